Context: an optimization exercise on an open-source flow, tuned for small area, a short achievable clock period and few clock cycles. The choices shown serve that exercise and are no tape-out recipe.
At most, simulation tests tie the RTL to the original design; equivalence was not proved.
The runs stand in the order in which they began. Some may have run side by side, so a run need not build on the results above it, and the first need not be the original design.
Some runs may be left out. An edit can pass the tests and still lose a function that they never use.
Only the layout flow was run in runs 4 to 6; the RTL was not checked for function there.
No activity file was given, so power comes from the tool's default toggle rates.

===== flow/config.mk =====
export PLATFORM = sky130hd
export DESIGN_NAME = postfix_to_load_op_code
export DESIGN_NICKNAME = postfix_to_load_op_code
export VERILOG_FILES = /design/flow/design.v
export SDC_FILE = /design/flow/constraint.sdc
export NUM_CORES = 4
export LEC_CHECK = 0
export CAP_MARGIN = 20
export CORE_MARGIN = 2
export CORE_UTILIZATION = 40
export SLEW_MARGIN = 20

===== flow/constraint.sdc =====
create_clock -name core_clock -period 4.4 [get_ports {clk}]
set_input_delay 0.8800 -clock core_clock [delete_from_list [all_inputs] [get_ports {clk}]]
set_output_delay 0.8800 -clock core_clock [all_outputs]
set_load 0.01 [all_outputs]

===== flow/design.v =====
`default_nettype none
package ptl_pkg;
    localparam int STACK_DEPTH_DEF = 64;
    localparam int QDEPTH = 2;
    localparam logic [7:0] CH_A     = 8'h41;
    localparam logic [7:0] CH_Z     = 8'h5A;
    localparam logic [7:0] CH_PLUS  = 8'h2B;
    localparam logic [7:0] CH_MINUS = 8'h2D;
    localparam logic [7:0] CH_STAR  = 8'h2A;
    localparam logic [7:0] CH_SLASH = 8'h2F;
    typedef enum logic [3:0] {
        KIND_LOAD    = 4'd0,
        KIND_ADD     = 4'd1,
        KIND_SUB     = 4'd2,
        KIND_MUL     = 4'd3,
        KIND_DIV     = 4'd4,
        KIND_STORE   = 4'd5,
        KIND_BADEXPR = 4'd6,
        KIND_BADIN   = 4'd7,
        KIND_END     = 4'd8,
        KIND_OVF     = 4'd9
    } kind_t;
    typedef enum logic [1:0] {
        CLS_LETTER = 2'd0,
        CLS_OP     = 2'd1,
        CLS_BAD    = 2'd2,
        CLS_END    = 2'd3
    } cls_t;
    typedef struct packed {
        cls_t       cls;
        kind_t      op;
        logic [7:0] sym;
    } item_t;
endpackage
`default_nettype wire
`default_nettype none
module ptl_front (
    input  wire logic          clk,
    input  wire logic          rst_n,
    input  wire logic          in_valid,
    output logic               in_stall,
    input  wire logic [7:0]    symbol,
    input  wire logic          is_end,
    output logic               head_valid,
    output ptl_pkg::item_t     head_item,
    input  wire logic          head_pop
);
    localparam int QPW = (ptl_pkg::QDEPTH > 1) ? $clog2(ptl_pkg::QDEPTH) : 1;
    localparam int QCW = $clog2(ptl_pkg::QDEPTH + 1);
    ptl_pkg::item_t cls_item;
    logic [$bits(cls_item)-1:0] q_mem_reg [ptl_pkg::QDEPTH];
    logic [QPW-1:0] wr_ptr_reg, wr_ptr_next;
    logic [QPW-1:0] rd_ptr_reg, rd_ptr_next;
    logic [QCW-1:0] q_cnt_reg, q_cnt_next;
    logic           push;
    always_comb
    begin
        cls_item.sym = symbol;
        cls_item.op  = ptl_pkg::KIND_LOAD;
        if (is_end)
        begin
            cls_item.cls = ptl_pkg::CLS_END;
        end
        else if (symbol >= ptl_pkg::CH_A && symbol <= ptl_pkg::CH_Z)
        begin
            cls_item.cls = ptl_pkg::CLS_LETTER;
        end
        else
        begin
            cls_item.cls = ptl_pkg::CLS_OP;
            case (symbol)
                ptl_pkg::CH_PLUS:  cls_item.op = ptl_pkg::KIND_ADD;
                ptl_pkg::CH_MINUS: cls_item.op = ptl_pkg::KIND_SUB;
                ptl_pkg::CH_STAR:  cls_item.op = ptl_pkg::KIND_MUL;
                ptl_pkg::CH_SLASH: cls_item.op = ptl_pkg::KIND_DIV;
                default:           cls_item.cls = ptl_pkg::CLS_BAD;
            endcase
        end
    end
    assign in_stall   = (q_cnt_reg == QCW'(ptl_pkg::QDEPTH));
    assign push       = in_valid && !in_stall;
    assign head_valid = (q_cnt_reg != '0);
    assign head_item  = q_mem_reg[rd_ptr_reg];
    always_comb
    begin
        wr_ptr_next = push ? wr_ptr_reg + 1'b1 : wr_ptr_reg;
        rd_ptr_next = head_pop ? rd_ptr_reg + 1'b1 : rd_ptr_reg;
        q_cnt_next  = q_cnt_reg + QCW'(push) - QCW'(head_pop);
    end
    always_ff @(posedge clk)
    begin
        if (push)
        begin
            q_mem_reg[wr_ptr_reg] <= cls_item;
        end
    end
    always_ff @(posedge clk or negedge rst_n)
    begin
        if (!rst_n)
        begin
            wr_ptr_reg <= '0;
            rd_ptr_reg <= '0;
            q_cnt_reg  <= '0;
        end
        else
        begin
            wr_ptr_reg <= wr_ptr_next;
            rd_ptr_reg <= rd_ptr_next;
            q_cnt_reg  <= q_cnt_next;
        end
    end
endmodule
`default_nettype wire
`default_nettype none
module ptl_back #(
    parameter int STACK_DEPTH = ptl_pkg::STACK_DEPTH_DEF
) (
    input  wire logic           clk,
    input  wire logic           rst_n,
    input  wire logic           head_valid,
    input  wire ptl_pkg::item_t head_item,
    output logic                head_pop,
    output logic                out_valid,
    input  wire logic           out_stall,
    output logic [3:0]          kind,
    output logic [7:0]          first_operand,
    output logic [7:0]          second_operand,
    output logic [7:0]          temp_number,
    output logic                stack_empty,
    output logic                last
);
    localparam int CNT_W = $clog2(STACK_DEPTH + 1);
    localparam int AW    = (STACK_DEPTH > 1) ? $clog2(STACK_DEPTH) : 1;
    typedef enum logic [5:0] {
        ST_HEAD  = 6'b000001,
        ST_CHAR  = 6'b000010,
        ST_RDTOP = 6'b000100,
        ST_LOAD2 = 6'b001000,
        ST_OP    = 6'b010000,
        ST_OVF   = 6'b100000
    } state_t;
    logic [7:0]    mem [STACK_DEPTH];
    logic [7:0]    rd_data_reg;
    logic          rd_en, wr_en;
    logic [AW-1:0] rd_addr, wr_addr;
    logic [7:0]    wr_data;
    state_t         state_reg, state_next;
    logic [CNT_W-1:0] count_reg, count_next;
    logic [7:0]     top_reg, top_next;
    logic           top_ok_reg, top_ok_next;
    logic [7:0]     nxt_reg, nxt_next;
    logic           pend_reg, pend_next;
    logic [7:0]     pend_op_reg, pend_op_next;
    logic [7:0]     temp_reg, temp_next;
    logic           halt_reg, halt_next;
    logic           out_valid_reg;
    ptl_pkg::kind_t kind_reg;
    logic [7:0]     first_reg, second_reg, tnum_reg;
    logic           empty_reg, last_reg;
    logic           adv, do_emit, char_step;
    ptl_pkg::kind_t e_kind;
    logic [7:0]     e_a, e_b, e_t;
    logic           e_empty, e_last;
    logic           full, below_two;
    assign adv       = !out_valid_reg || !out_stall;
    assign full      = (count_reg == CNT_W'(STACK_DEPTH));
    assign below_two = (count_reg < CNT_W'(2));
    always_comb
    begin
        state_next   = state_reg;
        count_next   = count_reg;
        top_next     = top_reg;
        top_ok_next  = top_ok_reg;
        nxt_next     = nxt_reg;
        pend_next    = pend_reg;
        pend_op_next = pend_op_reg;
        temp_next    = temp_reg;
        halt_next    = halt_reg;
        do_emit      = 1'b0;
        char_step    = 1'b0;
        e_kind       = ptl_pkg::KIND_LOAD;
        e_a          = '0;
        e_b          = '0;
        e_t          = '0;
        e_empty      = 1'b0;
        e_last       = 1'b0;
        head_pop     = 1'b0;
        rd_en        = 1'b0;
        rd_addr      = '0;
        wr_en        = 1'b0;
        wr_addr      = AW'(count_reg);
        wr_data      = '0;
        if (adv)
        begin
            case (state_reg)
                ST_HEAD:
                begin
                    if (head_valid)
                    begin
                        if (halt_reg)
                        begin
                            head_pop = 1'b1;
                        end
                        else if (head_item.cls == ptl_pkg::CLS_END)
                        begin
                            do_emit   = 1'b1;
                            e_kind    = ptl_pkg::KIND_END;
                            e_empty   = (count_reg == '0);
                            e_last    = 1'b1;
                            pend_next = 1'b0;
                            head_pop  = 1'b1;
                        end
                        else if (pend_reg)
                        begin
                            do_emit   = 1'b1;
                            e_kind    = ptl_pkg::KIND_STORE;
                            e_a       = pend_op_reg;
                            e_t       = temp_reg;
                            pend_next = 1'b0;
                            if (full)
                            begin
                                state_next = ST_OVF;
                            end
                            else
                            begin
                                wr_en       = 1'b1;
                                wr_data     = pend_op_reg;
                                count_next  = count_reg + 1'b1;
                                top_next    = pend_op_reg;
                                top_ok_next = 1'b1;
                                state_next  = ST_CHAR;
                                e_last = (head_item.cls == ptl_pkg::CLS_LETTER) &&
                                         (count_reg < CNT_W'(STACK_DEPTH - 1));
                            end
                        end
                        else
                        begin
                            char_step = 1'b1;
                        end
                    end
                end
                ST_CHAR:
                begin
                    char_step = 1'b1;
                end
                ST_RDTOP:
                begin
                    do_emit     = 1'b1;
                    e_kind      = ptl_pkg::KIND_LOAD;
                    e_a         = rd_data_reg;
                    top_next    = rd_data_reg;
                    top_ok_next = 1'b1;
                    rd_en       = 1'b1;
                    rd_addr     = AW'(count_reg - CNT_W'(2));
                    state_next  = ST_LOAD2;
                end
                ST_LOAD2:
                begin
                    do_emit    = 1'b1;
                    e_kind     = ptl_pkg::KIND_LOAD;
                    e_a        = rd_data_reg;
                    nxt_next   = rd_data_reg;
                    state_next = ST_OP;
                end
                ST_OP:
                begin
                    do_emit      = 1'b1;
                    e_kind       = head_item.op;
                    e_a          = top_reg;
                    e_b          = nxt_reg;
                    e_last       = 1'b1;
                    count_next   = count_reg - CNT_W'(2);
                    top_ok_next  = 1'b0;
                    pend_next    = 1'b1;
                    pend_op_next = nxt_reg;
                    temp_next    = (temp_reg != 8'hFF) ? temp_reg + 8'd1 : temp_reg;
                    head_pop     = 1'b1;
                    state_next   = ST_HEAD;
                end
                ST_OVF:
                begin
                    do_emit    = 1'b1;
                    e_kind     = ptl_pkg::KIND_OVF;
                    e_last     = 1'b1;
                    halt_next  = 1'b1;
                    head_pop   = 1'b1;
                    state_next = ST_HEAD;
                end
                default:
                begin
                    state_next = ST_HEAD;
                end
            endcase
            if (char_step)
            begin
                case (head_item.cls)
                    ptl_pkg::CLS_LETTER:
                    begin
                        head_pop   = 1'b1;
                        state_next = ST_HEAD;
                        if (full)
                        begin
                            do_emit   = 1'b1;
                            e_kind    = ptl_pkg::KIND_OVF;
                            e_last    = 1'b1;
                            halt_next = 1'b1;
                        end
                        else
                        begin
                            wr_en       = 1'b1;
                            wr_data     = head_item.sym;
                            count_next  = count_reg + 1'b1;
                            top_next    = head_item.sym;
                            top_ok_next = 1'b1;
                        end
                    end
                    ptl_pkg::CLS_OP:
                    begin
                        if (below_two)
                        begin
                            do_emit    = 1'b1;
                            e_kind     = ptl_pkg::KIND_BADEXPR;
                            e_last     = 1'b1;
                            halt_next  = 1'b1;
                            head_pop   = 1'b1;
                            state_next = ST_HEAD;
                        end
                        else if (top_ok_reg)
                        begin
                            do_emit    = 1'b1;
                            e_kind     = ptl_pkg::KIND_LOAD;
                            e_a        = top_reg;
                            rd_en      = 1'b1;
                            rd_addr    = AW'(count_reg - CNT_W'(2));
                            state_next = ST_LOAD2;
                        end
                        else
                        begin
                            rd_en      = 1'b1;
                            rd_addr    = AW'(count_reg - CNT_W'(1));
                            state_next = ST_RDTOP;
                        end
                    end
                    default:
                    begin
                        do_emit    = 1'b1;
                        e_kind     = ptl_pkg::KIND_BADIN;
                        e_last     = 1'b1;
                        halt_next  = 1'b1;
                        head_pop   = 1'b1;
                        state_next = ST_HEAD;
                    end
                endcase
            end
        end
    end
    always_ff @(posedge clk)
    begin
        if (wr_en)
        begin
            mem[wr_addr] <= wr_data;
        end
        if (rd_en)
        begin
            rd_data_reg <= mem[rd_addr];
        end
    end
    always_ff @(posedge clk)
    begin
        if (adv && do_emit)
        begin
            kind_reg   <= e_kind;
            first_reg  <= e_a;
            second_reg <= e_b;
            tnum_reg   <= e_t;
            empty_reg  <= e_empty;
            last_reg   <= e_last;
        end
        top_reg <= top_next;
        nxt_reg <= nxt_next;
    end
    always_ff @(posedge clk or negedge rst_n)
    begin
        if (!rst_n)
        begin
            state_reg     <= ST_HEAD;
            count_reg     <= '0;
            top_ok_reg    <= 1'b0;
            pend_reg      <= 1'b0;
            pend_op_reg   <= '0;
            temp_reg      <= '0;
            halt_reg      <= 1'b0;
            out_valid_reg <= 1'b0;
        end
        else
        begin
            state_reg   <= state_next;
            count_reg   <= count_next;
            top_ok_reg  <= top_ok_next;
            pend_reg    <= pend_next;
            pend_op_reg <= pend_op_next;
            temp_reg    <= temp_next;
            halt_reg    <= halt_next;
            if (adv)
            begin
                out_valid_reg <= do_emit;
            end
        end
    end
    assign out_valid      = out_valid_reg;
    assign kind           = kind_reg;
    assign first_operand  = first_reg;
    assign second_operand = second_reg;
    assign temp_number    = tnum_reg;
    assign stack_empty    = empty_reg;
    assign last           = last_reg;
endmodule
`default_nettype wire
`default_nettype none
module postfix_to_load_op_code #(
    parameter int STACK_DEPTH = ptl_pkg::STACK_DEPTH_DEF
) (
    input  wire logic       clk,
    input  wire logic       rst_n,
    input  wire logic       in_valid,
    output logic            in_stall,
    input  wire logic [7:0] symbol,
    input  wire logic       is_end,
    output logic            out_valid,
    input  wire logic       out_stall,
    output logic [3:0]      kind,
    output logic [7:0]      first_operand,
    output logic [7:0]      second_operand,
    output logic [7:0]      temp_number,
    output logic            stack_empty,
    output logic            last
);
    logic           head_valid;
    ptl_pkg::item_t head_item;
    logic           head_pop;
    ptl_front u_front (
        .clk        (clk),
        .rst_n      (rst_n),
        .in_valid   (in_valid),
        .in_stall   (in_stall),
        .symbol     (symbol),
        .is_end     (is_end),
        .head_valid (head_valid),
        .head_item  (head_item),
        .head_pop   (head_pop)
    );
    ptl_back #(
        .STACK_DEPTH (STACK_DEPTH)
    ) u_back (
        .clk            (clk),
        .rst_n          (rst_n),
        .head_valid     (head_valid),
        .head_item      (head_item),
        .head_pop       (head_pop),
        .out_valid      (out_valid),
        .out_stall      (out_stall),
        .kind           (kind),
        .first_operand  (first_operand),
        .second_operand (second_operand),
        .temp_number    (temp_number),
        .stack_empty    (stack_empty),
        .last           (last)
    );
endmodule
`default_nettype wire

===== flow/run.sh =====
#!/bin/bash
# synth_recipe.tcl (not shown) runs the flow's synth.tcl, then flattens the netlist and writes it again
# the make line also repeats each setting of config.mk as NAME=value (left out here)
make -C /OpenROAD-flow-scripts/flow DESIGN_CONFIG=/design/flow/config.mk WORK_HOME=/design/flow/orfs CLKGATE_MAP_FILE= SYNTH_SCRIPT=/design/flow/synth_recipe.tcl finish

==> results of run 1 <==
==> worst max-delay path, cell delays in order, from the launching register on <==
cell       delay (ns)
dfrtp_1          0.36
inv_1            0.08
ha_1             0.20
or3b_4           0.28
o32ai_4          0.11
a2111oi_4        0.49
mux2i_2          0.33
buf_4            0.21
nand2_4          0.14
buf_12           0.23
a211oi_1         0.40
a311oi_1         0.14
a311oi_2         0.39
o22ai_1          0.25
or3_1            0.36
==> through the flow <==
step | hold slack (ns) | setup slack [ns] | util, % | cell area, um2
4_1_cts | 0.431 | 0.0197 | 47.2 | 30500
5_1_grt | 0.464 | 0.0474 | 47.3 | 30500
3_3_place_gp | 0.480 | 0.0263 | 43.9 | 28300
3_5_place_dp | 0.480 | 0.0479 | 43.9 | 28300
2_1_floorplan | 0.451 | 0.170 | - | 26100
6_report | 0.417 | 0.138 | 47.3 | 30500
==> power breakdown <==
group | switching, W | leakage, nW | total [W] | internal [W]
clock | 0.00228 | 1.05 | 0.00564 | 0.00336
combinational | 0.00104 | 3.45 | 0.00162 | 0.000580
sequential | 0.000136 | 5.99 | 0.00690 | 0.00676
total | 0.00346 | 10.5 | 0.0142 | 0.0107
==> metal layers <==
layer  vias up  GRT usage [%]  routed length [um]
li1       7688              -                   -
met1      8635           29.4               30300
met2       730           34.1               33700
met3       129           3.97                5090
met4         0           7.15                2240
met5         -              0                   0
==> cell usage in the layout (no fill, tap or decap), types with 5 or more instances in the layout <==
cell,n
edfxtp_1,592
nand2_1,441
nand3_1,164
buf_4,137
nor2_1,108
clkbuf_16,71
and3_1,51
clkdlybuf4s50_1,43
mux2i_1,42
a21oi_1,40
dfrtp_1,36
a31oi_1,33
a311oi_1,32
nand4_1,28
a211oi_1,26
a22oi_1,25
o21ai_0,24
a32oi_1,21
nor3_1,15
mux2_2,14
inv_1,13
xnor2_1,13
a21o_1,13
buf_12,11
ha_1,10
nor2_4,9
clkbuf_1,9
clkinv_2,9
a222oi_1,8
nor3b_1,7
clkinv_1,7
bufinv_16,7
nor2b_1,6
or4_1,6
and2_1,5
or2_2,5
or3_1,5
==> area by class of cell <==
type	count	area [um2]	share of cell area, %
antenna	1	2.50	0.00821
clock buffer	82	1840	6.03
clock inverter	28	322	1.06
inverter	13	48.8	0.160
multi-input combinational	1220	6800	22.3
sequential	629	18700	61.4
tap	855	1070	3.51
timing repair buffer	192	1680	5.53
==> kinds of logic after synthesis <==
logic type	count (synthesis)	share of synthesized area, %
compound gates	253	7.07
xor+xnor	17	0.571
fa+ha+maj	10	0.480
buf+inv	139	2.59
flops	629	71.8
mux	57	2.27
simple gates	883	15.2
==> worst paths after layout <==
kind | startpoint | endpoint | cells past startpoint
setup / recovery | u_back.count_reg[2] | u_back.rd_data_reg[4] | 14
hold / removal | rst_n | u_back.halt_reg | 1
setup reg to reg | u_back.count_reg[2] | u_back.rd_data_reg[4] | 14
hold reg to reg | u_back.temp_reg[0] | u_back.temp_reg[0] | 1
max in group asynchronous | rst_n | u_back.temp_reg[5] | 1
min in group core_clock | u_back.temp_reg[0] | u_back.temp_reg[0] | 1
==> what timing repair did <==
action                     in CTS  in global routing
setup buffers                   0                  0
cloned                          0                  0
setup endpoints to repair       1                  1
gates resized for setup         1                  2
==> flow_summary.json, run 1 <==
{
  "clock_latency_ns": 0.61,
  "antenna_found_initial": 0,
  "arrival_ns": 4.61,
  "critical_path.startpoint_type": "flop",
  "cts_buffers": 66,
  "largest_reg_flops": 512,
  "relSlewSlack_pct": 36.1,
  "power_density_nw_per_um2": 465,
  "dp.cells": 2909,
  "cts_tree": "done",
  "status": "finished clean",
  "holdBufCountCts": 0,
  "slew_viol_final": 0,
  "async_flop_share_pct": 5.88,
  "hpwl_mm": 44.4,
  "drive_gt1_share_pct": 13.7,
  "hold_class": "input port to async pin",
  "leakagePower_nw": 10.5,
  "nets": 2145,
  "fmaxAchievable_mhz": 235,
  "drcViolationCount": 0,
  "grt_pass1_wl_mm": 108,
  "synth_edf_count": 592,
  "syn_area_per_cell_um2": 13.1,
  "cts_sinks": 629,
  "setup_violations": 0,
  "vias": 17200,
  "wl_mm": 71.3,
  "ys_warn_count": 2,
  "cts_root_buffer": "clkbuf_16",
  "grt_max_degree": 65,
  "pin_count": 45,
  "worstMarginPinSlew_ns": 0.959,
  "grt_pass1_vias": 16800,
  "synth_top_area_share_pct": 68.2,
  "synthTopCellsByCount": "592 x edfxtp_1, 442 x nand2_1, 164 x nand3_1, 119 x nor2_1, 65 x clkbuf_1",
  "cts.path.max_buffers": 3,
  "start_util_pct": 40.4,
  "dieHeight_um": 259,
  "io_buffers": 44,
  "finalPower_w": 0.0142,
  "finalSetupTns_ns": 0,
  "synth_seq_cells": 629,
  "dr.pass1.iters": 7,
  "clkTransAtPathRegs_ns": 0.07,
  "regToRegSetupSlack_ns": 0.14,
  "fin_crit_ns": 4.26,
  "crit_type": "flop to flop",
  "grt_overflow": 0,
  "synth_top_cell_by_area": "edfxtp_1",
  "syn_to_final_growth_pct": 16.9,
  "die_w_um": 259,
  "peakVddDrop_mv": 0.293,
  "synth_ff_type": "edfxtp_1",
  "worstPathRequired_ns": 4.74,
  "postSynthCellCount": 1988,
  "crit_fanout": 34,
  "viasPerCell": 5.69,
  "min_period_over_period_pct": 96.9,
  "max-cap-violations": 0,
  "hold_viol_final": 0,
  "nFillCells": 5661,
  "ys_types": 65,
  "h-tree-depth": 3,
  "synth.most_common_cell": "edfxtp_1",
  "end_kind": "flop",
  "routedWlPerCell_um": 23.6,
  "num_rows": 93,
  "ant_nets": 0,
  "grt.total_usage_pct": 21.3,
  "routabilityCongestion": 0.875,
  "first_iter_violations": 2032,
  "die_area_um2": 67200,
  "rsz0062_at_grt": "false",
  "coreArea_um2": 64500,
  "skew_ns": 0.0214,
  "syn_area_um2": 26100,
  "fin_cells": 3020,
  "synth_area_leaders": "edfxtp_1 68%, nand2_1 6.4%, dfrtp_1 3.5%",
  "yosysSeqAreaShare_pct": 71.8
}
Testbench counts, summed over its fixed seeds: cycles 29,126.
==> run 2, diff against run 1 <==
==> flow/design.v (replaced) <==
`default_nettype none
package ptl_pkg;
    localparam int STACK_DEPTH_DEF = 64;
    localparam logic [7:0] CH_A     = 8'h41;
    localparam logic [7:0] CH_Z     = 8'h5A;
    localparam logic [7:0] CH_PLUS  = 8'h2B;
    localparam logic [7:0] CH_MINUS = 8'h2D;
    localparam logic [7:0] CH_STAR  = 8'h2A;
    localparam logic [7:0] CH_SLASH = 8'h2F;
    localparam logic [3:0] KIND_LOAD    = 4'd0;
    localparam logic [3:0] KIND_STORE   = 4'd5;
    localparam logic [3:0] KIND_BADEXPR = 4'd6;
    localparam logic [3:0] KIND_BADIN   = 4'd7;
    localparam logic [3:0] KIND_END     = 4'd8;
    localparam logic [3:0] KIND_OVF     = 4'd9;
    localparam logic [1:0] CLS_LETTER = 2'd0;
    localparam logic [1:0] CLS_OP     = 2'd1;
    localparam logic [1:0] CLS_BAD    = 2'd2;
    localparam logic [1:0] CLS_END    = 2'd3;
    localparam logic [2:0] M_NONE    = 3'd0;
    localparam logic [2:0] M_OP      = 3'd1;
    localparam logic [2:0] M_END     = 3'd2;
    localparam logic [2:0] M_BADEXPR = 3'd3;
    localparam logic [2:0] M_BADIN   = 3'd4;
    localparam logic [2:0] M_OVF     = 3'd5;
endpackage
`default_nettype wire
`default_nettype none
module ptl_front (
    input  wire logic          clk,
    input  wire logic          rst_n,
    input  wire logic          in_valid,
    output logic               in_stall,
    input  wire logic [7:0]    symbol,
    input  wire logic          is_end,
    output logic               head_valid,
    output logic [6:0]         head_item,
    input  wire logic          head_pop
);
    logic [6:0] cls_item;
    logic [6:0] q0_reg, q1_reg;
    logic       v0_reg, v1_reg;
    logic       push;
    always_comb
    begin
        cls_item = {ptl_pkg::CLS_BAD, symbol[4:0]};
        if (is_end)
            cls_item[6:5] = ptl_pkg::CLS_END;
        else if (symbol >= ptl_pkg::CH_A && symbol <= ptl_pkg::CH_Z)
            cls_item[6:5] = ptl_pkg::CLS_LETTER;
        else
        begin
            case (symbol)
                ptl_pkg::CH_PLUS:  cls_item = {ptl_pkg::CLS_OP, 5'd0};
                ptl_pkg::CH_MINUS: cls_item = {ptl_pkg::CLS_OP, 5'd1};
                ptl_pkg::CH_STAR:  cls_item = {ptl_pkg::CLS_OP, 5'd2};
                ptl_pkg::CH_SLASH: cls_item = {ptl_pkg::CLS_OP, 5'd3};
                default:           ;
            endcase
        end
    end
    assign in_stall   = v1_reg;
    assign push       = in_valid && !v1_reg;
    assign head_valid = v0_reg;
    assign head_item  = q0_reg;
    always_ff @(posedge clk)
    begin
        if (!v0_reg || head_pop)
            q0_reg <= v1_reg ? q1_reg : cls_item;
        if (push)
            q1_reg <= cls_item;
    end
    always_ff @(posedge clk or negedge rst_n)
    begin
        if (!rst_n)
        begin
            v0_reg <= 1'b0;
            v1_reg <= 1'b0;
        end
        else
        begin
            case ({v1_reg, v0_reg && !head_pop, push})
                3'b000: begin v0_reg <= 1'b0; v1_reg <= 1'b0; end
                3'b001: begin v0_reg <= 1'b1; v1_reg <= 1'b0; end
                3'b010: begin v0_reg <= 1'b1; v1_reg <= 1'b0; end
                3'b011: begin v0_reg <= 1'b1; v1_reg <= 1'b1; end
                3'b100: begin v0_reg <= 1'b1; v1_reg <= 1'b0; end
                default: begin v0_reg <= 1'b1; v1_reg <= 1'b1; end
            endcase
        end
    end
endmodule
`default_nettype wire
`default_nettype none
module ptl_back #(
    parameter int STACK_DEPTH = ptl_pkg::STACK_DEPTH_DEF
) (
    input  wire logic           clk,
    input  wire logic           rst_n,
    input  wire logic           head_valid,
    input  wire logic [6:0]     head_item,
    output logic                head_pop,
    output logic                out_valid,
    input  wire logic           out_stall,
    output logic [3:0]          kind,
    output logic [7:0]          first_operand,
    output logic [7:0]          second_operand,
    output logic [7:0]          temp_number,
    output logic                stack_empty,
    output logic                last
);
    localparam int CNT_W = $clog2(STACK_DEPTH + 1);
    logic [4:0]       stk [STACK_DEPTH];
    logic [CNT_W-1:0] cnt_reg;
    logic             pend_reg;
    logic             halt_reg;
    logic [1:0] cls;
    logic       is_letter, is_op, is_end, is_bad;
    logic       full, below_two, empty_now;
    logic       needs_slot, can_take;
    logic       do_push, do_pop;
    logic       b_store;
    logic [2:0] b_main;
    logic       b_new;
    assign cls       = head_item[6:5];
    assign is_letter = (cls == ptl_pkg::CLS_LETTER);
    assign is_op     = (cls == ptl_pkg::CLS_OP);
    assign is_end    = (cls == ptl_pkg::CLS_END);
    assign is_bad    = (cls == ptl_pkg::CLS_BAD);
    assign full      = (cnt_reg == CNT_W'(STACK_DEPTH));
    assign below_two = (cnt_reg < CNT_W'(2));
    assign empty_now = (cnt_reg == '0) || ((cnt_reg == CNT_W'(1)) && pend_reg);
    logic slot_free;
    assign needs_slot = !halt_reg && !(is_letter && !pend_reg && !full);
    assign can_take   = head_valid && (!needs_slot || slot_free);
    assign head_pop   = can_take;
    assign b_new      = can_take && needs_slot;
    always_comb
    begin
        b_store = pend_reg && !is_end;
        b_main  = ptl_pkg::M_NONE;
        do_push = 1'b0;
        do_pop  = 1'b0;
        if (is_end)
        begin
            b_main = ptl_pkg::M_END;
            do_pop = pend_reg;
        end
        else if (is_letter)
        begin
            if (full)
                b_main = ptl_pkg::M_OVF;
            else
                do_push = 1'b1;
        end
        else if (is_op)
        begin
            if (below_two)
                b_main = ptl_pkg::M_BADEXPR;
            else
            begin
                b_main = ptl_pkg::M_OP;
                do_pop = 1'b1;
            end
        end
        else
            b_main = ptl_pkg::M_BADIN;
        if (!can_take || halt_reg)
        begin
            do_push = 1'b0;
            do_pop  = 1'b0;
        end
    end
    logic       pol_reg;
    logic       cmd_hold_reg, cmd_push_reg, cmd_pop_reg;
    logic [4:0] cmd_val_reg;
    logic [4:0] stk_next [STACK_DEPTH];
    logic [4:0] push_val;
    logic [4:0] raw0, raw1, raw2;
    logic [4:0] top0, top1;
    assign push_val = cmd_val_reg ^ {5{pol_reg}};
    always_comb
    begin
        for (int i = 0; i < STACK_DEPTH; i++)
        begin
            stk_next[i] = ~(({5{cmd_hold_reg}} & stk[i]) |
                            ({5{cmd_push_reg}} & ((i == 0) ? push_val : stk[(i == 0) ? 0 : i - 1])) |
                            ({5{cmd_pop_reg}}  & ((i == STACK_DEPTH - 1) ? 5'd0 : stk[(i == STACK_DEPTH - 1) ? i : i + 1])));
        end
    end
    always_ff @(posedge clk)
    begin
        pol_reg      <= !pol_reg;
        cmd_hold_reg <= !do_push && !do_pop;
        cmd_push_reg <= do_push;
        cmd_pop_reg  <= do_pop;
        cmd_val_reg  <= head_item[4:0];
        for (int i = 0; i < STACK_DEPTH; i++)
            stk[i] <= stk_next[i];
    end
    assign raw0 = stk[0] ^ {5{pol_reg}};
    assign raw1 = stk[1] ^ {5{pol_reg}};
    assign raw2 = stk[2] ^ {5{pol_reg}};
    always_comb
    begin
        if (cmd_push_reg)
        begin
            top0 = cmd_val_reg;
            top1 = raw0;
        end
        else if (cmd_pop_reg)
        begin
            top0 = raw1;
            top1 = raw2;
        end
        else
        begin
            top0 = raw0;
            top1 = raw1;
        end
    end
    always_ff @(posedge clk or negedge rst_n)
    begin
        if (!rst_n)
        begin
            cnt_reg  <= '0;
            pend_reg <= 1'b0;
            halt_reg <= 1'b0;
        end
        else if (can_take && !halt_reg)
        begin
            if (do_push)
                cnt_reg <= cnt_reg + 1'b1;
            else if (do_pop)
                cnt_reg <= cnt_reg - 1'b1;
            pend_reg <= (b_main == ptl_pkg::M_OP);
            if (b_main != ptl_pkg::M_NONE && b_main != ptl_pkg::M_OP && b_main != ptl_pkg::M_END)
                halt_reg <= 1'b1;
        end
    end
    logic       c_valid, f_valid;
    logic       c_store, f_store;
    logic [2:0] c_main,  f_main;
    logic [1:0] c_op,    f_op;
    logic [4:0] c_a,     f_a;
    logic [4:0] c_b,     f_b;
    logic       c_empty, f_empty;
    logic [1:0] c_ph;                
    logic [7:0] tcnt_reg;
    logic       c_last_res, c_done, c_load_f, c_load_new, f_load_new;
    assign c_last_res = !c_store ? ((c_main != ptl_pkg::M_OP) || (c_ph == 2'd2))
                                 : (c_main == ptl_pkg::M_NONE);
    assign c_done     = c_valid && !out_stall && c_last_res;
    assign slot_free  = !f_valid || c_done || !c_valid;
    assign c_load_f   = f_valid && (c_done || !c_valid);
    assign c_load_new = b_new && !f_valid && (c_done || !c_valid);
    assign f_load_new = b_new && !c_load_new;
    always_ff @(posedge clk)
    begin
        if (c_load_f)
        begin
            c_store <= f_store;
            c_main  <= f_main;
            c_op    <= f_op;
            c_a     <= f_a;
            c_b     <= f_b;
            c_empty <= f_empty;
        end
        else if (c_load_new)
        begin
            c_store <= b_store;
            c_main  <= b_main;
            c_op    <= head_item[1:0];
            c_a     <= top0;
            c_b     <= top1;
            c_empty <= empty_now;
        end
        else if (c_valid && !out_stall && c_store)
            c_store <= 1'b0;
        if (f_load_new)
        begin
            f_store <= b_store;
            f_main  <= b_main;
            f_op    <= head_item[1:0];
            f_a     <= top0;
            f_b     <= top1;
            f_empty <= empty_now;
        end
    end
    always_ff @(posedge clk or negedge rst_n)
    begin
        if (!rst_n)
        begin
            c_valid  <= 1'b0;
            f_valid  <= 1'b0;
            c_ph     <= '0;
            tcnt_reg <= '0;
        end
        else
        begin
            if (c_load_f || c_load_new)
                c_valid <= 1'b1;
            else if (c_done)
                c_valid <= 1'b0;
            if (f_load_new)
                f_valid <= 1'b1;
            else if (c_load_f)
                f_valid <= 1'b0;
            if (c_load_f || c_load_new || c_done)
                c_ph <= '0;
            else if (c_valid && !out_stall && !c_store && c_main == ptl_pkg::M_OP)
                c_ph <= c_ph + 1'b1;
            if (c_valid && !out_stall && !c_store && c_main == ptl_pkg::M_OP &&
                c_ph == 2'd2 && tcnt_reg != 8'hFF)
                tcnt_reg <= tcnt_reg + 1'b1;
        end
    end
    always_comb
    begin
        kind           = ptl_pkg::KIND_LOAD;
        first_operand  = '0;
        second_operand = '0;
        temp_number    = '0;
        stack_empty    = 1'b0;
        last           = c_last_res;
        if (c_store)
        begin
            kind          = ptl_pkg::KIND_STORE;
            first_operand = {3'b010, c_a};
            temp_number   = tcnt_reg;
        end
        else
        begin
            case (c_main)
                ptl_pkg::M_OP:
                begin
                    case (c_ph)
                        2'd0: first_operand = {3'b010, c_a};
                        2'd1: first_operand = {3'b010, c_b};
                        default:
                        begin
                            kind           = {2'b00, c_op} + 4'd1;
                            first_operand  = {3'b010, c_a};
                            second_operand = {3'b010, c_b};
                        end
                    endcase
                end
                ptl_pkg::M_END:
                begin
                    kind        = ptl_pkg::KIND_END;
                    stack_empty = c_empty;
                end
                ptl_pkg::M_BADEXPR: kind = ptl_pkg::KIND_BADEXPR;
                ptl_pkg::M_BADIN:   kind = ptl_pkg::KIND_BADIN;
                ptl_pkg::M_OVF:     kind = ptl_pkg::KIND_OVF;
                default:            ;
            endcase
        end
    end
    assign out_valid = c_valid;
endmodule
`default_nettype wire
`default_nettype none
module postfix_to_load_op_code #(
    parameter int STACK_DEPTH = ptl_pkg::STACK_DEPTH_DEF
) (
    input  wire logic       clk,
    input  wire logic       rst_n,
    input  wire logic       in_valid,
    output logic            in_stall,
    input  wire logic [7:0] symbol,
    input  wire logic       is_end,
    output logic            out_valid,
    input  wire logic       out_stall,
    output logic [3:0]      kind,
    output logic [7:0]      first_operand,
    output logic [7:0]      second_operand,
    output logic [7:0]      temp_number,
    output logic            stack_empty,
    output logic            last
);
    logic       head_valid;
    logic [6:0] head_item;
    logic       head_pop;
    ptl_front u_front (
        .clk        (clk),
        .rst_n      (rst_n),
        .in_valid   (in_valid),
        .in_stall   (in_stall),
        .symbol     (symbol),
        .is_end     (is_end),
        .head_valid (head_valid),
        .head_item  (head_item),
        .head_pop   (head_pop)
    );
    ptl_back #(
        .STACK_DEPTH (STACK_DEPTH)
    ) u_back (
        .clk            (clk),
        .rst_n          (rst_n),
        .head_valid     (head_valid),
        .head_item      (head_item),
        .head_pop       (head_pop),
        .out_valid      (out_valid),
        .out_stall      (out_stall),
        .kind           (kind),
        .first_operand  (first_operand),
        .second_operand (second_operand),
        .temp_number    (temp_number),
        .stack_empty    (stack_empty),
        .last           (last)
    );
endmodule
`default_nettype wire
==> flow_summary.json, run 2 <==
{
  "synth_ff_type": "dfxtp_1",
  "synth_area_leaders": "dfxtp_1 47%, a222oi_1 22%, edfxtp_1 10%",
  "rsz0062_at_grt": "false",
  "h-tree-depth": 2,
  "multi_input_area_um2": 5010,
  "grt_overflow": 0,
  "synth_seq_cells": 400,
  "fmaxAchievable_mhz": 294,
  "seq_area_um2": 8610,
  "io_buffers": 40,
  "syn_to_final_growth_pct": 13.6,
  "cpMaxStageDelayCell": "edfxtp_1",
  "cts.repair.resized": 0,
  "cts_tree": "done",
  "peakVddDrop_mv": 0.400,
  "slowest_delay_ns": 0.61,
  "antenna_found_initial": 0,
  "cts_root_buffer": "clkbuf_16",
  "nFillCells": 3133,
  "layout_common_cells": "326 x dfxtp_1, 315 x a222oi_1, 48 x edfxtp_1",
  "final_common_cell": "dfxtp_1",
  "die_area_um2": 36900,
  "dp_slack_ns": 1.17,
  "antenna_cells": 0,
  "cts_sinks": 400,
  "holdWs_ns": 0.365,
  "grt_max_degree": 143,
  "end_kind": "output port",
  "grt.total_usage_pct": 13.6,
  "nets": 1102,
  "start_util_pct": 40.8,
  "postSynthCellCount": 1114,
  "routabilityCongestion": 0.757,
  "regToRegSetupSlack_ns": 1.88,
  "grt_pass1_vias": 8943,
  "drcViolationCount": 0,
  "ys_warn_count": 4,
  "finalWorstSetupSlack_ns": 1.00,
  "ant_nets": 0,
  "leakagePower_nw": 7.40,
  "synth_top_area_share_pct": 46.5,
  "synthTopCellsByCount": "329 x dfxtp_1, 315 x a222oi_1, 107 x clkbuf_1, 48 x edfxtp_1, 30 x nor2_1",
  "syn_area_um2": 14100,
  "synth.most_common_cell": "dfxtp_1",
  "synth_edf_count": 48,
  "synth_top_cell_by_area": "dfxtp_1",
  "largest_reg_flops": 320,
  "die_w_um": 192,
  "ys_types": 60,
  "min_period_over_period_pct": 77.2,
  "cts.path.max_buffers": 3,
  "first_iter_violations": 2105,
  "async_flop_share_pct": 5.75,
  "power_density_nw_per_um2": 711,
  "num_rows": 68,
  "clkTransAtPathRegs_ns": 0.06,
  "wl_mm": 25.8,
  "cts_buffers": 40,
  "clock_latency_ns": 0.52,
  "fin_crit_ns": 3.40,
  "dr.pass1.iters": 13,
  "max-cap-violations": 0,
  "worstMarginPinSlew_ns": 1.05,
  "pin_count": 45,
  "hold_viol_final": 0,
  "critical_path.startpoint_type": "flop",
  "worstPathRequired_ns": 3.52,
  "cp_cell_sequence": "nor3_1, and3_1, and2_1, clkdlybuf4s50_1",
  "status": "finished clean",
  "hold_class": "flop to flop",
  "place_area_um2": 14800,
  "vias": 9862,
  "crit_fanout": 19,
  "coreArea_um2": 34700,
  "grt_pass1_wl_mm": 43.3,
  "setup_violations": 0,
  "post-route-cell-area_um2": 16100,
  "syn_area_per_cell_um2": 12.7,
  "routedWlPerCell_um": 16.5,
  "cts_setup_buffers": 0,
  "yosysSeqAreaShare_pct": 60.8,
  "skew_ns": 0.0121,
  "finalSetupTns_ns": 0,
  "dieHeight_um": 192,
  "fin_util_pct": 46.3,
  "holdBufCountCts": 0,
  "slew_viol_final": 0,
  "relSlewSlack_pct": 30.1,
  "viasPerCell": 6.31,
  "arrival_ns": 2.52,
  "drive_gt1_share_pct": 8.48,
  "hpwl_mm": 14.0,
  "crit_type": "flop to output port"
}
[run 2: cell types whose count changed after synthesis, sizes merged, moves of 89 or more]
cell and change:
a222oi +307, dfxtp +329, nand2 -418, edfxtp -544, nor2 -89, nand3 -156
[run 2: critical path: cells and delay by family, from the launching register on]
family | cells | cell delay, ns
buffers and inverters | 1 | 0.53
flip-flops | 1 | 0.61
AND/OR/NAND/NOR | 3 | 0.86
[run 2: path summary, 6_finish.rpt]
kind / start / to / cells after the start
setup / recovery: u_back.c_store / second_operand[1] / 4
hold / removal: u_front.q0_reg[2] / u_back.cmd_val_reg[2] / 0
setup reg to reg: u_back.c_store / u_back.f_b[3] / 5
hold reg to reg: u_front.q0_reg[2] / u_back.cmd_val_reg[2] / 0
max in group asynchronous: rst_n / u_back.tcnt_reg[5] / 2
min in group asynchronous: rst_n / u_back.cnt_reg[4] / 2
[run 2: area by class of cell]
cell class                 instances  share of cell area [%]
sequential                       400                    53.6
multi-input combinational        577                    31.2
clock buffer                      59                    7.43
tap                              455                    3.54
timing repair buffer              50                    3.19
clock inverter                    11                   0.794
inverter                          12                   0.280
[run 2: through the flow]
step           total power [W]  std cells
4_1_cts                 0.0115       1564
5_1_grt                 0.0121       1564
6_report                0.0114       1564
3_5_place_dp           0.00812       1494
2_1_floorplan          0.00750       1117
3_3_place_gp           0.00801       1494
[run 2: where the power goes]
group	switching (W)	leakage (nW)	total, W	internal (W)
sequential	0.00120	3.51	0.00648	0.00528
clock	0.00132	0.655	0.00337	0.00205
combinational	0.000646	3.24	0.00159	0.000940
[run 2: cell families after synthesis]
family | Yosys count | synth area share [%]
muxes | 41 | 3.13
and+or+nand+nor | 116 | 4.23
adders and majority gates | 9 | 0.778
AOI/OAI and AO/OA | 378 | 25.4
other | 1 | 0.0265
DFF | 400 | 60.8
buffers and inverters | 140 | 3.86
xor gates and xnor gates | 29 | 1.80
[run 2: per-layer routing]
layer	wire length, um	global-route usage, %	vias up	share of wire [%]
li1	-	-	4720	-
met1	12500	19.0	4873	48
met2	11600	21.0	221	45
met3	1140	2.61	48	4.4
met4	593	4.46	0	2.3
met5	0	0	-	0
Testbench counts for the RTL of run 2, summed over its fixed seeds: cycles 24,938.
==> run 3, diff against run 2 <==
--- a/flow/config.mk
+++ b/flow/config.mk
@@ -10,2 +10,3 @@
 export CORE_UTILIZATION = 40
+export SETUP_SLACK_MARGIN = 1.5
 export SLEW_MARGIN = 20
==> flow_summary.json, run 3 <==
{
  "finalSetupTns_ns": 0,
  "cts_sinks": 400,
  "grt_max_degree": 181,
  "dr.pass1.iters": 19,
  "hold_viol_final": 0,
  "finalWorstSetupSlack_ns": 1.54,
  "die_w_um": 192,
  "fmaxAchievable_mhz": 350,
  "largest_reg_flops": 320,
  "coreArea_um2": 34700,
  "first_iter_violations": 2204,
  "synth_seq_cells": 400,
  "final_common_cell": "dfxtp_1",
  "skew_ns": 0.0137,
  "hold_class": "input port to async pin",
  "ys_warn_count": 4,
  "drcViolationCount": 0,
  "end_kind": "output port",
  "drive_gt1_share_pct": 12.7,
  "grt_pass1_vias": 8958,
  "place_area_um2": 14700,
  "finalPower_w": 0.0118,
  "yosysSeqAreaShare_pct": 60.8,
  "cts_tree": "done",
  "slew_viol_final": 0,
  "io_buffers": 40,
  "cp-startpoint": "u_back.c_main[2]",
  "synth_edf_count": 48,
  "grt.total_usage_pct": 13.8,
  "dp.cells": 1493,
  "critical_path.startpoint_type": "flop",
  "num_rows": 68,
  "routabilityCongestion": 0.787,
  "vias": 10100,
  "arrival_ns": 1.98,
  "power_density_nw_per_um2": 721,
  "async_flop_share_pct": 5.75,
  "grt_pass1_wl_mm": 44.0,
  "worstPathRequired_ns": 3.52,
  "h-tree-depth": 2,
  "worstMarginPinSlew_ns": 1.04,
  "viasPerCell": 6.33,
  "ys_types": 60,
  "nets": 1123,
  "holdBufCountCts": 0,
  "crit_fanout": 6,
  "antenna_found_initial": 0,
  "hpwl_mm": 14.2,
  "regToRegSetupSlack_ns": 1.81,
  "relSlewSlack_pct": 30.6,
  "dp_slack_ns": 1.17,
  "cts_root_buffer": "clkbuf_16",
  "peakVddDrop_mv": 0.325,
  "fin_crit_ns": 2.86,
  "max-cap-violations": 0,
  "synthTopCellsByCount": "329 x dfxtp_1, 315 x a222oi_1, 107 x clkbuf_1, 48 x edfxtp_1, 30 x nor2_1",
  "worst_r2r_startpoint": "u_back.c_main[1]",
  "antenna_cells": 0,
  "setup_violations": 0,
  "syn_to_final_growth_pct": 16.0,
  "synth_ff_type": "dfxtp_1",
  "leakagePower_nw": 7.62,
  "syn_area_per_cell_um2": 12.7,
  "start_util_pct": 40.8,
  "ant_nets": 0,
  "synth_area_leaders": "dfxtp_1 47%, a222oi_1 22%, edfxtp_1 10%",
  "synth_top_area_share_pct": 46.5,
  "wl_mm": 26.5,
  "cts_buffers": 41,
  "dieHeight_um": 192,
  "grt_overflow": 0,
  "postSynthCellCount": 1114,
  "synth.most_common_cell": "dfxtp_1",
  "cts.path.max_buffers": 3,
  "routedWlPerCell_um": 16.7,
  "fin_cells": 1588,
  "clkTransAtPathRegs_ns": 0.06,
  "syn_area_um2": 14100,
  "min_period_over_period_pct": 64.9,
  "clock_latency_ns": 0.53,
  "crit_type": "flop to output port",
  "rsz0062_at_grt": "true",
  "pin_count": 45,
  "layout_common_cells": "326 x dfxtp_1, 315 x a222oi_1, 48 x edfxtp_1",
  "synth_top_cell_by_area": "dfxtp_1",
  "post-route-cell-area_um2": 16400,
  "status": "finished clean",
  "die_area_um2": 36900
}
[run 3: cell counts after synthesis]
Identical to the previous run, type by type.
[run 3: cells by family after synthesis]
group,share of synthesized area [%]
DFF,60.8
and+or+nand+nor,4.23
AOI/OAI and AO/OA,25.4
xor gates and xnor gates,1.80
muxes,3.13
other,0.0265
adders and majority gates,0.778
buffers and inverters,3.86
[run 3: final timing paths]
check	end	depth (start not counted)
min in group core_clock	u_back.cmd_val_reg[4]	0
worst min-delay path	u_back.cnt_reg[3]	1
worst max register to register	u_back.f_b[0]	7
max in group asynchronous	u_back.tcnt_reg[6]	1
worst max-delay path	first_operand[6]	5
worst min register to register	u_back.cmd_val_reg[4]	0
[run 3: power breakdown]
| part | switching [W] | internal (W) |
|---|---|---|
| logic | 0.000706 | 0.000972 |
| registers | 0.00119 | 0.00528 |
| clock network | 0.00140 | 0.00227 |
| total | 0.00330 | 0.00853 |
[run 3: cell type report]
type,count,area [um2]
Clock inverter,17,233
Fill cell,3113,18300
Sequential cell,400,8610
Inverter,12,45.0
Tap cell,455,569
Clock buffer,57,1240
Multi-Input combinational cell,577,5080
Timing Repair Buffer,70,621
[run 3: repair_timing]
action                     in CTS  in global routing
gates resized for setup        28                 24
pin swaps                       1                  0
setup endpoints to repair      18                 14
setup buffers                  15                  6
[run 3: stage by stage]
| stage | hold WS [ns] | utilization (%) |
|---|---|---|
| global placement | 0.336 | 42.5 |
| floorplan | 0.323 | - |
| CTS | 0.339 | 47.1 |
| global route | 0.340 | 47.3 |
| finish | 0.336 | 47.3 |
| detailed placement | 0.327 | 42.5 |
[run 3: routing by layer]
metal | global-route usage [%] | routed length [um]
met1 | 20.0 | 12800
met2 | 20.5 | 11800
met3 | 2.45 | 1280
met4 | 5.02 | 631
met5 | 0 | 0
[run 3: worst max-delay path: stages, from the launching register on]
cell and delay [ns]:
edfxtp_1 0.45, nand2b_1 0.22, nor2_2 0.14, nor2_4 0.07
inv_1 0.05, clkdlybuf4s50_1 0.52
==> run 4, diff against run 3 <==
--- a/flow/design.v
+++ b/flow/design.v
@@ -112,4 +112,4 @@
     localparam int CNT_W = $clog2(STACK_DEPTH + 1);
-    logic [4:0]       stk [STACK_DEPTH];
-    logic [CNT_W-1:0] cnt_reg;
+    logic [CNT_W-1:0] cnt_reg, cnt_next;
+    logic             full_reg, lt2_reg, zero_reg, one_reg;
     logic             pend_reg;
@@ -117,4 +117,4 @@
     logic [1:0] cls;
-    logic       is_letter, is_op, is_end, is_bad;
-    logic       full, below_two, empty_now;
+    logic       is_letter, is_op, is_end;
+    logic       empty_now;
     logic       needs_slot, can_take;
@@ -128,8 +128,5 @@
     assign is_end    = (cls == ptl_pkg::CLS_END);
-    assign is_bad    = (cls == ptl_pkg::CLS_BAD);
-    assign full      = (cnt_reg == CNT_W'(STACK_DEPTH));
-    assign below_two = (cnt_reg < CNT_W'(2));
-    assign empty_now = (cnt_reg == '0) || ((cnt_reg == CNT_W'(1)) && pend_reg);
+    assign empty_now = zero_reg || (one_reg && pend_reg);
     logic slot_free;
-    assign needs_slot = !halt_reg && !(is_letter && !pend_reg && !full);
+    assign needs_slot = !halt_reg && !(is_letter && !pend_reg && !full_reg);
     assign can_take   = head_valid && (!needs_slot || slot_free);
@@ -150,3 +147,3 @@
         begin
-            if (full)
+            if (full_reg)
                 b_main = ptl_pkg::M_OVF;
@@ -157,3 +154,3 @@
         begin
-            if (below_two)
+            if (lt2_reg)
                 b_main = ptl_pkg::M_BADEXPR;
@@ -173,2 +170,38 @@
     end
+    always_comb
+    begin
+        cnt_next = cnt_reg;
+        if (do_push)
+            cnt_next = cnt_reg + 1'b1;
+        else if (do_pop)
+            cnt_next = cnt_reg - 1'b1;
+    end
+    always_ff @(posedge clk or negedge rst_n)
+    begin
+        if (!rst_n)
+        begin
+            cnt_reg  <= '0;
+            full_reg <= 1'b0;
+            lt2_reg  <= 1'b1;
+            zero_reg <= 1'b1;
+            one_reg  <= 1'b0;
+            pend_reg <= 1'b0;
+            halt_reg <= 1'b0;
+        end
+        else
+        begin
+            cnt_reg  <= cnt_next;
+            full_reg <= (cnt_next == CNT_W'(STACK_DEPTH));
+            lt2_reg  <= (cnt_next < CNT_W'(2));
+            zero_reg <= (cnt_next == '0);
+            one_reg  <= (cnt_next == CNT_W'(1));
+            if (can_take && !halt_reg)
+            begin
+                pend_reg <= (b_main == ptl_pkg::M_OP);
+                if (b_main != ptl_pkg::M_NONE && b_main != ptl_pkg::M_OP && b_main != ptl_pkg::M_END)
+                    halt_reg <= 1'b1;
+            end
+        end
+    end
+    logic [4:0] stk [STACK_DEPTH];
     logic       pol_reg;
@@ -221,21 +254,2 @@
     end
-    always_ff @(posedge clk or negedge rst_n)
-    begin
-        if (!rst_n)
-        begin
-            cnt_reg  <= '0;
-            pend_reg <= 1'b0;
-            halt_reg <= 1'b0;
-        end
-        else if (can_take && !halt_reg)
-        begin
-            if (do_push)
-                cnt_reg <= cnt_reg + 1'b1;
-            else if (do_pop)
-                cnt_reg <= cnt_reg - 1'b1;
-            pend_reg <= (b_main == ptl_pkg::M_OP);
-            if (b_main != ptl_pkg::M_NONE && b_main != ptl_pkg::M_OP && b_main != ptl_pkg::M_END)
-                halt_reg <= 1'b1;
-        end
-    end
     logic       c_valid, f_valid;
@@ -249,6 +263,13 @@
     logic [7:0] tcnt_reg;
-    logic       c_last_res, c_done, c_load_f, c_load_new, f_load_new;
-    assign c_last_res = !c_store ? ((c_main != ptl_pkg::M_OP) || (c_ph == 2'd2))
-                                 : (c_main == ptl_pkg::M_NONE);
-    assign c_done     = c_valid && !out_stall && c_last_res;
+    logic       n_valid, n_store;
+    logic [2:0] n_main;
+    logic [1:0] n_op, n_ph;
+    logic       n_empty;
+    logic [3:0] p_kind;
+    logic       p_sa, p_sb, p_sec, p_st, p_last, p_emp, p_opnd;
+    logic [3:0] q_kind;
+    logic       q_sa, q_sb, q_sec, q_st, q_last, q_emp;
+    logic       c_adv, c_done, c_load_f, c_load_new, f_load_new;
+    assign c_adv      = c_valid && !out_stall;
+    assign c_done     = c_adv && p_last;
     assign slot_free  = !f_valid || c_done || !c_valid;
@@ -257,12 +278,101 @@
     assign f_load_new = b_new && !c_load_new;
+    always_comb
+    begin
+        n_valid = c_valid;
+        n_store = c_store;
+        n_main  = c_main;
+        n_op    = c_op;
+        n_ph    = c_ph;
+        n_empty = c_empty;
+        if (c_load_f)
+        begin
+            n_valid = 1'b1;
+            n_store = f_store;
+            n_main  = f_main;
+            n_op    = f_op;
+            n_ph    = '0;
+            n_empty = f_empty;
+        end
+        else if (c_load_new)
+        begin
+            n_valid = 1'b1;
+            n_store = b_store;
+            n_main  = b_main;
+            n_op    = head_item[1:0];
+            n_ph    = '0;
+            n_empty = empty_now;
+        end
+        else if (c_done)
+            n_valid = 1'b0;
+        else if (c_adv)
+        begin
+            if (c_store)
+                n_store = 1'b0;
+            else
+                n_ph = c_ph + 1'b1;
+        end
+    end
+    always_comb
+    begin
+        q_kind = ptl_pkg::KIND_LOAD;
+        q_sa   = 1'b0;
+        q_sb   = 1'b0;
+        q_sec  = 1'b0;
+        q_st   = 1'b0;
+        q_emp  = 1'b0;
+        q_last = 1'b1;
+        if (n_store)
+        begin
+            q_kind = ptl_pkg::KIND_STORE;
+            q_sa   = 1'b1;
+            q_st   = 1'b1;
+            q_last = (n_main == ptl_pkg::M_NONE);
+        end
+        else
+        begin
+            case (n_main)
+                ptl_pkg::M_OP:
+                begin
+                    case (n_ph)
+                        2'd0: begin q_sa = 1'b1; q_last = 1'b0; end
+                        2'd1: begin q_sb = 1'b1; q_last = 1'b0; end
+                        default:
+                        begin
+                            q_kind = {2'b00, n_op} + 4'd1;
+                            q_sa   = 1'b1;
+                            q_sec  = 1'b1;
+                        end
+                    endcase
+                end
+                ptl_pkg::M_END:
+                begin
+                    q_kind = ptl_pkg::KIND_END;
+                    q_emp  = n_empty;
+                end
+                ptl_pkg::M_BADEXPR: q_kind = ptl_pkg::KIND_BADEXPR;
+                ptl_pkg::M_BADIN:   q_kind = ptl_pkg::KIND_BADIN;
+                ptl_pkg::M_OVF:     q_kind = ptl_pkg::KIND_OVF;
+                default:            ;
+            endcase
+        end
+    end
     always_ff @(posedge clk)
     begin
+        c_store <= n_store;
+        c_main  <= n_main;
+        c_op    <= n_op;
+        c_ph    <= n_ph;
+        c_empty <= n_empty;
+        p_kind  <= q_kind;
+        p_sa    <= q_sa;
+        p_sb    <= q_sb;
+        p_opnd  <= q_sa || q_sb;
+        p_sec   <= q_sec;
+        p_st    <= q_st;
+        p_last  <= q_last;
+        p_emp   <= q_emp;
         if (c_load_f)
         begin
-            c_store <= f_store;
-            c_main  <= f_main;
-            c_op    <= f_op;
-            c_a     <= f_a;
-            c_b     <= f_b;
-            c_empty <= f_empty;
+            c_a <= f_a;
+            c_b <= f_b;
         end
@@ -270,11 +380,5 @@
         begin
-            c_store <= b_store;
-            c_main  <= b_main;
-            c_op    <= head_item[1:0];
-            c_a     <= top0;
-            c_b     <= top1;
-            c_empty <= empty_now;
+            c_a <= top0;
+            c_b <= top1;
         end
-        else if (c_valid && !out_stall && c_store)
-            c_store <= 1'b0;
         if (f_load_new)
@@ -295,3 +399,2 @@
             f_valid  <= 1'b0;
-            c_ph     <= '0;
             tcnt_reg <= '0;
@@ -300,6 +403,3 @@
         begin
-            if (c_load_f || c_load_new)
-                c_valid <= 1'b1;
-            else if (c_done)
-                c_valid <= 1'b0;
+            c_valid <= n_valid;
             if (f_load_new)
@@ -308,8 +408,3 @@
                 f_valid <= 1'b0;
-            if (c_load_f || c_load_new || c_done)
-                c_ph <= '0;
-            else if (c_valid && !out_stall && !c_store && c_main == ptl_pkg::M_OP)
-                c_ph <= c_ph + 1'b1;
-            if (c_valid && !out_stall && !c_store && c_main == ptl_pkg::M_OP &&
-                c_ph == 2'd2 && tcnt_reg != 8'hFF)
+            if (c_adv && p_sec && tcnt_reg != 8'hFF)
                 tcnt_reg <= tcnt_reg + 1'b1;
@@ -317,45 +412,9 @@
     end
-    always_comb
-    begin
-        kind           = ptl_pkg::KIND_LOAD;
-        first_operand  = '0;
-        second_operand = '0;
-        temp_number    = '0;
-        stack_empty    = 1'b0;
-        last           = c_last_res;
-        if (c_store)
-        begin
-            kind          = ptl_pkg::KIND_STORE;
-            first_operand = {3'b010, c_a};
-            temp_number   = tcnt_reg;
-        end
-        else
-        begin
-            case (c_main)
-                ptl_pkg::M_OP:
-                begin
-                    case (c_ph)
-                        2'd0: first_operand = {3'b010, c_a};
-                        2'd1: first_operand = {3'b010, c_b};
-                        default:
-                        begin
-                            kind           = {2'b00, c_op} + 4'd1;
-                            first_operand  = {3'b010, c_a};
-                            second_operand = {3'b010, c_b};
-                        end
-                    endcase
-                end
-                ptl_pkg::M_END:
-                begin
-                    kind        = ptl_pkg::KIND_END;
-                    stack_empty = c_empty;
-                end
-                ptl_pkg::M_BADEXPR: kind = ptl_pkg::KIND_BADEXPR;
-                ptl_pkg::M_BADIN:   kind = ptl_pkg::KIND_BADIN;
-                ptl_pkg::M_OVF:     kind = ptl_pkg::KIND_OVF;
-                default:            ;
-            endcase
-        end
-    end
-    assign out_valid = c_valid;
+    assign out_valid      = c_valid;
+    assign kind           = p_kind;
+    assign first_operand  = {1'b0, p_opnd, 1'b0, ({5{p_sa}} & c_a) | ({5{p_sb}} & c_b)};
+    assign second_operand = {1'b0, p_sec, 1'b0, {5{p_sec}} & c_b};
+    assign temp_number    = {8{p_st}} & tcnt_reg;
+    assign stack_empty    = p_emp;
+    assign last           = p_last;
 endmodule
==> flow_summary.json, run 4 <==
{
  "io_buffers": 40,
  "syn_area_per_cell_um2": 12.5,
  "rsz0062_at_grt": "true",
  "dr.pass1.iters": 17,
  "synth.most_common_cell": "dfxtp_1",
  "hold_viol_final": 0,
  "cp-endpoint": "u_back.p_kind[1]",
  "holdWs_ns": 0.314,
  "ant_nets": 0,
  "antenna_found_initial": 0,
  "coreArea_um2": 35700,
  "finalSetupTns_ns": 0,
  "num_rows": 69,
  "synthTopCellsByCount": "348 x dfxtp_1, 315 x a222oi_1, 114 x clkbuf_1, 43 x nor2_1, 41 x edfxtp_1",
  "slew_viol_final": 0,
  "clock_latency_ns": 0.55,
  "multi_input_area_um2": 5150,
  "min_period_over_period_pct": 66.9,
  "h-tree-depth": 2,
  "grt_overflow": 0,
  "grt_pass1_wl_mm": 44.0,
  "wl_mm": 27.0,
  "skew_ns": 0.0213,
  "worstMarginPinSlew_ns": 1.11,
  "fin_crit_ns": 2.94,
  "postSynthCellCount": 1166,
  "cts_buffers": 42,
  "cts_root_buffer": "clkbuf_16",
  "seq_area_um2": 8840,
  "vias": 10200,
  "synth_top_area_share_pct": 47.9,
  "crit_fanout": 11,
  "syn_area_um2": 14500,
  "grt.total_usage_pct": 13.2,
  "grt_pass1_vias": 8925,
  "ys_warn_count": 4,
  "hpwl_mm": 14.7,
  "viasPerCell": 6.30,
  "fmaxAchievable_mhz": 340,
  "yosysSeqAreaShare_pct": 60.7,
  "regToRegSetupSlack_ns": 1.77,
  "routedWlPerCell_um": 16.6,
  "worst_r2r_startpoint": "u_front.q0_reg[6]",
  "nets": 1149,
  "end_kind": "flop",
  "relSlewSlack_pct": 26.3,
  "dp.cells": 1549,
  "max-cap-violations": 0,
  "async_flop_share_pct": 6.04,
  "leakagePower_nw": 7.66,
  "worstPathRequired_ns": 4.83,
  "synth_top_cell_by_area": "dfxtp_1",
  "cts_sinks": 414,
  "hold_class": "input port to async pin",
  "dieHeight_um": 195,
  "routabilityCongestion": 0.786,
  "synth_seq_cells": 414,
  "synth_edf_count": 41,
  "synth_ff_type": "dfxtp_1",
  "reg2reg_depth": 7,
  "reg2reg_to": "u_back.full_reg",
  "die_area_um2": 37900,
  "antenna_cells": 0,
  "cts_tree": "done",
  "synth_area_leaders": "dfxtp_1 48%, a222oi_1 22%, edfxtp_1 8.5%",
  "fin_cells": 1625,
  "critical_path.startpoint_type": "input port",
  "status": "finished clean",
  "pin_count": 45,
  "ys_types": 67,
  "holdBufCountCts": 0,
  "cts.path.max_buffers": 3,
  "final_common_cell": "dfxtp_1",
  "power_density_nw_per_um2": 528,
  "die_w_um": 195,
  "setup_violations": 0,
  "largest_reg_flops": 320,
  "grt_max_degree": 197,
  "first_iter_violations": 1992,
  "layout_common_cells": "345 x dfxtp_1, 315 x a222oi_1, 46 x clkbuf_16",
  "nFillCells": 3189,
  "syn_to_final_growth_pct": 13.9,
  "cp-startpoint": "out_stall",
  "arrival_ns": 3.38,
  "drive_gt1_share_pct": 9.36,
  "clkTransAtPathRegs_ns": 0.06,
  "start_util_pct": 40.8,
  "peakVddDrop_mv": 0.336,
  "crit_type": "input port to flop",
  "drcViolationCount": 0
}
-- run 4: worst min path at each step --
stage,to,slack (ns)
floorplan,u_back.cmd_val_reg[2],0.32
global placement,u_back.cmd_val_reg[3],0.34
detailed placement,u_back.cmd_val_reg[3],0.34
CTS,u_back.cmd_val_reg[3],0.33
global route,u_back.cnt_reg[5],0.34
finish,u_back.cnt_reg[5],0.31
-- run 4: logic make-up (layout without fill, tap and decap cells) --
group | count (synthesis) | in the layout | share of synthesized area, %
adder cells (fa/ha/maj) | 4 | 4 | 0.344
buffers and inverters | 143 | 138 | 3.94
flip-flops | 414 | 414 | 60.7
other | 1 | 4 | 0.0258
XOR/XNOR | 28 | 28 | 1.74
AND/OR/NAND/NOR | 160 | 160 | 6.05
multiplexers | 24 | 24 | 1.77
AO/OA/AOI/OAI | 392 | 392 | 25.4
-- run 4: worst max-delay path, cell delays in order --
cell and delay [ns]:
clkdlybuf4s50_1 0.55, and2b_1 0.27, nor2_1 0.56, nor2_1 0.18
a22oi_1 0.18, o21ai_0 0.14, ha_1 0.31, a21oi_1 0.13
o21a_1 0.14, nor2_1 0.04
-- run 4: per-layer routing --
metal  global-route usage, %  vias to the layer above  share of wire, %
met5                       0                        -                 0
met4                    3.99                        0               1.8
met3                    2.69                       44               4.6
met2                    19.6                      221                44
met1                    19.3                     5054                49
li1                        -                     4917                 -
-- run 4: power breakdown --
group / internal, W / total, W / switching [W]
Combinational: 0.000337 / 0.000595 / 0.000257
Clock: 0.00213 / 0.00358 / 0.00145
Sequential: 0.00424 / 0.00457 / 0.000329
Total: 0.00671 / 0.00875 / 0.00203
-- run 4: cell type report --
cell class | instances | share of cell area (%)
Clock buffer | 61 | 7.90
Clock inverter | 15 | 0.771
Inverter | 11 | 0.249
Multi-Input combinational cell | 612 | 31.1
Sequential cell | 414 | 53.4
Tap cell | 461 | 3.48
Timing Repair Buffer | 51 | 3.11
-- run 4: through the flow --
| stage | util (%) | area [um2] | setup slack [ns] | total power (W) |
|---|---|---|---|---|
| global placement | 42.4 | 15100 | 0.874 | 0.00522 |
| finish | 46.4 | 16600 | 1.46 | 0.00875 |
| global route | 46.4 | 16600 | 1.24 | 0.00915 |
| floorplan | - | 14500 | 1.62 | 0.00498 |
| CTS | 46.4 | 16600 | 1.53 | 0.00886 |
| detailed placement | 42.4 | 15100 | 0.833 | 0.00524 |
-- run 4: timing repair --
item                                    4_1_cts  5_1_grt
resized for setup                             1        0
endpoints found under the setup margin        1       14
setup buffers                                 0        0
==> run 5, diff against run 4 <==
--- a/flow/config.mk
+++ b/flow/config.mk
@@ -10,3 +10,3 @@
 export CORE_UTILIZATION = 40
-export SETUP_SLACK_MARGIN = 1.5
+export SETUP_SLACK_MARGIN = 2.5
 export SLEW_MARGIN = 20
==> flow_summary.json, run 5 <==
{
  "status": "finished clean",
  "crit_type": "flop to flop",
  "synth_top_cell_by_area": "dfxtp_1",
  "end_kind": "flop",
  "seq_area_um2": 8860,
  "worstMarginPinSlew_ns": 0.658,
  "max-cap-violations": 0,
  "synth_ff_type": "dfxtp_1",
  "multi_input_area_um2": 5530,
  "reg2reg_depth": 6,
  "yosysSeqAreaShare_pct": 60.7,
  "grt.total_usage_pct": 14.7,
  "start_util_pct": 40.8,
  "synth.most_common_cell": "dfxtp_1",
  "peakVddDrop_mv": 0.317,
  "hold_viol_final": 0,
  "relSlewSlack_pct": 56.1,
  "synthTopCellsByCount": "348 x dfxtp_1, 315 x a222oi_1, 114 x clkbuf_1, 43 x nor2_1, 41 x edfxtp_1",
  "rsz0062_at_grt": "true",
  "worst_r2r_startpoint": "u_front.q0_reg[6]",
  "pwr-share-comb_pct": 7.7,
  "syn_to_final_growth_pct": 19.8,
  "drt-met1-wl_mm": 14.3,
  "async_flop_share_pct": 6.04,
  "h-tree-depth": 2,
  "finalPower_w": 0.00888,
  "critical_path.startpoint_type": "flop",
  "drive_gt1_share_pct": 21.2,
  "switching_power_w": 0.00212,
  "hold_class": "input port to async pin",
  "postSynthCellCount": 1166,
  "setup_violations": 0,
  "ys_types": 67,
  "fin_crit_ns": 2.28,
  "layout_common_cells": "338 x dfxtp_1, 315 x a222oi_1, 46 x buf_4",
  "clock_latency_ns": 0.55,
  "grt_pass1_wl_mm": 48.2,
  "nFillCells": 3122,
  "cts_buffers": 42,
  "grt_overflow": 0,
  "syn_area_per_cell_um2": 12.5,
  "slew_viol_final": 0,
  "power_density_nw_per_um2": 510,
  "swShare_pct": 23.8,
  "largest_reg_flops": 320,
  "skew_ns": 0.0149,
  "syn_area_um2": 14500,
  "nets": 1202,
  "num_rows": 69,
  "hpwl_mm": 14.9,
  "arrival_ns": 2.75,
  "synth_area_leaders": "dfxtp_1 48%, a222oi_1 22%, edfxtp_1 8.5%",
  "cellInternalPower_w": 0.00677,
  "dr.pass1.iters": 17,
  "finalSetupTns_ns": 0,
  "ant_nets": 0,
  "leakagePower_nw": 8.14,
  "final_common_cell": "dfxtp_1",
  "antenna_found_initial": 0,
  "die_area_um2": 37900,
  "cp-endpoint": "u_back.full_reg",
  "ys_warn_count": 4,
  "top_layer_used": "met4",
  "p_seq_share_pct": 51.6,
  "vias": 10800,
  "cts_root_buffer": "clkbuf_16",
  "regToRegSetupSlack_ns": 2.12,
  "cp-startpoint": "u_front.q0_reg[6]",
  "cts.path.max_buffers": 3,
  "wl_met3_mm": 1.44,
  "grt_max_degree": 239,
  "cts_sinks": 414,
  "viasPerCell": 6.41,
  "fmaxAchievable_mhz": 439,
  "power_frac_clock_pct": 40.6,
  "antenna_cells": 0,
  "min_period_over_period_pct": 51.8,
  "wl_mm": 30.0,
  "routabilityCongestion": 0.794,
  "met2_length_mm": 13.7,
  "cts_tree": "done",
  "synth_edf_count": 41,
  "coreArea_um2": 35700,
  "pin_count": 45,
  "first_iter_violations": 2149,
  "synth_top_area_share_pct": 47.9,
  "crit_fanout": 7,
  "synth_seq_cells": 414,
  "routedWlPerCell_um": 17.9,
  "drcViolationCount": 0,
  "grt_pass1_vias": 9615,
  "dieHeight_um": 195,
  "reg2reg_to": "u_back.full_reg",
  "io_buffers": 40,
  "worstPathRequired_ns": 4.88,
  "die_w_um": 195,
  "clkTransAtPathRegs_ns": 0.06
}
-- run 5: cell counts after synthesis --
Identical to the previous run, type by type.
-- run 5: metal layers --
| layer | up-vias | track usage, % |
|---|---|---|
| met2 | 294 | 22.6 |
| li1 | 5019 | - |
| met4 | 0 | 4.64 |
| met5 | - | 0 |
| met3 | 44 | 2.62 |
| met1 | 5408 | 20.9 |
-- run 5: how the worst min path moves through the flow --
stage / from / to / slack, ns / depth (start not counted)
floorplan: u_front.q0_reg[2] / u_back.cmd_val_reg[2] / 0.32 / 0
detailed placement: u_front.q0_reg[2] / u_back.cmd_val_reg[2] / 0.35 / 0
global placement: u_front.q0_reg[2] / u_back.cmd_val_reg[2] / 0.34 / 0
global route: rst_n / u_front.v0_reg / 0.36 / 1
finish: rst_n / u_back.cnt_reg[2] / 0.32 / 1
CTS: u_front.q0_reg[2] / u_back.cmd_val_reg[2] / 0.37 / 0
-- run 5: stage by stage --
step	std cells	util, %	setup slack [ns]	cell area [um2]	hold WS, ns
6_report	1680	48.8	2.12	17400	0.316
3_5_place_dp	1546	42.9	1.04	15300	0.349
3_3_place_gp	1546	42.9	1.08	15300	0.337
2_1_floorplan	1169	-	2.05	14700	0.323
4_1_cts	1661	48.0	2.14	17100	0.370
5_1_grt	1680	48.8	2.01	17400	0.363
-- run 5: what timing repair did --
item / CTS / global route
pin swaps: 29 / 11
setup buffers: 36 / 18
endpoints found under the setup margin: 363 / 321
gates resized for setup: 174 / 28
hold buffers: 0 / 0
cloned: 1 / 1
-- run 5: area by class of cell --
type / count / share of cell area [%]
timing repair buffer: 104 / 5.44
sequential: 414 / 50.9
clock inverter: 11 / 0.711
multi-input combinational: 612 / 31.7
inverter: 11 / 0.273
clock buffer: 67 / 7.63
tap: 461 / 3.31
-- run 5: cell families (layout without fill, tap and decap cells) --
kind of cell               count (synthesis)  after routing  share of synthesized area [%]
buffers and inverters                    143            193                           3.94
muxes                                     24             24                           1.77
AOI/OAI and AO/OA                        392            392                           25.4
and+or+nand+nor                          160            160                           6.05
xor gates and xnor gates                  28             28                           1.74
adders and majority gates                  4              4                          0.344
other                                      1              4                         0.0258
DFF                                      414            414                           60.7
-- run 5: worst max-delay path, cell delays in order (launching register included) --
cell      delay [ns]
edfxtp_1        0.48
and2b_1         0.25
or3_4           0.43
or3_4           0.38
o31ai_4         0.22
xor2_2          0.24
nor3b_2         0.20
-- run 5: power by group through the flow --
stage	Sequential (W)	Combinational [W]	Clock, W
CTS	0.00458	0.000644	0.00371
finish	0.00459	0.000687	0.00361
global placement	0.00464	0.000602	0
detailed placement	0.00465	0.000622	0
global route	0.00464	0.000770	0.00387
floorplan	0.00456	0.000444	0
==> run 6, diff against run 5 <==
==> flow/flow/run.sh (new file) <==
#!/bin/bash
# The standard layout, with the port buffers made of fast sky130 buffers
# instead of the delay buffers buffer_ports picks by default.
set -euo pipefail
export BUFFER_PORTS_ARGS="-buffer_cell sky130_fd_sc_hd__buf_4"
bash standard.sh > standard_flow.log 2>&1
==> flow/standard.sh (new file) <==
#!/bin/bash
# synth_recipe.tcl (not shown) runs the flow's synth.tcl, then flattens the netlist and writes it again
# the make line also repeats each setting of config.mk as NAME=value (left out here)
make -C /OpenROAD-flow-scripts/flow DESIGN_CONFIG=/design/flow/config.mk WORK_HOME=/design/flow/orfs CLKGATE_MAP_FILE= SYNTH_SCRIPT=/design/flow/synth_recipe.tcl "${@:-finish}"
removed: flow/run.sh
==> flow_summary.json, run 6 <==
{
  "drive_gt1_share_pct": 23.0,
  "fin_crit_ns": 2.29,
  "peakVddDrop_mv": 0.329,
  "ys_types": 67,
  "routabilityCongestion": 0.784,
  "largest_reg_flops": 320,
  "ys_warn_count": 4,
  "dp_slack_ns": 1.11,
  "syn_area_um2": 14500,
  "layout_common_cells": "339 x dfxtp_1, 315 x a222oi_1, 68 x buf_4",
  "place_area_um2": 15200,
  "cts.path.max_buffers": 3,
  "clock_latency_ns": 0.54,
  "end_kind": "flop",
  "synth_compound_area_share_pct": 25.4,
  "io_buffers": 40,
  "antenna_found_initial": 0,
  "antenna_cells": 0,
  "num_rows": 69,
  "fmaxAchievable_mhz": 436,
  "hpwl_mm": 14.9,
  "synth.area.mux_share_pct": 1.77,
  "synth.most_common_cell": "dfxtp_1",
  "grt_max_degree": 155,
  "max-cap-violations": 0,
  "slowest_delay_ns": 0.47,
  "crit_type": "flop to flop",
  "relSlewSlack_pct": 55.0,
  "dr.pass1.iters": 17,
  "vias": 10700,
  "grt_pass1_vias": 9698,
  "power_density_nw_per_um2": 502,
  "cp_cell_sequence": "buf_4, nor3_1, nand2_1, o311ai_0, a21oi_1, a211oi_2, nand3_2, nor3_1",
  "synth_xor_area_share_pct": 1.74,
  "holdBufCountCts": 0,
  "synth_fa_ha_area_share_pct": 0.344,
  "grt_overflow": 0,
  "syn_area_per_cell_um2": 12.5,
  "synth_ff_type": "dfxtp_1",
  "nets": 1209,
  "coreArea_um2": 35700,
  "status": "finished clean",
  "grt_pass1_wl_mm": 48.1,
  "synthSimpleGateAreaFrac_pct": 6.05,
  "synth_area_leaders": "dfxtp_1 48%, a222oi_1 22%, edfxtp_1 8.5%",
  "syn_to_final_growth_pct": 20.9,
  "finalWorstSetupSlack_ns": 2.11,
  "postSynthCellCount": 1166,
  "cpMaxStageDelayCell": "edfxtp_1",
  "setup_violations": 0,
  "skew_ns": 0.00868,
  "synth_top_cell_by_area": "dfxtp_1",
  "wl_mm": 29.8,
  "synth_edf_count": 41,
  "post-route-cell-area_um2": 17600,
  "cts_root_buffer": "clkbuf_16",
  "cts_buffers": 42,
  "crit_family": "compound AO/OA/AOI/OAI gates",
  "slew_viol_final": 0,
  "clkTransAtPathRegs_ns": 0.06,
  "worstPathRequired_ns": 4.86,
  "hold_class": "input port to async pin",
  "cts_tree": "done",
  "h-tree-depth": 2,
  "ant_nets": 0,
  "viasPerCell": 6.33,
  "hold_viol_final": 0,
  "critical_path.startpoint_type": "flop",
  "drcViolationCount": 0,
  "path_common_cell": "nor3_1",
  "die_w_um": 195,
  "min_period_over_period_pct": 52.1,
  "final_common_cell": "dfxtp_1",
  "cts_sinks": 414,
  "synthTopCellsByCount": "348 x dfxtp_1, 315 x a222oi_1, 114 x clkbuf_1, 43 x nor2_1, 41 x edfxtp_1",
  "yosysSeqAreaShare_pct": 60.7,
  "synth_seq_cells": 414,
  "die_area_um2": 37900,
  "rsz0062_at_grt": "true",
  "start_util_pct": 40.8,
  "first_iter_violations": 2098,
  "synth_comb_area_leader": "compound AO/OA/AOI/OAI gates",
  "routedWlPerCell_um": 17.7,
  "worstMarginPinSlew_ns": 0.666,
  "synth_top_area_share_pct": 47.9,
  "grt.total_usage_pct": 14.6,
  "worstPathBufferInverterCount": 1,
  "holdWs_ns": 0.242,
  "regToRegSetupSlack_ns": 2.11,
  "arrival_ns": 2.75,
  "leakagePower_nw": 8.17,
  "pin_count": 45,
  "finalSetupTns_ns": 0,
  "async_flop_share_pct": 6.04,
  "crit_fanout": 5,
  "dieHeight_um": 195
}
## run 6: changes by cell type in the layout (fill, tap and decap cells not counted), moves of 4 or more
cell	delta
dlygate4sd2_1	-8
and2_1	-12
buf_6	+19
clkbuf_1	+4
buf_4	+22
clkbuf_8	-8
buf_2	-24
and2_4	+12
## run 6: routing by layer
metal	GRT usage [%]	wire, um
met2	23.1	13800
met3	2.64	1260
met1	20.5	14200
met4	4.07	546
met5	0	0
## run 6: final timing paths
kind	startpoint	end	cells after the start
min	rst_n	u_back.cnt_reg[2]	1
min in group core_clock	u_front.q0_reg[2]	u_back.cmd_val_reg[2]	0
min reg2reg	u_front.q0_reg[2]	u_back.cmd_val_reg[2]	0
max in group asynchronous	rst_n	u_back.zero_reg	1
max reg2reg	u_front.q0_reg[6]	u_back.zero_reg	8
max	u_front.q0_reg[6]	u_back.zero_reg	8
## run 6: through the flow
| step | util, % | power (W) | instances |
|---|---|---|---|
| 2_1_floorplan | - | 0.00501 | 1169 |
| 3_3_place_gp | 42.5 | 0.00521 | 1545 |
| 3_5_place_dp | 42.5 | 0.00524 | 1545 |
| 4_1_cts | 48.0 | 0.00882 | 1662 |
| 5_1_grt | 49.3 | 0.00920 | 1686 |
| 6_report | 49.3 | 0.00882 | 1686 |
## run 6: repair_timing
action	CTS	global route
setup buffers	39	20
resized for setup	54	56
pin swaps	20	19
setup endpoints to repair	332	160
gates cloned	1	4
hold endpoints to repair	0	0
## run 6: final cells by class
class / count / area [um2]
fill: 3098 / 18100
tap: 461 / 577
multi-input combinational: 612 / 5550
clock buffer: 63 / 1250
timing repair buffer: 111 / 1140
clock inverter: 14 / 135
sequential: 414 / 8860
inverter: 11 / 45.0
## run 6: kinds of logic (layout without fill, tap and decap cells)
logic type	Yosys count	count (layout)
buffers and inverters	143	199
AOI/OAI and AO/OA	392	392
adders and majority gates	4	4
xor gates and xnor gates	28	28
and+or+nand+nor	160	160
muxes	24	24
other	1	4
DFF	414	414
## run 6: where the power goes
part	total, W	internal [W]	switching, W
sequential	0.00458	0.00425	0.000329
combinational	0.000762	0.000428	0.000334
clock	0.00348	0.00204	0.00143
==> run 7, diff against run 6 <==
--- a/flow/design.v
+++ b/flow/design.v
@@ -170,2 +170,19 @@
     end
+    logic cnt_top1, cnt_two;
+    assign cnt_top1 = (cnt_reg == CNT_W'(STACK_DEPTH - 1));
+    assign cnt_two  = (cnt_reg == CNT_W'(2));
+    logic [CNT_W-1:0] cnt_inc, cnt_dec;
+    logic [CNT_W-1:0] low_ones, low_zeros;
+    always_comb
+    begin
+        low_ones[0]  = 1'b1;
+        low_zeros[0] = 1'b1;
+        for (int i = 1; i < CNT_W; i++)
+        begin
+            low_ones[i]  = low_ones[i-1] & cnt_reg[i-1];
+            low_zeros[i] = low_zeros[i-1] & !cnt_reg[i-1];
+        end
+        cnt_inc = cnt_reg ^ low_ones;
+        cnt_dec = cnt_reg ^ low_zeros;
+    end
     always_comb
@@ -174,5 +191,5 @@
         if (do_push)
-            cnt_next = cnt_reg + 1'b1;
+            cnt_next = cnt_inc;
         else if (do_pop)
-            cnt_next = cnt_reg - 1'b1;
+            cnt_next = cnt_dec;
     end
@@ -193,6 +210,16 @@
             cnt_reg  <= cnt_next;
-            full_reg <= (cnt_next == CNT_W'(STACK_DEPTH));
-            lt2_reg  <= (cnt_next < CNT_W'(2));
-            zero_reg <= (cnt_next == '0);
-            one_reg  <= (cnt_next == CNT_W'(1));
+            if (do_push)
+            begin
+                full_reg <= cnt_top1;
+                lt2_reg  <= zero_reg;
+                zero_reg <= 1'b0;
+                one_reg  <= zero_reg;
+            end
+            else if (do_pop)
+            begin
+                full_reg <= 1'b0;
+                lt2_reg  <= lt2_reg || cnt_two;
+                zero_reg <= one_reg;
+                one_reg  <= cnt_two;
+            end
             if (can_take && !halt_reg)
@@ -271,8 +298,13 @@
     logic       q_sa, q_sb, q_sec, q_st, q_last, q_emp;
-    logic       c_adv, c_done, c_load_f, c_load_new, f_load_new;
+    logic       c_adv, c_hold, c_load_f, c_load_new, f_load_new;
+    logic       g_done, g_free, g_load_f, g_load_new;
     assign c_adv      = c_valid && !out_stall;
-    assign c_done     = c_adv && p_last;
-    assign slot_free  = !f_valid || c_done || !c_valid;
-    assign c_load_f   = f_valid && (c_done || !c_valid);
-    assign c_load_new = b_new && !f_valid && (c_done || !c_valid);
+    assign c_hold     = c_valid && out_stall;
+    assign g_done     = c_valid && p_last;
+    assign g_free     = !c_valid || g_done;
+    assign slot_free  = !f_valid || !c_valid || (g_done && !out_stall);
+    assign g_load_f   = f_valid && g_free;
+    assign g_load_new = head_valid && needs_slot && !f_valid && g_free;
+    assign c_load_f   = g_load_f && !c_hold;
+    assign c_load_new = g_load_new && !c_hold;
     assign f_load_new = b_new && !c_load_new;
@@ -286,3 +318,3 @@
         n_empty = c_empty;
-        if (c_load_f)
+        if (g_load_f)
         begin
@@ -295,3 +327,3 @@
         end
-        else if (c_load_new)
+        else if (g_load_new)
         begin
@@ -304,5 +336,5 @@
         end
-        else if (c_done)
+        else if (g_done)
             n_valid = 1'b0;
-        else if (c_adv)
+        else if (c_valid)
         begin
@@ -360,15 +392,18 @@
     begin
-        c_store <= n_store;
-        c_main  <= n_main;
-        c_op    <= n_op;
-        c_ph    <= n_ph;
-        c_empty <= n_empty;
-        p_kind  <= q_kind;
-        p_sa    <= q_sa;
-        p_sb    <= q_sb;
-        p_opnd  <= q_sa || q_sb;
-        p_sec   <= q_sec;
-        p_st    <= q_st;
-        p_last  <= q_last;
-        p_emp   <= q_emp;
+        if (!c_hold)
+        begin
+            c_store <= n_store;
+            c_main  <= n_main;
+            c_op    <= n_op;
+            c_ph    <= n_ph;
+            c_empty <= n_empty;
+            p_kind  <= q_kind;
+            p_sa    <= q_sa;
+            p_sb    <= q_sb;
+            p_opnd  <= q_sa || q_sb;
+            p_sec   <= q_sec;
+            p_st    <= q_st;
+            p_last  <= q_last;
+            p_emp   <= q_emp;
+        end
         if (c_load_f)
@@ -403,3 +438,4 @@
         begin
-            c_valid <= n_valid;
+            if (!c_hold)
+                c_valid <= n_valid;
             if (f_load_new)
==> flow/run.sh (new file) <==
#!/bin/bash
# synth_recipe.tcl (not shown) runs the flow's synth.tcl, then flattens the netlist and writes it again
# the make line also repeats each setting of config.mk as NAME=value (left out here)
make -C /OpenROAD-flow-scripts/flow DESIGN_CONFIG=/design/flow/config.mk WORK_HOME=/design/flow/orfs CLKGATE_MAP_FILE= SYNTH_SCRIPT=/design/flow/synth_recipe.tcl finish
removed: flow/flow/run.sh
removed: flow/standard.sh
==> flow_summary.json, run 7 <==
{
  "start_util_pct": 40.8,
  "fin_cells": 1668,
  "finalSetupTns_ns": 0,
  "synth_top_area_share_pct": 45.2,
  "drcViolationCount": 0,
  "synth_edf_count": 60,
  "layout_common_cells": "325 x dfxtp_1, 315 x a222oi_1, 60 x edfxtp_1",
  "grt_overflow": 0,
  "dp.cells": 1517,
  "cts_sinks": 414,
  "synth.most_common_cell": "dfxtp_1",
  "slowest_delay_ns": 0.44,
  "clock_latency_ns": 0.54,
  "min_period_over_period_pct": 53.1,
  "h-tree-depth": 2,
  "async_flop_share_pct": 6.04,
  "viasPerCell": 6.36,
  "cts_tree": "done",
  "pin_count": 45,
  "antenna_found_initial": 0,
  "wl_mm": 30.1,
  "largest_reg_flops": 320,
  "skew_ns": 0.0294,
  "grt_max_degree": 172,
  "fmaxAchievable_mhz": 428,
  "hold_viol_final": 0,
  "peakVddDrop_mv": 0.366,
  "hp-start": "u_front.q0_reg[3]",
  "worst_r2r_startpoint": "u_front.q0_reg[5]",
  "crit_type": "flop to output port",
  "antenna_cells": 0,
  "synthTopCellsByCount": "329 x dfxtp_1, 315 x a222oi_1, 106 x clkbuf_1, 60 x edfxtp_1, 45 x nand2_1",
  "io_buffers": 40,
  "synth_seq_cells": 414,
  "dr.pass1.iters": 14,
  "regToRegSetupSlack_ns": 2.15,
  "syn_area_um2": 14600,
  "cts_buffers": 43,
  "cp_cell_sequence": "buf_4, a22o_1, buf_2",
  "vias": 10600,
  "max-cap-violations": 0,
  "synth_ff_type": "dfxtp_1",
  "arrival_ns": 1.46,
  "cpMaxStageDelayCell": "edfxtp_1",
  "end_kind": "output port",
  "reg2reg_to": "u_back.p_kind[1]",
  "nets": 1194,
  "min_to": "u_back.cmd_val_reg[3]",
  "die_area_um2": 38000,
  "critical_path.startpoint_type": "flop",
  "ant_nets": 0,
  "setup_violations": 0,
  "leakagePower_nw": 6.65,
  "worstMarginPinSlew_ns": 0.804,
  "synth_area_leaders": "dfxtp_1 45%, a222oi_1 22%, edfxtp_1 12%",
  "hpwl_mm": 14.4,
  "cts_root_buffer": "clkbuf_16",
  "synth_top_cell_by_area": "dfxtp_1",
  "grt_pass1_vias": 9530,
  "ys_warn_count": 4,
  "ys_types": 72,
  "hold_class": "flop to flop",
  "first_iter_violations": 1913,
  "reg2reg_depth": 9,
  "nFillCells": 3058,
  "routedWlPerCell_um": 18.1,
  "status": "finished clean",
  "fin_crit_ns": 2.34,
  "clkTransAtPathRegs_ns": 0.06,
  "final_common_cell": "dfxtp_1",
  "drive_gt1_share_pct": 24.4,
  "syn_area_per_cell_um2": 12.9,
  "routabilityCongestion": 0.737,
  "die_w_um": 195,
  "grt.total_usage_pct": 14.4,
  "postSynthCellCount": 1134,
  "worstPathRequired_ns": 3.52,
  "syn_to_final_growth_pct": 21.7,
  "crit_fanout": 5,
  "dieHeight_um": 195,
  "min_path_cells": 0,
  "yosysSeqAreaShare_pct": 61.9,
  "power_density_nw_per_um2": 514,
  "coreArea_um2": 35700,
  "rsz0062_at_grt": "true",
  "num_rows": 69,
  "cts.path.max_buffers": 3,
  "holdBufCountCts": 0,
  "relSlewSlack_pct": 46.2,
  "grt_pass1_wl_mm": 47.1,
  "slew_viol_final": 0
}
[run 7: cell count changes after synthesis, moves of 5 or more]
cell	previous run	this run
dfxtp_1	348	329
nand2_1	21	45
clkbuf_1	114	106
nor3_1	14	3
nor4_1	7	2
edfxtp_1	41	60
nor2_1	43	17
mux2_2	13	18
[run 7: timing repair]
item | in CTS | in global routing
cloned | 2 | 4
setup endpoints to repair | 375 | 223
pin swaps | 34 | 30
setup buffers | 39 | 33
gates resized for setup | 201 | 68
[run 7: critical path, delay by kind of cell, from the launching register on]
family          cells  cell delay, ns
flops               1            0.44
compound gates      1            0.17
buf+inv             2            0.30
[run 7: area by class of cell]
class	instances	area (um2)	area share, %
sequential	414	9030	50.9
multi-input combinational	588	5480	30.9
clock buffer	69	1290	7.25
timing repair buffer	123	1280	7.21
tap	461	577	3.25
clock inverter	4	45.0	0.254
inverter	9	43.8	0.247
[run 7: kinds of logic (layout without fill, tap and decap cells)]
logic type | Yosys count | in the layout | synth area share (%)
compound gates | 393 | 393 | 25.5
xor+xnor | 29 | 29 | 1.74
fa+ha+maj | 2 | 2 | 0.172
buf+inv | 137 | 205 | 3.82
flops | 414 | 414 | 61.9
mux | 31 | 31 | 2.28
other cells | 1 | 4 | 0.0257
simple gates | 127 | 129 | 4.63
[run 7: layer usage]
layer  up-vias  GRT usage (%)  part of all wire (%)
met5         -              0                     0
met4         0           4.50                   2.2
met3        53           2.71                   4.7
met2       277           23.4                    48
met1      5308           19.4                    45
li1       4974              -                     -
[run 7: worst max-delay path by stage]
stage | end | slack [ns] | from | cells after the start
2_1_floorplan | u_back.cnt_reg[4] | 2.07 | out_stall | 7
3_3_place_gp | u_back.cnt_reg[4] | 1.26 | out_stall | 7
3_5_place_dp | u_back.cnt_reg[4] | 1.23 | out_stall | 7
4_1_cts | first_operand[4] | 2.04 | u_back.p_sa | 3
5_1_grt | first_operand[4] | 2.01 | u_back.p_sa | 3
6_report | first_operand[4] | 2.06 | u_back.p_sa | 3
[run 7: per-stage QoR]
step	area [um2]	utilization (%)	worst slack [ns]	hold slack, ns	power, W
2_1_floorplan	14800	-	2.07	0.323	0.00513
3_3_place_gp	15300	42.8	1.26	0.330	0.00540
3_5_place_dp	15300	42.8	1.23	0.332	0.00543
4_1_cts	17100	47.9	2.04	0.343	0.00899
5_1_grt	17700	49.6	2.01	0.349	0.00952
6_report	17700	49.6	2.06	0.335	0.00912
[run 7: report_power, final]
part | internal, W | total [W] | switching (W)
combinational | 0.000629 | 0.00106 | 0.000436
clock | 0.00204 | 0.00343 | 0.00139
sequential | 0.00429 | 0.00462 | 0.000335
Testbench counts for the RTL of run 7, summed over its fixed seeds: cycles 24,938.
==> run 8, diff against run 7 <==
--- a/flow/config.mk
+++ b/flow/config.mk
@@ -10,2 +10,3 @@
 export CORE_UTILIZATION = 40
+export CTS_BUF_LIST = sky130_fd_sc_hd__clkbuf_4 sky130_fd_sc_hd__clkbuf_8
 export SETUP_SLACK_MARGIN = 2.5
==> flow_summary.json, run 8 <==
{
  "status": "finished clean",
  "synth_edf_count": 60,
  "async_flop_share_pct": 6.04,
  "peakVddDrop_mv": 0.271,
  "min_period_over_period_pct": 53.8,
  "synthTopCellsByCount": "329 x dfxtp_1, 315 x a222oi_1, 106 x clkbuf_1, 60 x edfxtp_1, 45 x nand2_1",
  "syn_to_final_growth_pct": 23.3,
  "start_util_pct": 40.8,
  "hold_viol_final": 0,
  "place_area_um2": 15300,
  "regToRegSetupSlack_ns": 2.07,
  "routedWlPerCell_um": 17.7,
  "synth_top_area_share_pct": 45.2,
  "holdBufCountCts": 0,
  "synth_seq_cells": 414,
  "swShare_pct": 24.2,
  "rsz0062_at_grt": "true",
  "cts.path.max_buffers": 3,
  "cts_buffers": 69,
  "synth.most_common_cell": "dfxtp_1",
  "largest_reg_flops": 320,
  "critical_path.startpoint_type": "flop",
  "viasPerCell": 6.29,
  "fin_crit_ns": 2.37,
  "worstMarginPinSlew_ns": 0.841,
  "cts_root_buffer": "clkbuf_8",
  "finalSetupTns_ns": 0,
  "syn_area_per_cell_um2": 12.9,
  "synth_ff_type": "dfxtp_1",
  "die_area_um2": 38000,
  "switching_power_w": 0.00225,
  "nets": 1225,
  "relSlewSlack_pct": 43.8,
  "final_common_cell": "dfxtp_1",
  "dp.cells": 1517,
  "skew_ns": 0.0273,
  "cpMaxStageDelayCell": "edfxtp_1",
  "finalWorstSetupSlack_ns": 2.03,
  "crit_fanout": 5,
  "hpwl_mm": 14.4,
  "p_seq_share_pct": 49.8,
  "first_iter_violations": 1993,
  "arrival_ns": 1.49,
  "antenna_cells": 0,
  "ant_nets": 0,
  "antenna_found_initial": 0,
  "crit_family": "flip-flops",
  "clock_latency_ns": 0.60,
  "grt.total_usage_pct": 14.5,
  "hold_class": "flop to flop",
  "crit_type": "flop to output port",
  "synth_area_leaders": "dfxtp_1 45%, a222oi_1 22%, edfxtp_1 12%",
  "fmaxAchievable_mhz": 423,
  "cts_tree": "done",
  "die_w_um": 195,
  "worstPathBufferInverterCount": 2,
  "cts_sinks": 414,
  "clkTransAtPathRegs_ns": 0.06,
  "dp_slack_ns": 1.23,
  "cp_cell_sequence": "buf_4, a22o_1, buf_2",
  "syn_area_um2": 14600,
  "io_buffers": 40,
  "slowest_delay_ns": 0.44,
  "coreArea_um2": 35700,
  "setup_violations": 0,
  "grt_pass1_vias": 9772,
  "ys_warn_count": 4,
  "slew_viol_final": 0,
  "drcViolationCount": 0,
  "leakagePower_nw": 6.79,
  "layout_common_cells": "326 x dfxtp_1, 315 x a222oi_1, 81 x clkbuf_8",
  "power_frac_clock_pct": 38.5,
  "end_kind": "output port",
  "grt_pass1_wl_mm": 47.3,
  "power_density_nw_per_um2": 518,
  "yosysSeqAreaShare_pct": 61.9,
  "grt_overflow": 0,
  "fin_cells": 1721,
  "post-route-cell-area_um2": 18000,
  "max-cap-violations": 0,
  "worstPathRequired_ns": 3.52,
  "routabilityCongestion": 0.737,
  "pwr-share-comb_pct": 11.7,
  "grt_max_degree": 263,
  "synth_top_cell_by_area": "dfxtp_1",
  "num_rows": 69,
  "pin_count": 45,
  "drive_gt1_share_pct": 29.0,
  "ys_types": 72,
  "h-tree-depth": 3,
  "finalPower_w": 0.00930,
  "postSynthCellCount": 1134,
  "wl_mm": 30.5,
  "dr.pass1.iters": 14,
  "cellInternalPower_w": 0.00705,
  "vias": 10800,
  "dieHeight_um": 195
}
[run 8: cell counts after synthesis]
No cell type changed its count.
[run 8: metal layers]
layer	track usage, %	share of wire (%)
met5	0	0
met2	23.4	48
met1	18.9	45
met3	3.05	5.2
met4	6.02	2.0
[run 8: worst register-to-register path, delay by kind of cell, from the launching register on]
kind                   cells  cell delay, ns
DFF                        1            0.44
and+or+nand+nor            2            0.46
AOI/OAI and AO/OA          3            0.78
buffers and inverters      4            0.53
[run 8: timing repair]
action,in CTS,in global routing
endpoints found under the setup margin,375,322
cloned,2,4
pin swaps,31,33
resized for setup,203,72
setup buffers,47,30
[run 8: stage by stage]
stage | hold WS, ns | util, %
2_1_floorplan | 0.323 | -
3_3_place_gp | 0.330 | 42.8
3_5_place_dp | 0.332 | 42.8
4_1_cts | 0.348 | 48.6
5_1_grt | 0.358 | 50.3
6_report | 0.344 | 50.3
[run 8: final cells by class]
type,instances,area (um2)
Timing Repair Buffer,127,1320
Tap cell,461,577
Clock buffer,104,1290
Multi-Input combinational cell,589,5500
Sequential cell,414,9030
Fill cell,3025,17800
Clock inverter,17,199
Inverter,9,45.0
[run 8: path summary, 6_finish.rpt]
kind / startpoint / endpoint / cells past startpoint
setup / recovery: u_back.p_sa / first_operand[4] / 3
hold / removal: u_front.q0_reg[2] / u_back.cmd_val_reg[2] / 0
setup reg to reg: u_front.q0_reg[5] / u_back.p_kind[1] / 9
hold reg to reg: u_front.q0_reg[2] / u_back.cmd_val_reg[2] / 0
max in group asynchronous: rst_n / u_back.tcnt_reg[0] / 2
min in group asynchronous: rst_n / u_back.cnt_reg[0] / 1
[run 8: logic make-up (layout without fill, tap and decap cells)]
family / count (synthesis) / count (layout) / share of synthesized area, %
buffers and inverters: 137 / 257 / 3.82
adders and majority gates: 2 / 2 / 0.172
muxes: 31 / 31 / 2.28
AOI/OAI and AO/OA: 393 / 393 / 25.5
DFF: 414 / 414 / 61.9
other: 1 / 4 / 0.0257
and+or+nand+nor: 127 / 130 / 4.63
xor gates and xnor gates: 29 / 29 / 1.74
[run 8: power groups by stage]
stage          clock [W]  sequential [W]  combinational, W
2_1_floorplan          0         0.00460          0.000530
3_3_place_gp           0         0.00468          0.000725
3_5_place_dp           0         0.00468          0.000743
4_1_cts          0.00370         0.00461          0.000925
5_1_grt          0.00388         0.00468           0.00118
6_report         0.00358         0.00463           0.00109
==> run 9, diff against run 8 <==
--- a/flow/design.v
+++ b/flow/design.v
@@ -285,4 +285,6 @@
     logic [1:0] c_op,    f_op;
-    logic [4:0] c_a,     f_a;
-    logic [4:0] c_b,     f_b;
+    logic [4:0] f_a, f_b;
+    logic [4:0] o_first, o_second, o_hid;
+    logic [4:0] nf, ns, nh, la, lb;
+    logic [7:0] o_temp, tcnt_go;
     logic       c_empty, f_empty;
@@ -295,3 +297,3 @@
     logic [3:0] p_kind;
-    logic       p_sa, p_sb, p_sec, p_st, p_last, p_emp, p_opnd;
+    logic       p_sec, p_last, p_emp, p_opnd;
     logic [3:0] q_kind;
@@ -346,2 +348,38 @@
     end
+    assign la = g_load_f ? f_a : top0;
+    assign lb = g_load_f ? f_b : top1;
+    always_comb
+    begin
+        nf = o_first;
+        ns = o_second;
+        nh = o_hid;
+        if (g_load_f || g_load_new)
+        begin
+            nf = q_sa ? la : 5'd0;
+            ns = 5'd0;
+            nh = lb;
+        end
+        else if (c_valid)
+        begin
+            if (c_store)
+            begin
+                if (c_main != ptl_pkg::M_OP)
+                    nf = 5'd0;
+            end
+            else if (c_main == ptl_pkg::M_OP)
+            begin
+                if (c_ph == 2'd0)
+                begin
+                    nf = o_hid;
+                    nh = o_first;
+                end
+                else if (c_ph == 2'd1)
+                begin
+                    nf = o_hid;
+                    ns = o_first;
+                end
+            end
+        end
+    end
+    assign tcnt_go = (c_valid && p_sec && tcnt_reg != 8'hFF) ? tcnt_reg + 1'b1 : tcnt_reg;
     always_comb
@@ -400,19 +438,10 @@
             p_kind  <= q_kind;
-            p_sa    <= q_sa;
-            p_sb    <= q_sb;
-            p_opnd  <= q_sa || q_sb;
-            p_sec   <= q_sec;
-            p_st    <= q_st;
-            p_last  <= q_last;
-            p_emp   <= q_emp;
-        end
-        if (c_load_f)
-        begin
-            c_a <= f_a;
-            c_b <= f_b;
-        end
-        else if (c_load_new)
-        begin
-            c_a <= top0;
-            c_b <= top1;
+            p_opnd   <= q_sa || q_sb;
+            p_sec    <= q_sec;
+            p_last   <= q_last;
+            p_emp    <= q_emp;
+            o_first  <= nf;
+            o_second <= ns;
+            o_hid    <= nh;
+            o_temp   <= q_st ? tcnt_go : 8'd0;
         end
@@ -450,5 +479,5 @@
     assign kind           = p_kind;
-    assign first_operand  = {1'b0, p_opnd, 1'b0, ({5{p_sa}} & c_a) | ({5{p_sb}} & c_b)};
-    assign second_operand = {1'b0, p_sec, 1'b0, {5{p_sec}} & c_b};
-    assign temp_number    = {8{p_st}} & tcnt_reg;
+    assign first_operand  = {1'b0, p_opnd, 1'b0, o_first};
+    assign second_operand = {1'b0, p_sec, 1'b0, o_second};
+    assign temp_number    = o_temp;
     assign stack_empty    = p_emp;
--- a/flow/config.mk
+++ b/flow/config.mk
@@ -10,3 +10,2 @@
 export CORE_UTILIZATION = 40
-export CTS_BUF_LIST = sky130_fd_sc_hd__clkbuf_4 sky130_fd_sc_hd__clkbuf_8
 export SETUP_SLACK_MARGIN = 2.5
==> flow_summary.json, run 9 <==
{
  "post-route-cell-area_um2": 17900,
  "regToRegSetupSlack_ns": 2.00,
  "hold_class": "flop to flop",
  "rsz0062_at_grt": "true",
  "leakagePower_nw": 6.62,
  "clock_latency_ns": 0.56,
  "viasPerCell": 6.22,
  "vias": 10900,
  "synth_ff_type": "dfxtp_1",
  "postSynthCellCount": 1192,
  "drcViolationCount": 0,
  "synth_top_area_share_pct": 43.3,
  "syn_to_final_growth_pct": 17.8,
  "critical_path.startpoint_type": "flop",
  "routedWlPerCell_um": 17.0,
  "worst_r2r_startpoint": "u_front.q0_reg[5]",
  "clkTransAtPathRegs_ns": 0.06,
  "syn_area_um2": 15200,
  "nets": 1231,
  "nFillCells": 3340,
  "cts_tree": "done",
  "wl_mm": 29.9,
  "syn_area_per_cell_um2": 12.7,
  "fin_util_pct": 47.7,
  "skew_ns": 0.0277,
  "synth_seq_cells": 425,
  "fin_crit_ns": 2.40,
  "antenna_found_initial": 0,
  "io_buffers": 40,
  "cts_buffers": 44,
  "synth_edf_count": 71,
  "reg2reg_to": "u_back.p_kind[1]",
  "yosysSeqAreaShare_pct": 61.5,
  "antenna_cells": 0,
  "synth_area_leaders": "dfxtp_1 43%, a222oi_1 21%, edfxtp_1 14%",
  "grt.total_usage_pct": 14.3,
  "holdBufCountCts": 0,
  "ant_nets": 0,
  "min_path_cells": 0,
  "drive_gt1_share_pct": 18.8,
  "cts_root_buffer": "clkbuf_16",
  "finalPower_w": 0.0111,
  "pin_count": 45,
  "cts_sinks": 425,
  "place_area_um2": 15900,
  "hp-start": "u_front.q0_reg[2]",
  "coreArea_um2": 37600,
  "arrival_ns": 2.81,
  "dr.pass1.iters": 17,
  "worstPathRequired_ns": 4.81,
  "slew_viol_final": 0,
  "status": "finished clean",
  "end_kind": "flop",
  "relSlewSlack_pct": 40.5,
  "finalSetupTns_ns": 0,
  "hpwl_mm": 15.8,
  "synth_top_cell_by_area": "dfxtp_1",
  "reg2reg_depth": 6,
  "largest_reg_flops": 320,
  "final_common_cell": "dfxtp_1",
  "peakVddDrop_mv": 0.349,
  "synthTopCellsByCount": "329 x dfxtp_1, 315 x a222oi_1, 114 x clkbuf_1, 71 x edfxtp_1, 38 x nand2_1",
  "grt_max_degree": 193,
  "ys_warn_count": 4,
  "crit_type": "flop to flop",
  "layout_common_cells": "326 x dfxtp_1, 315 x a222oi_1, 71 x edfxtp_1",
  "ys_types": 67,
  "fmaxAchievable_mhz": 417,
  "die_w_um": 199,
  "setup_violations": 0,
  "grt_overflow": 0,
  "cp-startpoint": "u_front.q0_reg[5]",
  "min_period_over_period_pct": 54.5,
  "async_flop_share_pct": 5.88,
  "worstMarginPinSlew_ns": 0.890,
  "die_area_um2": 39600,
  "max-cap-violations": 0,
  "routabilityCongestion": 0.802,
  "first_iter_violations": 2039,
  "num_rows": 71,
  "min_to": "u_back.cmd_val_reg[2]",
  "start_util_pct": 40.4,
  "power_density_nw_per_um2": 622,
  "dieHeight_um": 199,
  "cts.path.max_buffers": 3,
  "synth.most_common_cell": "dfxtp_1",
  "crit_fanout": 4,
  "h-tree-depth": 2,
  "grt_pass1_vias": 9824,
  "hold_viol_final": 0,
  "grt_pass1_wl_mm": 48.1
}
## run 9: cell types whose count changed after synthesis, moves of 8 or more
cell and change:
a22oi_1 +15, and2_1 -11, clkbuf_1 +8, edfxtp_1 +11, mux2_2 -9
## run 9: logic make-up after synthesis
logic type | synth area share, %
AOI/OAI and AO/OA | 26.0
DFF | 61.5
buffers and inverters | 3.99
and+or+nand+nor | 4.50
xor gates and xnor gates | 2.13
muxes | 1.52
adders and majority gates | 0.329
other | 0.0247
## run 9: through the flow
stage | std cells | hold slack, ns | setup slack [ns]
floorplan | 1195 | 0.323 | 2.00
global placement | 1623 | 0.362 | 1.54
detailed placement | 1623 | 0.364 | 1.53
CTS | 1733 | 0.375 | 2.07
global route | 1755 | 0.368 | 1.93
finish | 1755 | 0.357 | 2.00
## run 9: how the worst max path moves through the flow
stage | end | slack [ns] | cells after the start
after CTS | u_back.p_kind[3] | 2.07 | 7
after global routing | u_back.p_kind[1] | 1.93 | 7
final | u_back.p_kind[1] | 2.00 | 6
after global placement | u_back.cnt_reg[6] | 1.54 | 5
after detailed placement | u_back.cnt_reg[6] | 1.53 | 5
after floorplan | u_back.p_kind[1] | 2.00 | 10
## run 9: worst max-delay path, cell delays in order, from the launching register on
cell,delay (ns)
edfxtp_1,0.45
or4_4,0.63
buf_12,0.16
a21oi_4,0.24
a221oi_4,0.16
or3_1,0.44
a21oi_1,0.17
## run 9: layout make-up
| cell class | count | area [um2] | area share, % |
|---|---|---|---|
| clock buffer | 68 | 1320 | 7.36 |
| sequential | 425 | 9370 | 52.3 |
| clock inverter | 8 | 77.6 | 0.433 |
| multi-input combinational | 620 | 5520 | 30.8 |
| inverter | 16 | 65.1 | 0.363 |
| timing repair buffer | 107 | 920 | 5.14 |
| tap | 511 | 639 | 3.57 |
## run 9: power breakdown
group,switching (W),internal (W),total [W]
logic,0.000593,0.000951,0.00154
clock network,0.00147,0.00206,0.00353
registers,0.000906,0.00516,0.00606
## run 9: metal layers
layer	part of all wire, %	track usage, %	vias to the layer above
li1	-	-	5160
met1	47	19.9	5418
met2	46	22.2	280
met3	4.8	2.75	55
met4	2.1	4.89	0
met5	0	0	-
## run 9: timing repair
action / CTS / global route
resized for setup: 160 / 42
endpoints found under the setup margin: 298 / 427
gates cloned: 1 / 1
hold endpoints to repair: 0 / 0
pin swaps: 23 / 15
setup buffers: 33 / 21
Testbench counts for the RTL of run 9, summed over its fixed seeds: cycles 24,938.
==> run 10, diff against run 9 <==
==> flow/design.v: back to that of run 7 <==
--- a/flow/config.mk
+++ b/flow/config.mk
@@ -10,2 +10,4 @@
 export CORE_UTILIZATION = 40
+export CTS_CLUSTER_DIAMETER = 100
+export CTS_CLUSTER_SIZE = 30
 export SETUP_SLACK_MARGIN = 2.5
==> flow_summary.json, run 10 <==
{
  "power_frac_clock_pct": 24.9,
  "first_iter_violations": 1890,
  "ys_warn_count": 4,
  "fmaxAchievable_mhz": 430,
  "nets": 1154,
  "largest_reg_flops": 320,
  "cts.path.max_buffers": 3,
  "hpwl_mm": 14.4,
  "yosysSeqAreaShare_pct": 61.9,
  "swShare_pct": 24.7,
  "skew_ns": 0.0303,
  "async_flop_share_pct": 6.04,
  "min_period_over_period_pct": 52.8,
  "grt_pass1_wl_mm": 45.4,
  "worstPathRequired_ns": 3.52,
  "grt_max_degree": 263,
  "pwr-share-comb_pct": 13.4,
  "antenna_found_initial": 0,
  "viasPerCell": 6.48,
  "dieHeight_um": 195,
  "syn_to_final_growth_pct": 14.6,
  "synth_seq_cells": 414,
  "crit_fanout": 5,
  "clock_latency_ns": 0.53,
  "setup_violations": 0,
  "slowest_delay_ns": 0.46,
  "coreArea_um2": 35700,
  "holdWs_ns": 0.355,
  "cts_tree": "done",
  "num_rows": 69,
  "start_util_pct": 40.8,
  "die_w_um": 195,
  "synth_ff_type": "dfxtp_1",
  "fin_util_pct": 46.7,
  "postSynthCellCount": 1134,
  "finalPower_w": 0.00748,
  "grt.total_usage_pct": 13.6,
  "antenna_cells": 0,
  "drive_gt1_share_pct": 21.3,
  "cpMaxStageDelayCell": "edfxtp_1",
  "routabilityCongestion": 0.737,
  "max-cap-violations": 0,
  "synth_area_leaders": "dfxtp_1 45%, a222oi_1 22%, edfxtp_1 12%",
  "dr.pass1.iters": 14,
  "cts_sinks": 414,
  "hold_class": "flop to flop",
  "h-tree-depth": 1,
  "status": "finished clean",
  "io_buffers": 40,
  "end_kind": "output port",
  "ant_nets": 0,
  "finalSetupTns_ns": 0,
  "synth.most_common_cell": "dfxtp_1",
  "syn_area_per_cell_um2": 12.9,
  "clkTransAtPathRegs_ns": 0.11,
  "final_common_cell": "dfxtp_1",
  "synth_top_cell_by_area": "dfxtp_1",
  "pin_count": 45,
  "slew_viol_final": 0,
  "cellInternalPower_w": 0.00563,
  "regToRegSetupSlack_ns": 2.11,
  "synth_top_area_share_pct": 45.2,
  "routedWlPerCell_um": 18.2,
  "relSlewSlack_pct": 46.2,
  "cts_root_buffer": "clkbuf_16",
  "arrival_ns": 1.44,
  "crit_type": "flop to output port",
  "synthTopCellsByCount": "329 x dfxtp_1, 315 x a222oi_1, 106 x clkbuf_1, 60 x edfxtp_1, 45 x nand2_1",
  "peakVddDrop_mv": 0.224,
  "die_area_um2": 38000,
  "crit_family": "flip-flops",
  "leakagePower_nw": 6.12,
  "grt_overflow": 0,
  "drcViolationCount": 0,
  "hold_viol_final": 0,
  "power_density_nw_per_um2": 448,
  "worstPathBufferInverterCount": 2,
  "post-route-cell-area_um2": 16700,
  "cts_buffers": 17,
  "layout_common_cells": "326 x dfxtp_1, 315 x a222oi_1, 60 x edfxtp_1",
  "synth_edf_count": 60,
  "place_area_um2": 15300,
  "worstMarginPinSlew_ns": 0.805,
  "p_seq_share_pct": 61.7,
  "syn_area_um2": 14600,
  "grt_pass1_vias": 9202,
  "switching_power_w": 0.00185,
  "fin_crit_ns": 2.32,
  "critical_path.startpoint_type": "flop",
  "holdBufCountCts": 0,
  "ys_types": 72,
  "wl_mm": 29.3,
  "cp_cell_sequence": "buf_4, a22o_1, buf_2",
  "vias": 10400,
  "rsz0062_at_grt": "true"
}
## run 10: path summary, 6_finish.rpt
path / from / to / depth (start not counted)
max: u_back.p_sa / first_operand[4] / 3
min: u_front.q0_reg[3] / u_back.cmd_val_reg[3] / 0
max reg2reg: u_front.q0_reg[5] / u_back.p_kind[1] / 9
min reg2reg: u_front.q0_reg[3] / u_back.cmd_val_reg[3] / 0
max in group asynchronous: rst_n / u_back.c_valid / 2
min in group asynchronous: rst_n / u_back.cnt_reg[4] / 1
## run 10: area by class of cell
cell class	count	area (um2)
clock buffer	23	458
fill	3145	19000
sequential	414	9040
inverter	9	42.5
clock inverter	2	22.5
tap	461	577
multi-input combinational	588	5490
timing repair buffer	109	1080
## run 10: cell families (layout without fill, tap and decap cells)
| group | after synthesis | in the layout | synth area share [%] |
|---|---|---|---|
| flops | 414 | 414 | 61.9 |
| buf+inv | 137 | 143 | 3.82 |
| simple gates | 127 | 129 | 4.63 |
| compound gates | 393 | 393 | 25.5 |
| fa+ha+maj | 2 | 2 | 0.172 |
| mux | 31 | 31 | 2.28 |
| other cells | 1 | 4 | 0.0257 |
| xor+xnor | 29 | 29 | 1.74 |
## run 10: power by group through the flow
stage               logic [W]  clock network [W]  registers, W
floorplan            0.000530                  0       0.00460
global placement     0.000725                  0       0.00468
detailed placement   0.000743                  0       0.00468
CTS                  0.000825            0.00194       0.00459
global route          0.00109            0.00207       0.00467
finish                0.00100            0.00187       0.00461
## run 10: timing repair
| item | in CTS | in global routing |
|---|---|---|
| resized for setup | 199 | 68 |
| endpoints found under the setup margin | 377 | 348 |
| setup buffers | 42 | 18 |
| gates cloned | 1 | 3 |
| pin swaps | 31 | 27 |
## run 10: layer usage
layer  routed length (um)  vias up  global-route usage, %
li1                     -     4843                      -
met1                13300     5257                   18.9
met2                14100      283                   22.9
met3                 1310       31                   1.67
met4                  568        0                   2.91
met5                    0        -                      0
## run 10: through the flow
step,instances,setup WS [ns]
3_3_place_gp,1517,1.26
2_1_floorplan,1137,2.07
6_report,1606,2.08
5_1_grt,1606,2.02
4_1_cts,1585,2.06
3_5_place_dp,1517,1.23
Testbench counts for the RTL of run 10, summed over its fixed seeds: cycles 24,938.

what the ideal ports hide:
No port has a modelled driver above. Below, the same layouts with a new extraction and two added sets of constraints.
Step 1 sets driving cells, clkbuf_16 on the clock port and buf_2 on the other inputs (assumed; they add their load-dependent delay and slew).
Step 2, shift: input delay + t, output delay - t, t = (earliest + latest rising clock arrival at the registers) / 2. This alone moves slack from input paths to output paths.
a / b / c = ideal / step 1 / step 2; a / b = the first two.
run	shift t [ns]	slack for setup (ns)	latest minus earliest clock arrival (ns)	worst register clock-pin slew, ns	pins driven straight from the clock port
run 1	0.659	0.138 / 0.138 / 0.138	0.022 / 0.022	0.07 / 0.07	1
run 2	0.561	1.001 / 0.951 / 1.218	0.013 / 0.014	0.06 / 0.06	1
run 3	0.571	1.543 / 1.492 / 1.253	0.020 / 0.020	0.06 / 0.06	1
run 4	0.585	1.458 / 1.475 / 0.891	0.024 / 0.023	0.06 / 0.06	1
run 5	0.599	2.122 / 2.122 / 1.661	0.021 / 0.021	0.07 / 0.07	1
run 6	0.581	2.107 / 2.107 / 1.650	0.011 / 0.011	0.06 / 0.06	1
run 7	0.583	2.063 / 2.013 / 1.937	0.038 / 0.039	0.07 / 0.07	1
run 8	0.630	2.034 / 1.987 / 1.816	0.028 / 0.028	0.07 / 0.07	1
run 9	0.597	2.000 / 2.000 / 1.815	0.028 / 0.028	0.06 / 0.06	1
run 10	0.563	2.075 / 2.024 / 1.935	0.034 / 0.034	0.12 / 0.12	1
After both steps setup and hold are still met in every run listed. For run 4, which loses most, drivers alone change the setup slack by +0.017 ns; drivers and shift together by -0.567 ns.
